Background: an optimization exercise with open tools, aiming at small area, a short achievable clock period and few clock cycles per item. Do not read the settings as production practice.
Function was checked by simulation only, so behaviour that the tests miss may differ from the original.
Order is by start time. A run may have started before the one above it ended, and the first run may already hold edits.
The series may have gaps, and a smaller design here may also do less where the tests do not look.

**config.mk**
```make
export PLATFORM = sky130hd
export DESIGN_NAME = bitmap_page_allocator_top
export DESIGN_NICKNAME = bitmap_page_allocator_top
export VERILOG_FILES = /design/flow/design.v
export SDC_FILE = /design/flow/constraint.sdc
export NUM_CORES = 4
export LEC_CHECK = 0
export CAP_MARGIN = 20
export CORE_MARGIN = 2
export CORE_UTILIZATION = 35
export SLEW_MARGIN = 20
export SYNTH_MEMORY_MAX_BITS = 8192
```
**constraint.sdc**
```tcl
create_clock -name core_clock -period 12.0 [get_ports {clk_i}]
set_input_delay 2.4000 -clock core_clock [delete_from_list [all_inputs] [get_ports {clk_i}]]
set_output_delay 2.4000 -clock core_clock [all_outputs]
set_load 0.01 [all_outputs]
```
**design.v**
```verilog
package bpa_pkg;
  localparam int MAX_PAGES   = 4096;
  localparam int WORD_BITS   = 32;
  localparam int MAP_WORDS   = (MAX_PAGES + WORD_BITS - 1) / WORD_BITS;
  localparam int PAGE_W      = $clog2(MAX_PAGES);
  localparam int CNT_W       = PAGE_W + 1;
  localparam int BIT_W       = $clog2(WORD_BITS);
  localparam int WADDR_W     = $clog2(MAP_WORDS);
  localparam int FLIP_W      = BIT_W + 1;
  localparam int OP_W        = 2;
  localparam int STS_W       = 2;
  localparam int IN_TDATA_W  = ((PAGE_W + CNT_W + 7) / 8) * 8;
  localparam int OUT_TDATA_W = ((PAGE_W + 2 * CNT_W + 7) / 8) * 8;
  typedef enum logic [OP_W-1:0] {
    OP_ALLOC    = 2'd0,
    OP_FREE     = 2'd1,
    OP_RUN_FREE = 2'd2,
    OP_RUN_USED = 2'd3
  } op_e;
  typedef enum logic [STS_W-1:0] {
    STS_OK      = 2'd0,
    STS_NO_FREE = 2'd1,
    STS_RANGE   = 2'd2
  } status_e;
  typedef enum logic [1:0] {
    ALU_FIND,
    ALU_SET,
    ALU_CLR
  } alu_mode_e;
  typedef enum logic [2:0] {
    S_IDLE,
    S_CHECK,
    S_READ,
    S_MODIFY,
    S_DONE
  } state_e;
  typedef struct packed {
    alu_mode_e            mode;
    logic [WADDR_W-1:0]   addr;
    logic [PAGE_W-1:0]    lo;
    logic [CNT_W-1:0]     end_pg;
    logic [WORD_BITS-1:0] data;
  } alu_req_t;
  typedef struct packed {
    logic [WORD_BITS-1:0] data;
    logic [FLIP_W-1:0]    flips;
    logic                 found;
    logic [BIT_W-1:0]     bit_idx;
  } alu_rsp_t;
endpackage
module bpa_ram #(
  parameter int WIDTH = 32,
  parameter int DEPTH = 128
) (
  input  logic                     clk_i,
  input  logic                     we_i,
  input  logic [$clog2(DEPTH)-1:0] waddr_i,
  input  logic [WIDTH-1:0]         wdata_i,
  input  logic [$clog2(DEPTH)-1:0] raddr_i,
  output logic [WIDTH-1:0]         rdata_o
);
  logic [WIDTH-1:0] mem_q [DEPTH];
  always_ff @(posedge clk_i) begin
    if (we_i) begin
      mem_q[waddr_i] <= wdata_i;
    end
    rdata_o <= mem_q[raddr_i];
  end
endmodule
import bpa_pkg::*;
module bpa_word_alu (
  input  bpa_pkg::alu_req_t req_i,
  output bpa_pkg::alu_rsp_t rsp_o
);
  logic [BIT_W-1:0]     lo_sh;
  logic [WORD_BITS-1:0] lo_mask;
  logic [WORD_BITS-1:0] hi_mask;
  logic [WORD_BITS-1:0] mask;
  logic [WORD_BITS-1:0] free_bits;
  logic [WORD_BITS-1:0] first_one;
  logic [WORD_BITS-1:0] flip_bits;
  logic [BIT_W-1:0]     bit_idx;
  logic [FLIP_W-1:0]    lvl [BIT_W+1][WORD_BITS];
  always_comb begin
    lo_sh   = (req_i.lo[PAGE_W-1:BIT_W] == req_i.addr) ? req_i.lo[BIT_W-1:0] : '0;
    lo_mask = {WORD_BITS{1'b1}} << lo_sh;
    if (req_i.end_pg[CNT_W-1:BIT_W] == {1'b0, req_i.addr}) begin
      hi_mask = ~({WORD_BITS{1'b1}} << req_i.end_pg[BIT_W-1:0]);
    end else begin
      hi_mask = {WORD_BITS{1'b1}};
    end
    mask = lo_mask & hi_mask;
    free_bits = ~req_i.data & mask;
    first_one = free_bits & (~free_bits + WORD_BITS'(1));
    bit_idx   = '0;
    for (int b = 0; b < WORD_BITS; b++) begin
      if (first_one[b]) begin
        bit_idx = bit_idx | BIT_W'(b);
      end
    end
    rsp_o.found   = |free_bits;
    rsp_o.bit_idx = bit_idx;
    case (req_i.mode)
      ALU_FIND: begin
        rsp_o.data = req_i.data | first_one;
        flip_bits  = first_one;
      end
      ALU_SET: begin
        rsp_o.data = req_i.data | mask;
        flip_bits  = mask & ~req_i.data;
      end
      ALU_CLR: begin
        rsp_o.data = req_i.data & ~mask;
        flip_bits  = mask & req_i.data;
      end
      default: begin
        rsp_o.data = req_i.data;
        flip_bits  = '0;
      end
    endcase
    for (int l = 0; l <= BIT_W; l++) begin
      for (int i = 0; i < WORD_BITS; i++) begin
        lvl[l][i] = '0;
      end
    end
    for (int i = 0; i < WORD_BITS; i++) begin
      lvl[0][i] = FLIP_W'(flip_bits[i]);
    end
    for (int l = 1; l <= BIT_W; l++) begin
      for (int i = 0; i < (WORD_BITS >> l); i++) begin
        lvl[l][i] = lvl[l-1][2*i] + lvl[l-1][2*i+1];
      end
    end
    rsp_o.flips = lvl[BIT_W][0];
  end
endmodule
import bpa_pkg::*;
module bitmap_page_allocator_top (
  input  logic                               clk_i,
  input  logic                               rst_ni,
  input  logic                               cfg_valid_i,
  output logic                               cfg_ready_o,
  input  logic [bpa_pkg::CNT_W-1:0]          cfg_data_i,
  input  logic                               s_axis_tvalid,
  output logic                               s_axis_tready,
  input  logic [bpa_pkg::IN_TDATA_W-1:0]     s_axis_tdata,   
  input  logic [bpa_pkg::OP_W-1:0]           s_axis_tuser,   
  output logic                               m_axis_tvalid,
  input  logic                               m_axis_tready,
  output logic [bpa_pkg::OUT_TDATA_W-1:0]    m_axis_tdata,   
  output logic [bpa_pkg::STS_W-1:0]          m_axis_tuser    
);
  bpa_pkg::state_e               state_q, state_d;
  bpa_pkg::op_e                  op_q, op_d;
  logic [PAGE_W-1:0]    idx_q, idx_d;
  logic [CNT_W-1:0]     cnt_q, cnt_d;
  logic [WADDR_W-1:0]   word_q, word_d;
  logic [PAGE_W-1:0]    lo_q, lo_d;
  logic [CNT_W-1:0]     end_q, end_d;
  logic [CNT_W-1:0]     tot_q, tot_d;
  logic [CNT_W-1:0]     used_q, used_d;
  logic [MAP_WORDS-1:0] vld_q, vld_d;
  bpa_pkg::status_e              status_q, status_d;
  logic [PAGE_W-1:0]    grant_q, grant_d;
  logic [WADDR_W-1:0]   rd_addr_q;
  logic                 out_vld_q, out_vld_d;
  logic                 out_load;
  bpa_pkg::status_e              out_status_q;
  logic [PAGE_W-1:0]    out_grant_q;
  logic [CNT_W-1:0]     out_used_q;
  logic [CNT_W-1:0]     out_free_q;
  logic                 ram_we;
  logic [WADDR_W-1:0]   ram_raddr;
  logic [WORD_BITS-1:0] ram_rdata;
  logic [WORD_BITS-1:0] map_word;
  logic [CNT_W-1:0]     cfg_sat;
  logic [CNT_W:0]       run_end;
  logic [CNT_W-1:0]     end_m1;
  logic                 last_word;
  logic [CNT_W-1:0]     flips_ext;
  bpa_pkg::alu_req_t             alu_req;
  bpa_pkg::alu_rsp_t             alu_rsp;
  bpa_ram #(
    .WIDTH (WORD_BITS),
    .DEPTH (MAP_WORDS)
  ) u_map (
    .clk_i   (clk_i),
    .we_i    (ram_we),
    .waddr_i (word_q),
    .wdata_i (alu_rsp.data),
    .raddr_i (ram_raddr),
    .rdata_o (ram_rdata)
  );
  bpa_word_alu u_alu (
    .req_i (alu_req),
    .rsp_o (alu_rsp)
  );
  assign map_word = vld_q[rd_addr_q] ? ram_rdata : {WORD_BITS{1'b1}};
  always_comb begin
    unique case (op_q)
      OP_ALLOC:              alu_req.mode = ALU_FIND;
      OP_RUN_USED:           alu_req.mode = ALU_SET;
      OP_FREE, OP_RUN_FREE:  alu_req.mode = ALU_CLR;
    endcase
    alu_req.addr   = word_q;
    alu_req.lo     = lo_q;
    alu_req.end_pg = end_q;
    alu_req.data   = map_word;
  end
  assign cfg_sat   = (cfg_data_i > CNT_W'(MAX_PAGES)) ? CNT_W'(MAX_PAGES) : cfg_data_i;
  assign run_end   = {2'b00, idx_q} + {1'b0, cnt_q};
  assign end_m1    = end_q - CNT_W'(1);
  assign last_word = (word_q == end_m1[PAGE_W-1:BIT_W]);
  assign flips_ext = CNT_W'(alu_rsp.flips);
  always_comb begin
    state_d   = state_q;
    op_d      = op_q;
    idx_d     = idx_q;
    cnt_d     = cnt_q;
    word_d    = word_q;
    lo_d      = lo_q;
    end_d     = end_q;
    tot_d     = tot_q;
    used_d    = used_q;
    vld_d     = vld_q;
    status_d  = status_q;
    grant_d   = grant_q;
    out_vld_d = out_vld_q & ~m_axis_tready;
    out_load  = 1'b0;
    ram_we    = 1'b0;
    ram_raddr = word_q;
    s_axis_tready = 1'b0;
    cfg_ready_o   = (state_q == S_IDLE);
    unique case (state_q)
      S_IDLE: begin
        s_axis_tready = 1'b1;
        if (cfg_valid_i) begin
          tot_d  = cfg_sat;
          used_d = cfg_sat;
          vld_d  = '0;
        end
        if (s_axis_tvalid) begin
          op_d     = bpa_pkg::op_e'(s_axis_tuser);
          idx_d    = s_axis_tdata[PAGE_W-1:0];
          cnt_d    = s_axis_tdata[PAGE_W+CNT_W-1:PAGE_W];
          status_d = STS_OK;
          grant_d  = '0;
          state_d  = S_CHECK;
        end
      end
      S_CHECK: begin
        unique case (op_q)
          OP_ALLOC: begin
            if (used_q < tot_q) begin
              lo_d    = '0;
              end_d   = tot_q;
              word_d  = '0;
              state_d = S_READ;
            end else begin
              status_d = STS_NO_FREE;
              state_d  = S_DONE;
            end
          end
          OP_FREE: begin
            if ({1'b0, idx_q} >= tot_q) begin
              status_d = STS_RANGE;
              state_d  = S_DONE;
            end else begin
              lo_d    = idx_q;
              end_d   = {1'b0, idx_q} + CNT_W'(1);
              word_d  = idx_q[PAGE_W-1:BIT_W];
              state_d = S_READ;
            end
          end
          OP_RUN_FREE, OP_RUN_USED: begin
            if (run_end > {1'b0, tot_q}) begin
              status_d = STS_RANGE;
              state_d  = S_DONE;
            end else if (cnt_q == '0) begin
              state_d = S_DONE;
            end else begin
              lo_d    = idx_q;
              end_d   = run_end[CNT_W-1:0];
              word_d  = idx_q[PAGE_W-1:BIT_W];
              state_d = S_READ;
            end
          end
        endcase
      end
      S_READ: begin
        state_d = S_MODIFY;
      end
      S_MODIFY: begin
        ram_we        = 1'b1;
        ram_raddr     = word_q + WADDR_W'(1);
        vld_d[word_q] = 1'b1;
        if (alu_req.mode == ALU_CLR) begin
          used_d = used_q - flips_ext;
        end else begin
          used_d = used_q + flips_ext;
        end
        if (op_q == OP_ALLOC && alu_rsp.found) begin
          grant_d = {word_q, alu_rsp.bit_idx};
          state_d = S_DONE;
        end else if (last_word) begin
          if (op_q == OP_ALLOC) begin
            status_d = STS_NO_FREE;
          end
          state_d = S_DONE;
        end else begin
          word_d = word_q + WADDR_W'(1);
        end
      end
      S_DONE: begin
        if (!out_vld_q || m_axis_tready) begin
          out_load  = 1'b1;
          out_vld_d = 1'b1;
          state_d   = S_IDLE;
        end
      end
      default: begin
        state_d = S_IDLE;
      end
    endcase
  end
  always_ff @(posedge clk_i or negedge rst_ni) begin
    if (!rst_ni) begin
      state_q   <= S_IDLE;
      op_q      <= OP_ALLOC;
      word_q    <= '0;
      tot_q     <= '0;
      used_q    <= '0;
      vld_q     <= '0;
      status_q  <= STS_OK;
      out_vld_q <= 1'b0;
    end else begin
      state_q   <= state_d;
      op_q      <= op_d;
      word_q    <= word_d;
      tot_q     <= tot_d;
      used_q    <= used_d;
      vld_q     <= vld_d;
      status_q  <= status_d;
      out_vld_q <= out_vld_d;
    end
  end
  always_ff @(posedge clk_i) begin
    idx_q     <= idx_d;
    cnt_q     <= cnt_d;
    lo_q      <= lo_d;
    end_q     <= end_d;
    grant_q   <= grant_d;
    rd_addr_q <= ram_raddr;
    if (out_load) begin
      out_status_q <= status_q;
      out_grant_q  <= grant_q;
      out_used_q   <= used_q;
      out_free_q   <= tot_q - used_q;
    end
  end
  assign m_axis_tvalid = out_vld_q;
  assign m_axis_tuser  = out_status_q;
  assign m_axis_tdata  = {(OUT_TDATA_W - PAGE_W - 2 * CNT_W)'(0),
                          out_free_q, out_used_q, out_grant_q};
endmodule
```
**run.sh**
```bash
#!/bin/bash
# synth_recipe.tcl (not shown) runs the flow's synth.tcl, then flattens the netlist and writes it again
# the make line also repeats each setting of config.mk as NAME=value (left out here)
make -C /OpenROAD-flow-scripts/flow DESIGN_CONFIG=/design/flow/config.mk WORK_HOME=/design/flow/orfs CLKGATE_MAP_FILE= SYNTH_SCRIPT=/design/flow/synth_recipe.tcl finish
```
==> results.cfg, run 1 <==
[detailed_routing]
final_antenna_net_count = 0
dr_total_vias = 94700
drt_iter0_drc = 11300
wirelength_mm = 489
drc = 0
firstDrtPassIters = 6
viasPerCell = 5.59
routedWlPerCell_um = 28.9

[global_route]
grt_pass1_vias = 94400
grt_max_degree = 127
track_usage = 0.187
grt.overflow.total = 0
grt_antenna_before_repair = 28
grt_pass1_wl_mm = 695

[synth]
synthFlopType = edfxtp_1
async_flop_share = 0.0384
yosysWarnings = 4
syn_area_per_cell_sq_um = 18.5
synth_area_sq_um = 177000
netlist_top_cells_count = 4198 x edfxtp_1, 1291 x nand2_1, 1050 x mux4_2
yosysTopAreaCell = edfxtp_1
seq_area_frac_synth = 0.741
synth_top_cells_by_area = edfxtp_1 71%, mux4_2 13%, nand2_1 2.7%, dfrtp_1 2.4%, a311oi_1 0.96%
synth-edff-count = 4198
yosys_register_bits = 4406
synth_cell_types = 98
synth_top_area_frac = 0.713
synthCells = 9580
synth_most_common_cell = edfxtp_1

[cells_and_area]
multi_input_area_sq_um = 44500
register_area_sq_um = 131000
final_layout_size_suffix_gt1_frac = 0.221
fill_cells = 44800
nets = 10000
area_delta_synth_final_pct = 14.4

[floorplanning]
start_util = 0.351
core-area_sq_um = 504000
io_pins = 97
die_area_sq_um = 511000
die_h_um = 715
fp.dieW_um = 715
num_rows = 261

[setup_path]
critPathLaunchType = flop
end_kind = flop
cp_slowest_cell = nor4_1
critPathKind = reg -> reg
cp.arrival_ns = 11.68
path_max_fanout = 16
required_ns = 12.86
slowest_delay_ns = 0.64

[clock_network]
postCtsHoldBufs = 0
numClockSinks = 4406
post_cts_buffers = 0
cts_resized = 0
cts_buffer_depth = 4
htree_levels = 5
worstSkewPairLatency_ns = 1.06
tritoncts = built
cts_root_buffer = clkbuf_16
clk_pin_slew_ns = 0.06
cts_buffers = 446

[place]
place_congestion = 0.853
dp_hpwl_mm = 278
portBuffers = 87

[timing]
slew_viol_final = 0
clock.fmax_mhz = 92.4
finalHoldViolations = 0
rsz0062_at_grt = no
post-route-period-util = 0.902
tns_ns = 0
setup_viol = 0
finalCriticalPeriod_ns = 10.82
skew_ns = 0.101
slew_headroom = 0.0937
worstMarginPinSlew_ns = 1.35

[worst_hold_path]
min_path_type = reg -> reg

[status]
status = complete, no violations

[flow_run]
cap_viol_max_count = 0
kinds of logic after synthesis:
kind of cell	after synthesis	share of synthesized area
AO/OA/AOI/OAI	958	0.0381
XOR/XNOR	76	0.00381
adder cells (fa/ha/maj)	125	0.0101
buffers and inverters	706	0.0162
flip-flops	4406	0.741
multiplexers	1086	0.136
other	1	0.0000212
AND/OR/NAND/NOR	2222	0.0547
cell usage in the layout, fill, tap and decap left out, types with 93 or more instances in the layout:
cell type / count
a31oi_1: 95
o21ai_0: 207
and3_1: 142
a21oi_1: 112
nor2_4: 128
ha_1: 94
clkbuf_16: 450
edfxtp_1: 4198
clkinv_1: 127
nand2_1: 1286
dfrtp_1: 169
buf_4: 279
nor2_1: 155
inv_1: 121
nand3_1: 303
clkinv_2: 93
a311oi_1: 171
mux4_2: 1050
stage by stage:
| step | hold WS, ns | cells | utilization | instance area (sq um) | setup WS [ns] |
|---|---|---|---|---|---|
| CTS | 0.419 | 16900 | 0.401 | 202000 | 1.18 |
| global placement | 0.409 | 16100 | 0.373 | 188000 | 0.970 |
| detailed placement | 0.405 | 16100 | 0.373 | 188000 | 1.20 |
| finish | 0.418 | 17000 | 0.401 | 202000 | 1.18 |
| floorplan | 0.400 | 9581 | - | 177000 | 2.45 |
| global route | 0.428 | 16900 | 0.401 | 202000 | 0.391 |
critical path: cells and delay by family, from the launching register on:
kind            cells  cell delay, ns
buf+inv             6            0.45
simple gates       10            2.88
compound gates      9            2.44
fa+ha+maj           9            3.54
xor+xnor            2            0.53
mux                 1            0.29
flops               1            0.61
final timing paths:
| kind | end | from | depth (start not counted) | slack (ns) |
|---|---|---|---|---|
| max reg2reg | used_q[12] | end_q[4] | 37 | 1.18 |
| min reg2reg | out_grant_q[6] | grant_q[6] | 0 | 0.42 |
| max | used_q[12] | end_q[4] | 37 | 1.18 |
| min in group asynchronous | used_q[11] | rst_ni | 1 | 1.31 |
| min | out_grant_q[6] | grant_q[6] | 0 | 0.42 |
| max in group asynchronous | vld_q[27] | rst_ni | 3 | 8.91 |
routing by layer:
layer | global-route usage | routed length, um
met1 | 0.258 | 199000
met2 | 0.303 | 234000
met3 | 0.0296 | 39200
met4 | 0.0610 | 16900
met5 | 0 | 38
layout make-up:
| cell class | count | share of cell area |
|---|---|---|
| flip-flops and latches | 4406 | 0.648 |
| multi-input cells | 4469 | 0.220 |
| diodes | 13 | 0.000161 |
| clock inverters | 297 | 0.0121 |
| clock buffers | 526 | 0.0572 |
| repair buffers | 410 | 0.0193 |
| well taps | 6706 | 0.0415 |
| inverters | 126 | 0.00241 |
registers in the layout, indices dropped and copies added (netlist names):
name,cells
cnt_q,13
end_q,13
grant_q,12
idx_q,12
lo_q,12
op_q,2
out_free_q,13
out_grant_q,12
out_status_q,2
out_used_q,13
out_vld_q,1
rd_addr_q,7
state_q,3
status_q,2
tot_q,13
u_map.mem_q,4096
u_map.rdata_o,32
used_q,13
vld_q,128
word_q,7
Testbench counts, summed over its fixed seeds: cycles 190,289, items 9,608.
Power of run 1 is not shown: default switching activity piles up to over one toggle a cycle in this logic, so the estimate is an artifact.
==> inputs of run 2 (changes only) <==
==> design.v (replaced) <==
package bpa_pkg;
  localparam int MAX_PAGES   = 4096;
  localparam int WORD_BITS   = 32;
  localparam int MAP_WORDS   = (MAX_PAGES + WORD_BITS - 1) / WORD_BITS;
  localparam int PAGE_W      = $clog2(MAX_PAGES);
  localparam int CNT_W       = PAGE_W + 1;
  localparam int BIT_W       = $clog2(WORD_BITS);
  localparam int WADDR_W     = $clog2(MAP_WORDS);
  localparam int FLIP_W      = BIT_W + 1;
  localparam int OP_W        = 2;
  localparam int STS_W       = 2;
  localparam int IN_TDATA_W  = ((PAGE_W + CNT_W + 7) / 8) * 8;
  localparam int OUT_TDATA_W = ((PAGE_W + 2 * CNT_W + 7) / 8) * 8;
  typedef enum logic [OP_W-1:0] {
    OP_ALLOC    = 2'd0,
    OP_FREE     = 2'd1,
    OP_RUN_FREE = 2'd2,
    OP_RUN_USED = 2'd3
  } op_e;
  typedef enum logic [STS_W-1:0] {
    STS_OK      = 2'd0,
    STS_NO_FREE = 2'd1,
    STS_RANGE   = 2'd2
  } status_e;
  typedef enum logic [1:0] {
    ALU_FIND,
    ALU_SET,
    ALU_CLR
  } alu_mode_e;
  typedef enum logic [2:0] {
    S_IDLE,
    S_CHECK,
    S_READ,
    S_MODIFY,
    S_DONE
  } state_e;
  typedef struct packed {
    alu_mode_e            mode;
    logic [WADDR_W-1:0]   addr;
    logic [PAGE_W-1:0]    lo;
    logic [CNT_W-1:0]     end_pg;
    logic [WORD_BITS-1:0] data;
  } alu_req_t;
  typedef struct packed {
    logic [WORD_BITS-1:0] data;
    logic [FLIP_W-1:0]    flips;
    logic                 found;
    logic [BIT_W-1:0]     bit_idx;
  } alu_rsp_t;
endpackage
module bpa_ram #(
  parameter int WIDTH = 32,
  parameter int DEPTH = 128
) (
  input  logic                     clk_i,
  input  logic                     we_i,
  input  logic [$clog2(DEPTH)-1:0] waddr_i,
  input  logic [WIDTH-1:0]         wdata_i,
  input  logic [$clog2(DEPTH)-1:0] raddr_i,
  output logic [WIDTH-1:0]         rdata_o
);
  logic [WIDTH-1:0] mem_q [DEPTH];
  always_ff @(posedge clk_i) begin
    if (we_i) begin
      mem_q[waddr_i] <= wdata_i;
    end
    rdata_o <= mem_q[raddr_i];
  end
endmodule
module bpa_word_alu (
  input  logic [31:0] data_i,
  output logic [31:0] data_o
);
  assign data_o = data_i;
endmodule
import bpa_pkg::*;
module bitmap_page_allocator_top (
  input  logic                               clk_i,
  input  logic                               rst_ni,
  input  logic                               cfg_valid_i,
  output logic                               cfg_ready_o,
  input  logic [bpa_pkg::CNT_W-1:0]          cfg_data_i,
  input  logic                               s_axis_tvalid,
  output logic                               s_axis_tready,
  input  logic [bpa_pkg::IN_TDATA_W-1:0]     s_axis_tdata,
  input  logic [bpa_pkg::OP_W-1:0]           s_axis_tuser,
  output logic                               m_axis_tvalid,
  input  logic                               m_axis_tready,
  output logic [bpa_pkg::OUT_TDATA_W-1:0]    m_axis_tdata,
  output logic [bpa_pkg::STS_W-1:0]          m_axis_tuser
);
  localparam int NW = 64;    
  localparam int WB = 64;    
  localparam int NR = 32;    
  localparam int NG = 16;    
  function automatic logic [63:0] pre_or(input logic [63:0] x);
    pre_or = x;
    for (int s = 1; s < 64; s = s * 2) pre_or = pre_or | (pre_or << s);
  endfunction
  function automatic logic [63:0] first1(input logic [63:0] x);
    first1 = x & ~(pre_or(x) << 1);
  endfunction
  function automatic logic [127:0] pre_cnt2(input logic [63:0] x);
    logic [63:0] c1, c2;
    c1 = x;
    c2 = '0;
    for (int s = 1; s < 64; s = s * 2) begin
      c2 = c2 | (c2 << s) | (c1 & (c1 << s));
      c1 = c1 | (c1 << s);
    end
    pre_cnt2 = {c2, c1};
  endfunction
  function automatic logic [13:0] add14(input logic [13:0] a, input logic [13:0] b,
                                        input logic ci);
    logic [13:0] g, p, pp;
    logic [13:0] c;
    g  = a & b;
    p  = a ^ b;
    pp = p;
    for (int s = 1; s < 14; s = s * 2) begin
      g  = g | (pp & (g << s));
      pp = pp & ((pp << s) | ~(14'h3fff << s));
    end
    c = {g[12:0], 1'b0} | ({pp[12:0], 1'b1} & {14{ci}});
    add14 = p ^ c;
  endfunction
  function automatic logic [5:0] enc64(input logic [63:0] x);
    enc64 = '0;
    for (int j = 0; j < 64; j++) begin
      if (x[j]) enc64 = enc64 | 6'(j);
    end
  endfunction
  function automatic logic [63:0] dec64(input logic [5:0] a);
    dec64 = '0;
    dec64[a] = 1'b1;
  endfunction
  function automatic logic [3:0] pop8(input logic [7:0] x);
    logic [1:0] a, b, c, d;
    a = {1'b0, x[0]} + {1'b0, x[1]};
    b = {1'b0, x[2]} + {1'b0, x[3]};
    c = {1'b0, x[4]} + {1'b0, x[5]};
    d = {1'b0, x[6]} + {1'b0, x[7]};
    pop8 = ({2'b00, a} + {2'b00, b}) + ({2'b00, c} + {2'b00, d});
  endfunction
  logic              s_rdy_q, cfg_rdy_q;
  logic              rq_v_q, rq_one_q;
  logic [1:0]        rq_op_q;
  logic [5:0]        rq_low_q, rq_lob_q;   
  logic [6:0]        rq_hiw_q;             
  logic [5:0]        rq_hib_q;
  logic              rq_nochg_q;
  logic              rq_last_q;            
  logic              rq_over_q;            
  logic [5:0]        wb_q;                 
  logic [5:0]        whi_q;                
  logic              whi_ok_q;             
  logic [5:0]        ra_e_q;               
  logic [4:0]        ra_o_q;               
  logic [12:0]       tot_q, used_q, free_q;
  logic [NW-1:0]     vld_q, hf_q;
  logic [WB-1:0]     m0_q [NR];
  logic [WB-1:0]     m1_q [NR];
  logic              hnone_q, snone_q;
  logic [5:0]        hfi_q, sec_q;
  logic              p1_v_q, p1_dv_q, p1_neg_q, p1_inc_q;
  logic [1:0]        p1_sts_q;
  logic [11:0]       p1_gr_q;
  logic [3:0]        p1_pc_q [NG];
  logic              p2_v_q, p2_dv_q, p2_neg_q;
  logic [1:0]        p2_sts_q;
  logic [11:0]       p2_gr_q;
  logic [7:0]        p2_delta_q;
  logic              o_v_q, s_v_q;
  logic [1:0]        o_sts_q, s_sts_q;
  logic [11:0]       o_gr_q, s_gr_q;
  logic [12:0]       o_u_q, s_u_q, o_f_q, s_f_q;
  wire stall = s_v_q;
  wire        is_alloc  = (rq_op_q == 2'd0);
  wire        is_set    = (rq_op_q == 2'd3);
  wire        e_go      = rq_v_q & ~stall;
  wire        range_err = rq_over_q | ({rq_hiw_q, rq_hib_q} > tot_q);
  wire        wb0       = wb_q[0];
  logic [6:0]  w_e, w_o;
  logic        e_gt_lo, e_eq_lo, e_lt_hi, e_eq_hi;
  logic        o_gt_lo, o_eq_lo, o_lt_hi, o_eq_hi;
  logic [WB-1:0] t_lo, t_hi, mask0, mask1;
  assign w_e     = {ra_e_q, 1'b0};
  assign w_o     = {1'b0, ra_o_q, 1'b1};
  assign e_gt_lo = w_e >  {1'b0, rq_low_q};
  assign e_eq_lo = w_e == {1'b0, rq_low_q};
  assign e_lt_hi = w_e <  rq_hiw_q;
  assign e_eq_hi = w_e == rq_hiw_q;
  assign o_gt_lo = w_o >  {1'b0, rq_low_q};
  assign o_eq_lo = w_o == {1'b0, rq_low_q};
  assign o_lt_hi = w_o <  rq_hiw_q;
  assign o_eq_hi = w_o == rq_hiw_q;
  always_comb begin
    for (int j = 0; j < WB; j++) begin
      t_lo[j]  = (6'(j) >= rq_lob_q);
      t_hi[j]  = (6'(j) <  rq_hib_q);
      mask0[j] = (e_gt_lo | (e_eq_lo & t_lo[j])) & (e_lt_hi | (e_eq_hi & t_hi[j]));
      mask1[j] = (o_gt_lo | (o_eq_lo & t_lo[j])) & (o_lt_hi | (o_eq_hi & t_hi[j]));
    end
  end
  logic [4:0]    ra0, ra1;
  logic [WB-1:0] rd0, rd1, rv0w, rv1w, a_word;
  logic          rv0, rv1;
  assign ra0    = is_alloc ? hfi_q[5:1] : ra_e_q[4:0];
  assign ra1    = is_alloc ? hfi_q[5:1] : ra_o_q;
  assign rd0    = m0_q[ra0];
  assign rd1    = m1_q[ra1];
  assign a_word = hfi_q[0] ? rd1 : rd0;
  assign rv0    = vld_q[{ra_e_q[4:0], 1'b0}] & ~ra_e_q[5];
  assign rv1    = vld_q[{ra_o_q, 1'b1}];
  assign rv0w   = rv0 ? rd0 : {WB{1'b1}};
  assign rv1w   = rv1 ? rd1 : {WB{1'b1}};
  logic [WB-1:0] a_free, a_first, a_new;
  logic [5:0]    a_bit;
  logic          a_still;
  logic [127:0] a_cnt;
  assign a_free  = ~a_word;
  assign a_cnt   = pre_cnt2(a_free);
  assign a_first = a_free & ~(a_cnt[63:0] << 1);
  assign a_new   = a_word | a_first;
  assign a_bit   = enc64(a_first);
  assign a_still = a_cnt[127];
  logic [WB-1:0] r_new0, r_new1, fl0, fl1;
  assign r_new0 = is_set ? (rv0w | mask0) : (rv0w & ~mask0);
  assign r_new1 = is_set ? (rv1w | mask1) : (rv1w & ~mask1);
  assign fl0    = mask0 & (is_set ? ~rv0w : rv0w);
  assign fl1    = mask1 & (is_set ? ~rv1w : rv1w);
  wire run_wr = e_go & ~is_alloc & ~range_err & ~rq_nochg_q;
  wire al_wr  = e_go & is_alloc & ~hnone_q;
  logic [WB-1:0] wd0, wd1;
  logic [NR-1:0] we0, we1;
  assign wd0 = is_alloc ? a_new : r_new0;
  assign wd1 = is_alloc ? a_new : r_new1;
  always_comb begin
    for (int r = 0; r < NR; r++) begin
      we0[r] = (al_wr & ~hfi_q[0] & (hfi_q[5:1] == 5'(r))) | (run_wr & (ra_e_q == 6'(r)));
      we1[r] = (al_wr &  hfi_q[0] & (hfi_q[5:1] == 5'(r))) | (run_wr & (ra_o_q == 5'(r)));
    end
  end
  wire hf0_new = ~&r_new0;
  wire hf1_new = ~&r_new1;
  logic [5:0]    wlo, whi;
  logic          whi_ok;
  logic [NW-1:0] kmask, kset, f1h, f2h, below;
  logic [127:0]  kcnt;
  logic [5:0]    f1, f2;
  logic          f1_ok, f2_ok, kb1, kb2;
  assign wlo    = wb_q;
  assign whi    = whi_q;
  assign whi_ok = whi_ok_q;
  always_comb begin
    if (is_alloc) begin
      kmask = hnone_q ? '0 : dec64(hfi_q);
    end else begin
      kmask = dec64(wlo) | (whi_ok ? dec64(whi) : '0);
    end
    for (int j = 0; j < NW; j++) below[j] = (6'(j) < wlo);
  end
  assign kset  = hf_q & ~kmask;
  assign kcnt  = pre_cnt2(kset);
  assign f1h   = kset & ~(kcnt[63:0] << 1);
  assign f2h   = kset & (kcnt[63:0] << 1) & ~(kcnt[127:64] << 1);
  assign f1    = enc64(f1h);
  assign f2    = enc64(f2h);
  assign f1_ok = kcnt[63];
  assign f2_ok = kcnt[127];
  assign kb1   = |(f1h & below);
  assign kb2   = |(f2h & below);
  wire n_lo = wb0 ? hf1_new : hf0_new;
  wire n_hi = whi_ok & (wb0 ? hf0_new : hf1_new);
  logic       hnone_n, snone_n;
  logic [5:0] hfi_n, sec_n;
  always_comb begin
    hnone_n = hnone_q;
    snone_n = snone_q;
    hfi_n   = hfi_q;
    sec_n   = sec_q;
    if (al_wr) begin
      if (!a_still) begin
        hnone_n = snone_q;
        hfi_n   = sec_q;
        snone_n = snone_q | ~f2_ok;
        sec_n   = f2;
      end
    end else if (run_wr) begin
      if (kb1) begin
        hnone_n = 1'b0;
        hfi_n   = f1;
        if (kb2) begin
          snone_n = 1'b0;
          sec_n   = f2;
        end else if (n_lo) begin
          snone_n = 1'b0;
          sec_n   = wlo;
        end else if (n_hi) begin
          snone_n = 1'b0;
          sec_n   = whi;
        end else begin
          snone_n = ~f2_ok;
          sec_n   = f2;
        end
      end else if (n_lo) begin
        hnone_n = 1'b0;
        hfi_n   = wlo;
        snone_n = n_hi ? 1'b0 : ~f1_ok;
        sec_n   = n_hi ? whi : f1;
      end else if (n_hi) begin
        hnone_n = 1'b0;
        hfi_n   = whi;
        snone_n = ~f1_ok;
        sec_n   = f1;
      end else begin
        hnone_n = ~f1_ok;
        hfi_n   = f1;
        snone_n = ~f2_ok;
        sec_n   = f2;
      end
    end
  end
  wire e_done  = is_alloc | range_err | rq_nochg_q | rq_last_q;
  wire e_fin   = e_go & e_done;
  wire e_iter  = e_go & ~e_done;
  logic [3:0] pc [NG];
  always_comb begin
    for (int g = 0; g < NG / 2; g++) begin
      pc[g]          = pop8(fl0[8*g +: 8]);
      pc[g + NG / 2] = pop8(fl1[8*g +: 8]);
    end
  end
  logic [1:0]  e_sts;
  logic [11:0] e_gr;
  always_comb begin
    e_sts = STS_OK;
    e_gr  = '0;
    if (is_alloc) begin
      if (!hnone_q) e_gr  = {hfi_q, a_bit};
      else          e_sts = STS_NO_FREE;
    end else if (range_err) begin
      e_sts = STS_RANGE;
    end
  end
  logic [7:0] p1_sum;
  always_comb begin
    logic [4:0] s1 [8];
    logic [5:0] s2 [4];
    logic [6:0] s3 [2];
    for (int g = 0; g < 8; g++) s1[g] = {1'b0, p1_pc_q[2*g]} + {1'b0, p1_pc_q[2*g+1]};
    for (int g = 0; g < 4; g++) s2[g] = {1'b0, s1[2*g]} + {1'b0, s1[2*g+1]};
    for (int g = 0; g < 2; g++) s3[g] = {1'b0, s2[2*g]} + {1'b0, s2[2*g+1]};
    p1_sum = {1'b0, s3[0]} + {1'b0, s3[1]} + {7'd0, p1_inc_q};
  end
  logic [12:0] used_n, free_n;
  always_comb begin
    used_n = 13'(add14({1'b0, used_q}, p2_neg_q ? ~{6'd0, p2_delta_q} : {6'd0, p2_delta_q},
                       p2_neg_q));
    free_n = 13'(add14({1'b0, free_q}, p2_neg_q ? {6'd0, p2_delta_q} : ~{6'd0, p2_delta_q},
                       ~p2_neg_q));
  end
  wire r_v = p2_v_q & ~stall;
  wire s_acc   = s_axis_tvalid & s_rdy_q;
  wire cfg_acc = cfg_valid_i & cfg_rdy_q;
  wire pop     = o_v_q & m_axis_tready;
  logic [1:0]  in_op;
  logic [11:0] in_idx;
  logic [12:0] in_cnt;
  logic [13:0] in_hi;
  logic [5:0]  in_wb;
  assign in_op  = s_axis_tuser;
  assign in_idx = s_axis_tdata[11:0];
  assign in_cnt = s_axis_tdata[24:12];
  assign in_hi  = add14({2'b00, in_idx}, in_op[1] ? {1'b0, in_cnt} : 14'd1, 1'b0);
  assign in_wb  = in_idx[11:6];
  wire   in_last = ~in_op[1] | ((in_cnt[12:8] == 5'd0) &&
                                ({1'b0, in_cnt[7:0]} + {3'b000, in_idx[5:0]} <= 9'd128));
  wire       rq_v_n   = (rq_v_q & ~e_fin) | s_acc;
  wire       new_one  = ~(in_op[1] & (in_cnt > 13'd65));
  wire [5:0] wb_next  = wb_q + 6'd2;
  wire       nxt_last = ({rq_hiw_q, rq_hib_q} <= {1'b0, wb_q + 7'd4, 6'd0});
  logic      rq_one_n;
  always_comb begin
    if (s_acc)       rq_one_n = new_one;
    else if (e_iter) rq_one_n = nxt_last;
    else             rq_one_n = rq_one_q;
  end
  wire s_v_n     = s_v_q ? ~pop : (r_v & o_v_q & ~m_axis_tready);
  wire s_rdy_n   = ~rq_v_n | (~s_v_n & rq_one_n);
  wire p1_dv_n   = e_go | (stall & p1_dv_q);
  wire p2_dv_n   = stall ? p2_dv_q : p1_dv_q;
  wire cfg_rdy_n = ~rq_v_n & ~p1_dv_n & ~p2_dv_n;
  logic [12:0] cfg_sat;
  assign cfg_sat = (cfg_data_i > 13'd4096) ? 13'd4096 : cfg_data_i;
  always_ff @(posedge clk_i or negedge rst_ni) begin
    if (!rst_ni) begin
      s_rdy_q   <= 1'b0;
      cfg_rdy_q <= 1'b0;
      rq_v_q    <= 1'b0;
      p1_v_q    <= 1'b0;
      p1_dv_q   <= 1'b0;
      p2_v_q    <= 1'b0;
      p2_dv_q   <= 1'b0;
      o_v_q     <= 1'b0;
      s_v_q     <= 1'b0;
      tot_q     <= '0;
      used_q    <= '0;
      free_q    <= '0;
      vld_q     <= '0;
      hf_q      <= '0;
      hnone_q   <= 1'b1;
      snone_q   <= 1'b1;
    end else begin
      s_rdy_q   <= s_rdy_n;
      cfg_rdy_q <= cfg_rdy_n;
      rq_v_q    <= rq_v_n;
      s_v_q     <= s_v_n;
      p1_dv_q   <= p1_dv_n;
      p2_dv_q   <= p2_dv_n;
      if (!stall) begin
        p1_v_q <= e_fin;
        p2_v_q <= p1_v_q;
      end
      if (s_v_q) begin
        if (pop) o_v_q <= 1'b1;
      end else if (!o_v_q || pop) begin
        o_v_q <= r_v;
      end
      if (cfg_acc) begin
        tot_q   <= cfg_sat;
        used_q  <= cfg_sat;
        free_q  <= '0;
        vld_q   <= '0;
        hf_q    <= '0;
        hnone_q <= 1'b1;
        snone_q <= 1'b1;
      end else begin
        if (!stall && p2_dv_q) begin
          used_q <= used_n;
          free_q <= free_n;
        end
        hnone_q <= hnone_n;
        snone_q <= snone_n;
        for (int r = 0; r < NR; r++) begin
          if (we0[r]) begin
            vld_q[2*r] <= 1'b1;
            hf_q[2*r]  <= is_alloc ? a_still : hf0_new;
          end
          if (we1[r]) begin
            vld_q[2*r+1] <= 1'b1;
            hf_q[2*r+1]  <= is_alloc ? a_still : hf1_new;
          end
        end
      end
    end
  end
  always_ff @(posedge clk_i) begin
    rq_one_q <= rq_one_n;
    hfi_q    <= hfi_n;
    sec_q    <= sec_n;
    if (s_rdy_q) begin
      rq_op_q    <= in_op;
      rq_low_q   <= in_idx[11:6];
      rq_lob_q   <= in_idx[5:0];
      rq_hiw_q   <= in_hi[12:6];
      rq_hib_q   <= in_hi[5:0];
      rq_nochg_q <= in_op[1] & (in_cnt == 13'd0);
      rq_over_q  <= in_hi[13];
      rq_last_q  <= in_last;
      wb_q       <= in_wb;
      whi_q      <= in_wb + 6'd1;
      whi_ok_q   <= ~&in_wb;
      ra_e_q     <= 6'({1'b0, in_wb[5:1]} + {5'd0, in_wb[0]});
      ra_o_q     <= in_wb[5:1];
    end else if (e_iter) begin
      rq_last_q  <= nxt_last;
      wb_q       <= wb_next;
      whi_q      <= whi_q + 6'd2;
      whi_ok_q   <= (whi_q < 6'd62);
      ra_e_q     <= ra_e_q + 6'd1;
      ra_o_q     <= ra_o_q + 5'd1;
    end
    if (!stall) begin
      p1_neg_q <= ~is_alloc & ~is_set;
      p1_inc_q <= al_wr;
      p1_sts_q <= e_sts;
      p1_gr_q  <= e_gr;
      for (int g = 0; g < NG; g++) p1_pc_q[g] <= run_wr ? pc[g] : 4'd0;
      p2_neg_q   <= p1_neg_q;
      p2_sts_q   <= p1_sts_q;
      p2_gr_q    <= p1_gr_q;
      p2_delta_q <= p1_sum;
    end
    for (int r = 0; r < NR; r++) begin
      if (we0[r]) m0_q[r] <= wd0;
      if (we1[r]) m1_q[r] <= wd1;
    end
    if (!s_v_q && o_v_q && !pop && r_v) begin
      s_sts_q <= p2_sts_q;
      s_gr_q  <= p2_gr_q;
      s_u_q   <= used_n;
      s_f_q   <= free_n;
    end
    if (s_v_q) begin
      if (pop) begin
        o_sts_q <= s_sts_q;
        o_gr_q  <= s_gr_q;
        o_u_q   <= s_u_q;
        o_f_q   <= s_f_q;
      end
    end else if (!o_v_q || pop) begin
      o_sts_q <= p2_sts_q;
      o_gr_q  <= p2_gr_q;
      o_u_q   <= used_n;
      o_f_q   <= free_n;
    end
  end
  assign s_axis_tready = s_rdy_q;
  assign cfg_ready_o   = cfg_rdy_q;
  assign m_axis_tvalid = o_v_q;
  assign m_axis_tuser  = o_sts_q;
  assign m_axis_tdata  = {2'b00, o_f_q, o_u_q, o_gr_q};
endmodule
--- a/config.mk
+++ b/config.mk
@@ -8,5 +8,6 @@
 export CAP_MARGIN = 20
 export CORE_MARGIN = 2
-export CORE_UTILIZATION = 35
+export CORE_UTILIZATION = 30
+export SETUP_SLACK_MARGIN = 5
 export SLEW_MARGIN = 20
 export SYNTH_MEMORY_MAX_BITS = 8192
==> run 2 against run 1 <==
Hold slack worse by 0.023 ns. Largest cell class unchanged. Synthesized area is 19% higher. Fmax up 47%. Still clean on timing, DRC and antenna. Global-route usage grew 11 points. Critical path depth shrank 12. Core utilization down 3.7 points. Cell count grew 56%. Sequential share of layout area is 10 points lower. Clock skew up 0.015 ns.
==> results.cfg, run 2 <==
[synth]
syn_area_per_cell_sq_um = 13.3
seq_area_frac_synth = 0.659
synth_cell_types = 140
synth_top_area_frac = 0.619
netlist_top_cells_count = 4345 x edfxtp_1, 1151 x o21ai_0, 869 x nand2_1
yosysTopAreaCell = edfxtp_1
synth_top_cells_by_area = edfxtp_1 62%, o21ai_0 2.7%, a22oi_1 2.5%, dfrtp_1 2.1%, a21oi_1 1.9%
synthFlopType = edfxtp_1
yosysWarnings = 8
synth_most_common_cell = edfxtp_1
synth_area_sq_um = 211000
async_flop_share = 0.0377
yosys_register_bits = 4716
synthCells = 15800
synth-edff-count = 4345

[detailed_routing]
viasPerCell = 6.63
drt_iter0_drc = 36400
wirelength_mm = 1140
firstDrtPassIters = 10
final_antenna_net_count = 0
drc = 0
dr_total_vias = 176000
routedWlPerCell_um = 42.9

[timing]
finalHoldViolations = 0
slew_headroom = 0.0764
tns_ns = 0
slew_viol_final = 0
rsz0062_at_grt = yes
post-route-period-util = 0.612
timing.final.ws_setup_ns = 4.66
skew_ns = 0.116
clock.fmax_mhz = 136
finalCriticalPeriod_ns = 7.34
setup_viol = 0
worstMarginPinSlew_ns = 1.39

[floorplanning]
die_h_um = 842
start_util = 0.301
die_area_sq_um = 709000
io_pins = 97
num_rows = 307
core-area_sq_um = 699000
fp.dieW_um = 842

[setup_path]
required_ns = 12.94
worst-r2r-cell-count = 25
r2r-start = rq_op_q[0]
end_kind = flop
cp_num_buf_inv = 10
cp.arrival_ns = 8.28
cp_slowest_cell = or4_4
worst-path-stages = 25
slowest_delay_ns = 0.62
path_max_fanout = 16
critPathKind = reg -> reg
crit_start = rq_op_q[0]
regToRegSetupSlack_ns = 4.66
critPathLaunchType = flop
path_delay_family = buffers and inverters

[clock_network]
htree_levels = 5
numClockSinks = 4716
worstSkewPairLatency_ns = 1.12
cts_root_buffer = clkbuf_16
cts_buffer_depth = 4
tritoncts = built
clk_pin_slew_ns = 0.07
cts_buffers = 467
postCtsHoldBufs = 0

[cells_and_area]
mostFrequentLayoutCells = 4345 x edfxtp_1, 1126 x buf_4, 1083 x o21ai_0
final_common_cell = edfxtp_1
area_delta_synth_final_pct = 21.1
final_layout_size_suffix_gt1_frac = 0.193
final_util = 0.365
design_area_sq_um = 255000
nets = 17100
top_regs = m0_q (2048), m1_q (2048)

[global_route]
track_usage = 0.300
grt_pass1_wl_mm = 1460
grt_antenna_before_repair = 123
grt_pass1_vias = 157000
grt.overflow.total = 0
grt_max_degree = 108

[place]
place_congestion = 0.978
dp_worst_setup_slack_ns = 2.47
portBuffers = 87
dpl-instance-area_sq_um = 230000
dp_hpwl_mm = 697

[flow_run]
cap_viol_max_count = 0

[worst_hold_path]
hold_path.startpoint = p1_gr_q[0]
min_path_type = reg -> reg

[status]
status = complete, no violations
==> run 2: changes by cell type after synthesis, moves of 249 or more <==
| cell | change |
|---|---|
| a22oi_1 | +685 |
| a21oi_1 | +682 |
| nor2_1 | +442 |
| o22ai_1 | +299 |
| inv_1 | +249 |
| o21ai_0 | +943 |
| nand2_1 | -422 |
| a22o_1 | +377 |
| clkbuf_1 | +320 |
| mux4_2 | -1035 |
==> run 2: what timing repair did <==
action / CTS / global route
cloned: 38 / 27
pin swaps: 151 / 82
setup endpoints to repair: 4573 / 1598
setup buffers: 342 / 148
resized for setup: 568 / 320
==> run 2: worst min path at each step <==
stage	cells after the start	slack (ns)	end
final	0	0.39	p2_gr_q[0]
after global routing	0	0.40	p2_gr_q[0]
after CTS	0	0.37	p2_gr_q[0]
after detailed placement	0	0.40	p2_gr_q[1]
after global placement	0	0.40	p2_gr_q[9]
after floorplan	0	0.40	p2_gr_q[0]
==> run 2: logic make-up after synthesis <==
kind of cell / Yosys count / share of synthesized area
XOR/XNOR: 199 / 0.00827
AO/OA/AOI/OAI: 5332 / 0.179
other: 1 / 0.0000178
multiplexers: 273 / 0.0145
flip-flops: 4716 / 0.659
AND/OR/NAND/NOR: 3408 / 0.0846
buffers and inverters: 1521 / 0.0307
adder cells (fa/ha/maj): 336 / 0.0236
==> run 2: metal layers <==
layer	vias to the layer above	track usage	wire, um
li1	65600	-	-
met1	88700	0.387	401000
met2	17300	0.427	462000
met3	3953	0.108	179000
met4	93	0.188	92000
met5	-	0.00413	1380
==> run 2: through the flow <==
stage / hold slack [ns] / instances
2_1_floorplan: 0.400 / 15800
3_3_place_gp: 0.404 / 25000
3_5_place_dp: 0.405 / 25000
4_1_cts: 0.369 / 26200
5_1_grt: 0.400 / 26400
6_report: 0.395 / 26500
==> run 2: layout make-up <==
type                       count  area [sq um]
fill                       66400        444000
sequential                  4716        139000
multi-input combinational   9562         71400
timing repair buffer        1615         16700
clock buffer                 598         12400
tap                         9270         11600
clock inverter               256          2480
inverter                     383          1450
antenna                      100           250
==> run 2: worst reg2reg max path, cell delays in order (launching register included) <==
cell and delay (ns):
edfxtp_1 0.41, inv_2 0.12, ha_4 0.19, buf_16 0.21, buf_12 0.18, buf_16 0.17, nand3_4 0.16, buf_12 0.21
a21oi_4 0.54, buf_6 0.44, a22oi_1 0.16, o221ai_1 0.60, nor3b_2 0.11, buf_4 0.24, o31ai_4 0.45, nor2_1 0.21
a2111oi_2 0.37, nand4_1 0.24, or4_4 0.62, nor4_4 0.36, buf_4 0.29, buf_4 0.30, a2111oi_4 0.10, a31oi_4 0.21
buf_12 0.22, nor3_2 0.11
Testbench counts for the RTL of run 2, summed over its fixed seeds: cycles 9,771, items 9,608.
Power of run 2 is left out for the same reason.
==> inputs of run 3 (changes only) <==
--- a/config.mk
+++ b/config.mk
@@ -9,4 +9,7 @@
 export CORE_MARGIN = 2
 export CORE_UTILIZATION = 30
+export CTS_BUF_LIST = sky130_fd_sc_hd__clkbuf_8
+export CTS_CLUSTER_SIZE = 24
+export PLACE_DENSITY = 0.45
 export SETUP_SLACK_MARGIN = 5
 export SLEW_MARGIN = 20
==> run 3 against run 2 <==
Synthesized cell count stayed put. Synthesized area unchanged. Fmax increased by 2.7%. Cell area up 1.2%. Register-to-register slack gained 0.19 ns. Via count is 0.37% higher. Clock-buffer cell count is 219 higher. Still clean.
==> results.cfg, run 3 <==
[status]
status = complete, no violations

[worst_hold_path]
min_path_type = reg -> reg
hold_end = p2_neg_q
holdPathStages = 0
hold_path.startpoint = p1_neg_q

[synth]
synth_cell_types = 140
async_flop_share = 0.0377
synth_top_cells_by_area = edfxtp_1 62%, o21ai_0 2.7%, a22oi_1 2.5%, dfrtp_1 2.1%, a21oi_1 1.9%
synth_top_area_frac = 0.619
syn_area_per_cell_sq_um = 13.3
netlist_top_cells_count = 4345 x edfxtp_1, 1151 x o21ai_0, 869 x nand2_1
synthCells = 15800
yosys_register_bits = 4716
synth_area_sq_um = 211000
yosysTopAreaCell = edfxtp_1
synth_most_common_cell = edfxtp_1
seq_area_frac_synth = 0.659
synth-edff-count = 4345
synthFlopType = edfxtp_1
yosysWarnings = 8

[detailed_routing]
wirelength_mm = 1230
final_antenna_net_count = 0
dr_total_vias = 176000
drt_iter0_drc = 32800
firstDrtPassIters = 10
viasPerCell = 6.45
drc = 0
routedWlPerCell_um = 45.2

[clock_network]
clk_pin_slew_ns = 0.06
cts_root_buffer = clkbuf_8
tritoncts = built
cts_buffer_depth = 4
worstSkewPairLatency_ns = 1.48
postCtsHoldBufs = 0
numClockSinks = 4716
htree_levels = 6
cts_buffers = 794

[setup_path]
path_max_fanout = 17
cp.arrival_ns = 8.28
end_kind = flop
r2r_end = p1_gr_q[4]
worst-r2r-cell-count = 28
slowest_delay_ns = 0.81
critPathLaunchType = flop
cp_slowest_cell = a222oi_1
regToRegSetupSlack_ns = 4.85
required_ns = 13.13
cp_common_cell = buf_4
critPathKind = reg -> reg
r2r-start = rq_op_q[0]

[timing]
setup_viol = 0
clock.fmax_mhz = 140
worstMarginPinSlew_ns = 1.31
skew_ns = 0.242
slew_viol_final = 0
rsz0062_at_grt = yes
finalCriticalPeriod_ns = 7.15
finalHoldViolations = 0
tns_ns = 0
post-route-period-util = 0.595
slew_headroom = 0.127
whs_ns = 0.420

[global_route]
grt_antenna_before_repair = 145
grt_pass1_vias = 158000
grt_pass1_wl_mm = 1570
grt.overflow.total = 0
grt_max_degree = 113
track_usage = 0.326

[cells_and_area]
final_common_cell = edfxtp_1
nets = 17700
final_layout_size_suffix_gt1_frac = 0.221
area_delta_synth_final_pct = 22.6
mostFrequentLayoutCells = 4345 x edfxtp_1, 1267 x buf_4, 1078 x o21ai_0
fill_cells = 67600
top_regs = m0_q (2048), m1_q (2048)
design_area_sq_um = 258000

[floorplanning]
fp.dieW_um = 842
io_pins = 97
die_h_um = 842
start_util = 0.301
num_rows = 307
die_area_sq_um = 709000
core-area_sq_um = 699000

[place]
place_congestion = 0.975
dp_hpwl_mm = 746
portBuffers = 87
dpl-instance-area_sq_um = 230000

[flow_run]
cap_viol_max_count = 0
run 3: cell counts after synthesis:
No cell type changed its count.
run 3: what timing repair did:
action | 4_1_cts | 5_1_grt
pin swaps | 179 | 119
gates resized for setup | 601 | 504
setup buffers | 407 | 314
cloned | 40 | 35
endpoints found under the setup margin | 4192 | 2112
run 3: critical path, delay by kind of cell, from the launching register on:
kind,cells,cell delay [ns]
AND/OR/NAND/NOR,7,1.37
buffers and inverters,13,2.25
AO/OA/AOI/OAI,6,2.17
adder cells (fa/ha/maj),1,0.18
flip-flops,1,0.38
multiplexers,1,0.32
run 3: worst max-delay path by stage:
stage               slack, ns   startpoint             end
finish                   4.85   rq_op_q[0]      p1_gr_q[4]
global route             4.81   rq_op_q[0]  p1_pc_q[14][2]
CTS                      4.88   rq_op_q[1]  p1_pc_q[15][1]
detailed placement       1.90   rq_op_q[0]     m1_q[1][59]
global placement         2.06   rq_op_q[0]      p1_gr_q[3]
floorplan                2.50  rq_hib_q[0]        hf_q[27]
run 3: layout make-up:
type,instances,area [sq um],area share
multi-input combinational,9578,72500,0.281
antenna,87,218,0.000843
sequential,4716,139000,0.537
inverter,383,1450,0.00561
tap,9270,11600,0.0449
clock buffer,817,11200,0.0435
clock inverter,604,3100,0.0120
timing repair buffer,1855,19400,0.0752
run 3: cells by family after synthesis:
kind of cell             count (synthesis)  share of synthesized area
AND/OR/NAND/NOR                       3408                     0.0846
XOR/XNOR                               199                    0.00827
AO/OA/AOI/OAI                         5332                      0.179
other                                    1                  0.0000178
flip-flops                            4716                      0.659
adder cells (fa/ha/maj)                336                     0.0236
buffers and inverters                 1521                     0.0307
multiplexers                           273                     0.0145
run 3: through the flow:
step,cells,util,worst slack [ns]
after CTS,26900,0.361,4.88
after detailed placement,25000,0.329,1.90
final,27300,0.369,4.85
after global routing,27200,0.369,4.81
after global placement,25000,0.329,2.06
after floorplan,15800,-,2.50
run 3: layer usage:
metal,vias to the layer above,track usage,share of wire
li1,66900,-,-
met1,92100,0.446,0.39
met2,14100,0.479,0.42
met3,3041,0.0868,0.13
met4,60,0.162,0.063
met5,-,0,0.00043
Power of run 3 is left out for the same reason.
==> inputs of run 4 (changes only) <==
--- a/design.v
+++ b/design.v
@@ -145,5 +145,5 @@
   logic              s_rdy_q, cfg_rdy_q;
   logic              rq_v_q, rq_one_q;
-  logic [1:0]        rq_op_q;
+  logic              rq_alloc_q, rq_set_q;   
   logic [5:0]        rq_low_q, rq_lob_q;   
   logic [6:0]        rq_hiw_q;             
@@ -176,6 +176,6 @@
   logic [12:0]       o_u_q, s_u_q, o_f_q, s_f_q;
   wire stall = s_v_q;
-  wire        is_alloc  = (rq_op_q == 2'd0);
-  wire        is_set    = (rq_op_q == 2'd3);
+  wire        is_alloc  = rq_alloc_q;
+  wire        is_set    = rq_set_q;
   wire        e_go      = rq_v_q & ~stall;
   wire        range_err = rq_over_q | ({rq_hiw_q, rq_hib_q} > tot_q);
@@ -219,6 +219,9 @@
   logic          a_still;
   logic [127:0] a_cnt;
+  logic [127:0] a_cnt0, a_cnt1;
   assign a_free  = ~a_word;
-  assign a_cnt   = pre_cnt2(a_free);
+  assign a_cnt0  = pre_cnt2(~rd0);
+  assign a_cnt1  = pre_cnt2(~rd1);
+  assign a_cnt   = hfi_q[0] ? a_cnt1 : a_cnt0;
   assign a_first = a_free & ~(a_cnt[63:0] << 1);
   assign a_new   = a_word | a_first;
@@ -461,5 +464,6 @@
     sec_q    <= sec_n;
     if (s_rdy_q) begin
-      rq_op_q    <= in_op;
+      rq_alloc_q <= (in_op == 2'd0);
+      rq_set_q   <= (in_op == 2'd3);
       rq_low_q   <= in_idx[11:6];
       rq_lob_q   <= in_idx[5:0];
==> run 4 against run 3 <==
The layout now fails its checks (capacitance limit, slew limit). Critical path depth is 6 lower. Clock skew is 0.066 ns lower. Highest routed layer unchanged. Sequential share of layout area is 0.39 points higher. Cell count is 2.1% higher. Setup slack worse by 0.13 ns. Hold slack worse by 0.010 ns. Cell area is 0.72% lower.
==> results.cfg, run 4 <==
[status]
status = finished with violations
failed_checks = capacitance limit, slew limit

[synth]
synth_top_cells_by_area = edfxtp_1 61%, o21ai_0 2.7%, a22oi_1 2.6%, dfrtp_1 2.1%, a21oi_1 2.0%
yosysTopAreaCell = edfxtp_1
synth_cell_types = 124
synth-edff-count = 4345
synthCells = 16400
synth_area_sq_um = 213000
yosysWarnings = 8
synth_most_common_cell = edfxtp_1
async_flop_share = 0.0377
netlist_top_cells_count = 4345 x edfxtp_1, 1132 x o21ai_0, 1035 x nor2_1
yosys_register_bits = 4716
syn_area_per_cell_sq_um = 13.0
seq_area_frac_synth = 0.652
synthFlopType = edfxtp_1
synth_top_area_frac = 0.613

[global_route]
grt_pass1_vias = 162000
grt_pass1_wl_mm = 1610
track_usage = 0.333
grt_max_degree = 68
grt.overflow.total = 0
grt_antenna_before_repair = 177

[setup_path]
crit_start = hfi_q[5]
cp_slowest_cell = a2111o_2
regToRegSetupSlack_ns = 4.73
path_max_fanout = 43
critPathLaunchType = flop
worst-r2r-cell-count = 22
required_ns = 13.10
cp_common_cell = buf_4
slowest_delay_ns = 0.62
crit_path_cell_trace = buf_12, nor4bb_4, buf_4, nor2_4, buf_6, a21oi_1, a2111o_1, a2111o_2, o21ai_4, a22oi_1, buf_4, or4bb_1, nor3_2, nand4_1, buf_4, buf_4, o21ai_0, a222oi_1, o2111ai_2, nand4b_1, o41a_1, buf_4
end_kind = flop
r2r_end = p1_gr_q[5]
cp.arrival_ns = 8.37
r2r-start = hfi_q[5]
critPathKind = reg -> reg

[detailed_routing]
dr_total_vias = 180000
viasPerCell = 6.45
wirelength_mm = 1250
drt_iter0_drc = 33000
routedWlPerCell_um = 45.0
drc = 0
firstDrtPassIters = 8
final_antenna_net_count = 0

[floorplanning]
fp.dieW_um = 847
io_pins = 97
num_rows = 309
core-area_sq_um = 708000
die_area_sq_um = 717000
die_h_um = 847
start_util = 0.301

[clock_network]
clk_pin_slew_ns = 0.06
cts_buffers = 798
cts_root_buffer = clkbuf_8
numClockSinks = 4716
worstSkewPairLatency_ns = 1.47
tritoncts = built
htree_levels = 6
cts_buffer_depth = 4

[cells_and_area]
final_common_cell = edfxtp_1
finalNonFillerCells = 27900
top_regs = m0_q (2048), m1_q (2048)
fill_cells = 69000
mostFrequentLayoutCells = 4345 x edfxtp_1, 1157 x buf_4, 1038 x o21ai_0
final_layout_size_suffix_gt1_frac = 0.200
design_area_sq_um = 256000
area_delta_synth_final_pct = 20.4
nets = 18000

[place]
dp_hpwl_mm = 787
dpl-instance-area_sq_um = 233000
portBuffers = 87
dp.cells = 25900
place_congestion = 1.03

[worst_hold_path]
hold_path.startpoint = p1_neg_q
min_path_type = reg -> reg
hold_end = p2_neg_q
holdPathStages = 0

[timing]
skew_ns = 0.176
tns_ns = 0
rsz0062_at_grt = yes
clock.fmax_mhz = 137
slew_viol_final = 3
finalCriticalPeriod_ns = 7.27
worstMarginPinSlew_ns = 2.09
slew_headroom = -0.407
finalHoldViolations = 0
setup_viol = 0
post-route-period-util = 0.606

[flow_run]
cap_viol_max_count = 1
[run 4: changes by cell type in the layout (fill, tap and decap cells not counted), sizes merged, moves of 38 or more]
| cell | before | now |
|---|---|---|
| mux2 | 99 | 138 |
| o22ai | 322 | 381 |
| nand2 | 885 | 999 |
| nand3 | 283 | 363 |
| nor2 | 740 | 1045 |
| buf | 1729 | 1499 |
| a21oi | 803 | 862 |
| a211oi | 206 | 60 |
| nand2b | 64 | 102 |
| nor3 | 323 | 283 |
| nor4 | 142 | 191 |
[run 4: metrics by stage]
step           setup WS, ns   util  hold slack, ns
4_1_cts                4.87  0.359           0.400
5_1_grt                4.77  0.362           0.390
3_3_place_gp          0.901  0.329           0.402
2_1_floorplan          3.10      -           0.400
3_5_place_dp           2.25  0.329           0.405
6_report               4.73  0.362           0.410
[run 4: critical path: cells and delay by family, from the launching register on]
kind	cells	cell delay, ns
AO/OA/AOI/OAI	9	2.94
buffers and inverters	7	1.70
flip-flops	1	0.43
AND/OR/NAND/NOR	6	1.57
[run 4: cell families (layout without fill, tap and decap cells)]
family,Yosys count,count (layout),synth area share
DFF,4716,4716,0.652
buffers and inverters,1558,3419,0.0309
adders and majority gates,330,330,0.0230
muxes,321,322,0.0167
other,1,81,0.0000176
xor gates and xnor gates,198,198,0.00814
and+or+nand+nor,3995,4016,0.0951
AOI/OAI and AO/OA,5301,5304,0.175
[run 4: worst max-delay path by stage]
stage                       end
floorplan              hf_q[15]
global placement           flop
detailed placement         flop
CTS                 m1_q[5][47]
global route               flop
finish               p1_gr_q[5]
[run 4: final cells by class]
cell class / count / area, sq um / area share
clock inverters: 589 / 3230 / 0.0126
inverters: 392 / 1490 / 0.00581
well taps: 9485 / 11900 / 0.0463
clock buffers: 829 / 11400 / 0.0445
repair buffers: 1609 / 16000 / 0.0622
diodes: 79 / 198 / 0.000771
flip-flops and latches: 4716 / 139000 / 0.541
multi-input cells: 10200 / 73500 / 0.287
[run 4: per-layer routing]
layer	track usage	part of all wire	wire length (um)
met3	0.0940	0.13	160000
met4	0.164	0.061	76300
met1	0.453	0.39	490000
met2	0.489	0.42	527000
met5	0	0.00071	892
[run 4: timing repair]
| action | in CTS | in global routing |
|---|---|---|
| cloned | 31 | 12 |
| setup endpoints to repair | 4257 | 811 |
| pin swaps | 143 | 43 |
| setup buffers | 340 | 87 |
| gates resized for setup | 573 | 227 |
| hold buffers | 0 | 0 |
Testbench counts for the RTL of run 4, summed over its fixed seeds: cycles 9,771, items 9,608.
Power of run 4 is not shown: the default activity estimate is doubtful for this run.
==> inputs of run 5 (changes only) <==
--- a/design.v
+++ b/design.v
@@ -102,10 +102,28 @@
   endfunction
   function automatic logic [127:0] pre_cnt2(input logic [63:0] x);
-    logic [63:0] c1, c2;
-    c1 = x;
-    c2 = '0;
-    for (int s = 1; s < 64; s = s * 2) begin
-      c2 = c2 | (c2 << s) | (c1 & (c1 << s));
-      c1 = c1 | (c1 << s);
+    logic [63:0] l1, l2, c1, c2;
+    logic [7:0]  g1, g2, p1, p2;
+    for (int g = 0; g < 8; g++) begin
+      logic [7:0] a1, a2;
+      a1 = x[8*g +: 8];
+      a2 = '0;
+      for (int s = 1; s < 8; s = s * 2) begin
+        a2 = a2 | (a2 << s) | (a1 & (a1 << s));
+        a1 = a1 | (a1 << s);
+      end
+      l1[8*g +: 8] = a1;
+      l2[8*g +: 8] = a2;
+      g1[g] = a1[7];
+      g2[g] = a2[7];
+    end
+    p1 = '0;
+    p2 = '0;
+    for (int g = 1; g < 8; g++) begin
+      p2[g] = p2[g-1] | g2[g-1] | (p1[g-1] & g1[g-1]);
+      p1[g] = p1[g-1] | g1[g-1];
+    end
+    for (int j = 0; j < 64; j++) begin
+      c1[j] = p1[j/8] | l1[j];
+      c2[j] = p2[j/8] | l2[j] | (p1[j/8] & l1[j]);
     end
     pre_cnt2 = {c2, c1};
@@ -157,4 +175,5 @@
   logic [5:0]        ra_e_q;               
   logic [4:0]        ra_o_q;               
+  logic [4:0]        ra0_q, ra1_q;         
   logic [12:0]       tot_q, used_q, free_q;
   logic [NW-1:0]     vld_q, hf_q;
@@ -206,6 +225,6 @@
   logic [WB-1:0] rd0, rd1, rv0w, rv1w, a_word;
   logic          rv0, rv1;
-  assign ra0    = is_alloc ? hfi_q[5:1] : ra_e_q[4:0];
-  assign ra1    = is_alloc ? hfi_q[5:1] : ra_o_q;
+  assign ra0    = ra0_q;
+  assign ra1    = ra1_q;
   assign rd0    = m0_q[ra0];
   assign rd1    = m1_q[ra1];
@@ -395,4 +414,18 @@
   wire p2_dv_n   = stall ? p2_dv_q : p1_dv_q;
   wire cfg_rdy_n = ~rq_v_n & ~p1_dv_n & ~p2_dv_n;
+  logic [5:0] ra_e_n;
+  logic [4:0] ra_o_n;
+  logic       nxt_alloc;
+  always_comb begin
+    if (s_rdy_q) begin
+      ra_e_n    = 6'({1'b0, in_wb[5:1]} + {5'd0, in_wb[0]});
+      ra_o_n    = in_wb[5:1];
+      nxt_alloc = (in_op == 2'd0);
+    end else begin
+      ra_e_n    = e_iter ? ra_e_q + 6'd1 : ra_e_q;
+      ra_o_n    = e_iter ? ra_o_q + 5'd1 : ra_o_q;
+      nxt_alloc = is_alloc;
+    end
+  end
   logic [12:0] cfg_sat;
   assign cfg_sat = (cfg_data_i > 13'd4096) ? 13'd4096 : cfg_data_i;
@@ -461,4 +494,8 @@
   always_ff @(posedge clk_i) begin
     rq_one_q <= rq_one_n;
+    ra_e_q   <= ra_e_n;
+    ra_o_q   <= ra_o_n;
+    ra0_q    <= nxt_alloc ? hfi_n[5:1] : ra_e_n[4:0];
+    ra1_q    <= nxt_alloc ? hfi_n[5:1] : ra_o_n;
     hfi_q    <= hfi_n;
     sec_q    <= sec_n;
@@ -476,6 +513,4 @@
       whi_q      <= in_wb + 6'd1;
       whi_ok_q   <= ~&in_wb;
-      ra_e_q     <= 6'({1'b0, in_wb[5:1]} + {5'd0, in_wb[0]});
-      ra_o_q     <= in_wb[5:1];
     end else if (e_iter) begin
       rq_last_q  <= nxt_last;
@@ -483,6 +518,4 @@
       whi_q      <= whi_q + 6'd2;
       whi_ok_q   <= (whi_q < 6'd62);
-      ra_e_q     <= ra_e_q + 6'd1;
-      ra_o_q     <= ra_o_q + 5'd1;
     end
     if (!stall) begin
--- a/config.mk
+++ b/config.mk
@@ -6,11 +6,9 @@
 export NUM_CORES = 4
 export LEC_CHECK = 0
-export CAP_MARGIN = 20
+export CAP_MARGIN = 25
 export CORE_MARGIN = 2
 export CORE_UTILIZATION = 30
-export CTS_BUF_LIST = sky130_fd_sc_hd__clkbuf_8
-export CTS_CLUSTER_SIZE = 24
 export PLACE_DENSITY = 0.45
 export SETUP_SLACK_MARGIN = 5
-export SLEW_MARGIN = 20
+export SLEW_MARGIN = 25
 export SYNTH_MEMORY_MAX_BITS = 8192
==> run 5 against run 4 <==
The run now finishes clean. Setup slack better by 0.091 ns. Sequential share of layout area is 2.8 points higher. Clock-buffer cell count is 134 lower. Cell count is 6.9% lower. Global-route usage is 4.5 points lower. Largest cell class unchanged.
==> results.cfg, run 5 <==
[cells_and_area]
design_area_sq_um = 242000
top_regs = m0_q (2048), m1_q (2048)
mostFrequentLayoutCells = 4329 x edfxtp_1, 1355 x nand3_1, 985 x nor2_1
finalNonFillerCells = 26000
nets = 16600
final_common_cell = edfxtp_1
final_layout_size_suffix_gt1_frac = 0.141
area_delta_synth_final_pct = 16.6

[setup_path]
required_ns = 12.97
cp_slowest_cell = o21ai_0
cp_num_buf_inv = 6
r2r_end = ra1_q[4]
regToRegSetupSlack_ns = 4.82
worst-r2r-cell-count = 21
critPathLaunchType = flop
crit_path_cell_trace = buf_6, nand3_1, buf_4, nor2_4, buf_8, a2111oi_0, nand4_1, nor4_2, buf_4, o21ai_0, o2111a_1, nand4_1, and4b_1, nand4_2, buf_12, o21ai_2, buf_4, mux2_2, a211o_1, a21oi_2, a21oi_1
path_delay_family = compound AO/OA/AOI/OAI gates
cp_common_cell = buf_4
cp.arrival_ns = 8.15
end_kind = flop
path_max_fanout = 22
worst-path-stages = 21
critPathKind = reg -> reg
slowest_delay_ns = 0.74
r2r-start = ra1_q[3]

[global_route]
grt_pass1_wl_mm = 1380
grt_max_degree = 117
grt.overflow.total = 0
track_usage = 0.289
grt_pass1_vias = 146000
grt_antenna_before_repair = 123

[floorplanning]
io_pins = 97
die_h_um = 836
start_util = 0.301
core-area_sq_um = 690000
num_rows = 305
fp.dieW_um = 836
die_area_sq_um = 698000

[worst_hold_path]
hold_end = p2_neg_q
hold_path.startpoint = p1_neg_q
holdPathStages = 0
min_path_type = reg -> reg

[clock_network]
numClockSinks = 4662
htree_levels = 6
clk_pin_slew_ns = 0.06
cts_buffer_depth = 4
cts_root_buffer = clkbuf_16
worstSkewPairLatency_ns = 1.17
tritoncts = built
cts_buffers = 525

[timing]
finalCriticalPeriod_ns = 7.18
skew_ns = 0.0683
timing.final.ws_setup_ns = 4.82
tns_ns = 0
worstMarginPinSlew_ns = 1.39
clock.fmax_mhz = 139
setup_viol = 0
finalHoldViolations = 0
rsz0062_at_grt = yes
post-route-period-util = 0.599
slew_headroom = 0.0711
slew_viol_final = 0

[detailed_routing]
drt_iter0_drc = 24600
dr_total_vias = 159000
firstDrtPassIters = 10
wirelength_mm = 1050
drc = 0
viasPerCell = 6.14
final_antenna_net_count = 0
routedWlPerCell_um = 40.5

[synth]
synth_comb_area_leader = simple AND/OR/NAND/NOR gates
synth-compound-area-share = 0.107
yosys_register_bits = 4662
syn_area_per_cell_sq_um = 13.1
seq_area_frac_synth = 0.663
async_flop_share = 0.0382
synthFlopType = edfxtp_1
synth_fa_ha_area_frac = 0.0218
synth_area_sq_um = 207000
synth_top_area_frac = 0.627
synthCells = 15800
synth_top_cells_by_area = edfxtp_1 63%, nand3_1 3.3%, and3_1 2.4%, dfrtp_1 2.1%, nor2_1 1.9%
synth_cell_types = 132
synth_most_common_cell = edfxtp_1
yosysWarnings = 8
muxShareOfSynthArea = 0.0196
synthSimpleGateAreaFrac = 0.146
synth-edff-count = 4329
synth_xor_area_frac = 0.00882
netlist_top_cells_count = 4329 x edfxtp_1, 1364 x nand3_1, 1044 x nor2_1
yosysTopAreaCell = edfxtp_1

[place]
place_congestion = 1.02
dpl-instance-area_sq_um = 223000
dp.cells = 24800
dp_hpwl_mm = 656
dp_worst_setup_slack_ns = 3.57
portBuffers = 87

[status]
status = complete, no violations

[flow_run]
cap_viol_max_count = 0
## run 5: cell types whose count changed in the layout (fill, tap and decap cells not counted), moves of 188 or more
cell and delta:
o22ai_1 -229, o21ai_0 -568, nand3_1 +1009, buf_4 -395, and3_1 +688, nand4_1 +188
clkbuf_8 -825, clkbuf_16 +534, a21oi_1 -244, a22oi_1 -240, nand2_1 -207, inv_1 -368
a22o_1 -241
## run 5: final cells by class
class / count / area (sq um)
diodes: 68 / 170
clock buffers: 695 / 14300
repair buffers: 1004 / 9290
multi-input cells: 9755 / 65800
fillers: 67300 / 448000
inverters: 325 / 1270
clock inverters: 238 / 1860
flip-flops and latches: 4662 / 138000
well taps: 9210 / 11500
## run 5: worst register-to-register path, stage by stage (launching register included)
cell	delay, ns
dfxtp_4	0.55
buf_6	0.30
nand3_1	0.36
buf_4	0.39
nor2_4	0.48
buf_8	0.45
a2111oi_0	0.26
nand4_1	0.26
nor4_2	0.09
buf_4	0.20
o21ai_0	0.75
o2111a_1	0.31
nand4_1	0.27
and4b_1	0.36
nand4_2	0.11
buf_12	0.19
o21ai_2	0.22
buf_4	0.30
mux2_2	0.37
a211o_1	0.34
a21oi_2	0.31
a21oi_1	0.16
## run 5: how the worst max path moves through the flow
stage | startpoint | to | slack, ns
after global routing | hfi_q[3] | sec_q[4] | 4.91
after global placement | ra0_q[0] | m0_q[17][61] | 3.52
after floorplan | hfi_q[0] | hf_q[40] | 4.53
final | ra1_q[3] | ra1_q[4] | 4.82
after detailed placement | ra1_q[2] | ra1_q[4] | 3.57
after CTS | ra_e_q[3] | ra1_q[4] | 4.83
## run 5: cells by family (layout without fill, tap and decap cells)
logic type,Yosys count,in the layout
multiplexers,380,380
buffers and inverters,1413,2262
AND/OR/NAND/NOR,5689,5691
flip-flops,4662,4662
other,1,70
XOR/XNOR,209,209
adder cells (fa/ha/maj),291,291
AO/OA/AOI/OAI,3180,3182
## run 5: timing repair
item / in CTS / in global routing
resized for setup: 177 / 71
setup buffers: 93 / 36
hold endpoints to repair: 0 / 0
pin swaps: 32 / 6
endpoints found under the setup margin: 3303 / 457
gates cloned: 4 / 1
hold buffers: 0 / 0
## run 5: layer usage
layer / GRT usage / vias up / wire length [um]
met5: 0 / - / 252
met4: 0.0987 / 36 / 43200
met3: 0.0673 / 1715 / 120000
met2: 0.420 / 10400 / 442000
met1: 0.421 / 84200 / 447000
li1: - / 63000 / -
## run 5: through the flow
stage / hold WS (ns) / util
after floorplan: 0.400 / -
after global placement: 0.404 / 0.323
after detailed placement: 0.408 / 0.323
after CTS: 0.403 / 0.349
after global routing: 0.419 / 0.350
final: 0.408 / 0.351
Testbench counts for the RTL of run 5, summed over its fixed seeds: cycles 9,771, items 9,608.
Power of run 5 is not shown: the default activity estimate is doubtful for this run.
==> inputs of run 6 (changes only) <==
--- a/config.mk
+++ b/config.mk
@@ -10,5 +10,4 @@
 export CORE_UTILIZATION = 30
 export PLACE_DENSITY = 0.45
-export SETUP_SLACK_MARGIN = 5
 export SLEW_MARGIN = 25
 export SYNTH_MEMORY_MAX_BITS = 8192
==> run 6 against run 5 <==
Still clean. First-iteration DRC count grew 1.2%. Fmax is 19% lower. Cell count shrank 0.57%. Critical endpoint unchanged. Highest routed layer unchanged.
==> results.cfg, run 6 <==
[synth]
synthCells = 15800
synth_top_cells_by_area = edfxtp_1 63%, nand3_1 3.3%, and3_1 2.4%, dfrtp_1 2.1%, nor2_1 1.9%
yosysWarnings = 8
seq_area_frac_synth = 0.663
synth_top_area_frac = 0.627
synthFlopType = edfxtp_1
synth_most_common_cell = edfxtp_1
synth_area_sq_um = 207000
synth_cell_types = 132
synth-edff-count = 4329
async_flop_share = 0.0382
yosysTopAreaCell = edfxtp_1
netlist_top_cells_count = 4329 x edfxtp_1, 1364 x nand3_1, 1044 x nor2_1
syn_area_per_cell_sq_um = 13.1
yosys_register_bits = 4662

[worst_hold_path]
hold_path.startpoint = p1_neg_q
hold_end = p2_neg_q
min_path_type = reg -> reg
holdPathStages = 0

[detailed_routing]
drt_iter0_drc = 24900
viasPerCell = 6.13
drc = 0
wirelength_mm = 1040
final_antenna_net_count = 0
firstDrtPassIters = 6
dr_total_vias = 158000
routedWlPerCell_um = 40.4

[clock_network]
cts_resized = 0
clk_pin_slew_ns = 0.06
post_cts_buffers = 0
worstSkewPairLatency_ns = 1.12
cts_buffer_depth = 4
postCtsHoldBufs = 0
numClockSinks = 4662
cts_buffers = 525
tritoncts = built
cts_root_buffer = clkbuf_16
htree_levels = 6

[timing]
timing.final.ws_setup_ns = 3.13
rsz0062_at_grt = no
slew_viol_final = 0
post-route-period-util = 0.739
setup_viol = 0
slew_headroom = 0.145
tns_ns = 0
clock.fmax_mhz = 113
finalHoldViolations = 0
worstMarginPinSlew_ns = 1.28
finalCriticalPeriod_ns = 8.87
skew_ns = 0.0780

[cells_and_area]
final_layout_size_suffix_gt1_frac = 0.128
top_regs = m0_q (2048), m1_q (2048)
final_common_cell = edfxtp_1
final_util = 0.347
fill_cells = 67500
nets = 16500
mostFrequentLayoutCells = 4329 x edfxtp_1, 1364 x nand3_1, 988 x nor2_1
area_delta_synth_final_pct = 15.4
design_area_sq_um = 239000

[flow_run]
cap_viol_max_count = 0

[global_route]
grt_max_degree = 117
grt_pass1_vias = 145000
grt_antenna_before_repair = 119
track_usage = 0.286
grt_pass1_wl_mm = 1370
grt.overflow.total = 0

[setup_path]
critPathLaunchType = flop
r2r_end = ra1_q[4]
r2r-start = ra0_q[0]
regToRegSetupSlack_ns = 3.13
worst-r2r-cell-count = 18
end_kind = flop
required_ns = 12.92
path_max_fanout = 67
critPathKind = reg -> reg
cp.arrival_ns = 9.78

[floorplanning]
start_util = 0.301
fp.dieW_um = 836
core-area_sq_um = 690000
io_pins = 97
num_rows = 305
die_area_sq_um = 698000
die_h_um = 836

[place]
dpl-instance-area_sq_um = 223000
dp_hpwl_mm = 656
place_congestion = 1.02
dp_worst_setup_slack_ns = 3.57
portBuffers = 87

[status]
status = complete, no violations
[run 6: cell type report]
class / instances / area, sq um / area share
inverter: 325 / 1270 / 0.00530
tap: 9210 / 11500 / 0.0481
clock inverter: 238 / 1860 / 0.00777
antenna: 53 / 133 / 0.000554
multi-input combinational: 9751 / 65100 / 0.272
sequential: 4662 / 138000 / 0.575
timing repair buffer: 874 / 7690 / 0.0321
clock buffer: 695 / 14300 / 0.0596
[run 6: metal layers]
metal	vias to the layer above	share of wire	track usage	wire length (um)
li1	62700	-	-	-
met1	83900	0.43	0.418	449000
met2	9912	0.42	0.417	440000
met3	1582	0.11	0.0672	114000
met4	26	0.038	0.0939	40100
met5	-	0.00018	0	183
[run 6: worst max-delay path, cell delays in order, from the launching register on]
cell and delay (ns):
dfxtp_4 0.65, buf_12 0.40, nand3_2 0.71, nor2_4 0.46, buf_4 0.61, a2111oi_0 0.24, nand4_1 0.16, o22a_1 0.88
nor3_1 0.17, a2111oi_0 0.89, nand4_1 0.29, nor4_4 0.80, a31oi_1 0.22, o21ai_2 0.15, buf_4 0.32, mux2_2 0.37
a211o_1 0.34, a21oi_1 0.48, a21oi_1 0.20
[run 6: logic make-up (layout without fill, tap and decap cells)]
logic type | count (synthesis) | count (layout) | synth area share
XOR/XNOR | 209 | 209 | 0.00882
AND/OR/NAND/NOR | 5689 | 5689 | 0.146
flip-flops | 4662 | 4662 | 0.663
multiplexers | 380 | 380 | 0.0196
adder cells (fa/ha/maj) | 291 | 291 | 0.0218
AO/OA/AOI/OAI | 3180 | 3180 | 0.107
other | 1 | 55 | 0.0000181
buffers and inverters | 1413 | 2132 | 0.0329
[run 6: worst max-delay path by stage]
stage	slack, ns	cells past startpoint	to	start
2_1_floorplan	4.53	8	hf_q[40]	hfi_q[0]
3_3_place_gp	3.52	14	m0_q[17][61]	ra0_q[0]
3_5_place_dp	3.57	18	ra1_q[4]	ra1_q[2]
4_1_cts	3.54	18	ra1_q[4]	ra1_q[2]
5_1_grt	3.34	19	ra1_q[4]	ra1_q[3]
6_report	3.13	18	ra1_q[4]	ra0_q[0]
[run 6: stage by stage]
step / cells / hold WS (ns)
2_1_floorplan: 15800 / 0.400
3_3_place_gp: 24800 / 0.404
3_5_place_dp: 24800 / 0.408
4_1_cts: 25700 / 0.403
5_1_grt: 25800 / 0.419
6_report: 25800 / 0.411
Power of run 6 is not shown: the default activity estimate is doubtful for this run.
==> inputs of run 7 (changes only) <==
==> flow/run.sh (new file) <==
#!/bin/bash
set -euo pipefail
export SETUP_SLACK_MARGIN=7
bash standard.sh > standard.log 2>&1
==> standard.sh (new file) <==
#!/bin/bash
# synth_recipe.tcl (not shown) runs the flow's synth.tcl, then flattens the netlist and writes it again
# the make line also repeats each setting of config.mk as NAME=value (left out here)
make -C /OpenROAD-flow-scripts/flow DESIGN_CONFIG=/design/flow/config.mk WORK_HOME=/design/flow/orfs CLKGATE_MAP_FILE= SYNTH_SCRIPT=/design/flow/synth_recipe.tcl "${@:-finish}"
removed: run.sh
==> run 7 against run 6 <==
Now fails the layout checks on capacitance limit, slew limit. Register-to-register slack improved by 2.8 ns. Non-clock buffer count increased by 1940. Clock skew increased by 0.043 ns. Global-route usage increased by 3.4 points. Core utilization increased by 6.1 points. Routed wire length increased by 17%. Highest routed layer unchanged.
==> results.cfg, run 7 <==
[synth]
synth_xor_area_frac = 0.00882
synth_cell_types = 132
synth_most_common_cell = edfxtp_1
synth_top_area_frac = 0.627
synth_top_cells_by_area = edfxtp_1 63%, nand3_1 3.3%, and3_1 2.4%, dfrtp_1 2.1%, nor2_1 1.9%
netlist_top_cells_count = 4329 x edfxtp_1, 1364 x nand3_1, 1044 x nor2_1
synth_fa_ha_area_frac = 0.0218
synth_area_sq_um = 207000
yosysWarnings = 8
synth-edff-count = 4329
muxShareOfSynthArea = 0.0196
syn_area_per_cell_sq_um = 13.1
synthFlopType = edfxtp_1
synthCells = 15800
seq_area_frac_synth = 0.663
yosysTopAreaCell = edfxtp_1
async_flop_share = 0.0382
synth_comb_area_leader = simple AND/OR/NAND/NOR gates
synth-compound-area-share = 0.107
synthSimpleGateAreaFrac = 0.146
yosys_register_bits = 4662

[place]
dp_hpwl_mm = 637
place_congestion = 0.969
portBuffers = 87

[timing]
slew_viol_final = 14
worstMarginPinSlew_ns = 1.53
slew_headroom = -0.0254
rsz0062_at_grt = yes
tns_ns = 0
finalCriticalPeriod_ns = 6.03
post-route-period-util = 0.503
clock.fmax_mhz = 166
setup_viol = 0
skew_ns = 0.121
finalHoldViolations = 0

[global_route]
track_usage = 0.320
grt_antenna_before_repair = 150
grt.overflow.total = 0
grt_pass1_wl_mm = 1520
grt_pass1_vias = 156000
grt_max_degree = 127

[clock_network]
clk_pin_slew_ns = 0.06
cts_buffer_depth = 4
worstSkewPairLatency_ns = 1.16
tritoncts = built
cts_root_buffer = clkbuf_16
numClockSinks = 4662
htree_levels = 6
cts_buffers = 524
postCtsHoldBufs = 0

[cells_and_area]
fill_cells = 63900
final_layout_size_suffix_gt1_frac = 0.286
area_delta_synth_final_pct = 35.9
mostFrequentLayoutCells = 4329 x edfxtp_1, 1302 x nand3_1, 1242 x buf_4
nets = 18500
final_common_cell = edfxtp_1
top_regs = m0_q (2048), m1_q (2048)

[setup_path]
critPathKind = reg -> reg
path_max_fanout = 93
required_ns = 12.85
critPathLaunchType = flop
end_kind = flop
cp.arrival_ns = 6.88

[status]
failed_checks = capacitance limit, slew limit
status = finished with violations

[flow_run]
cap_viol_max_count = 2

[floorplanning]
start_util = 0.301
die_h_um = 836
fp.dieW_um = 836
io_pins = 97
core-area_sq_um = 690000
num_rows = 305
die_area_sq_um = 698000

[detailed_routing]
firstDrtPassIters = 7
final_antenna_net_count = 0
drt_iter0_drc = 31200
routedWlPerCell_um = 43.9
drc = 0
wirelength_mm = 1220
dr_total_vias = 176000
viasPerCell = 6.34

[worst_hold_path]
min_path_type = reg -> reg
run 7: cell counts after synthesis:
Identical to the previous run, type by type.
run 7: final timing paths:
check / start / to / slack, ns / cells past startpoint
min reg2reg: p1_gr_q[10] / p2_gr_q[10] / 0.42 / 0
min in group asynchronous: rst_ni / free_q[11] / 1.31 / 1
max in group asynchronous: rst_ni / hf_q[36] / 8.60 / 3
max reg2reg: ra0_q[2] / p1_pc_q[7][2] / 5.97 / 23
min: p1_gr_q[10] / p2_gr_q[10] / 0.42 / 0
max: ra0_q[2] / p1_pc_q[7][2] / 5.97 / 23
run 7: worst max-delay path: stages (launching register included):
cell and delay, ns:
dfxtp_4 0.53, buf_16 0.19, buf_8 0.13, nor2b_4 0.05, buf_12 0.13, buf_16 0.17
and3_4 0.43, a2111oi_4 0.28, nand4_1 0.17, or3_4 0.40, o21ai_4 0.12, nand2_2 0.11
xnor2_2 0.14, nor2_1 0.08, fa_1 0.51, inv_1 0.05, fa_1 0.47, inv_1 0.05
fa_1 0.52, ha_4 0.14, inv_1 0.05, fa_2 0.38, xor2_4 0.29, nor2_1 0.08
run 7: cells by family after synthesis:
group | after synthesis
AND/OR/NAND/NOR | 5689
flip-flops | 4662
AO/OA/AOI/OAI | 3180
buffers and inverters | 1413
multiplexers | 380
adder cells (fa/ha/maj) | 291
XOR/XNOR | 209
other | 1
run 7: area by class of cell:
cell class / instances / area [sq um] / area share
antenna: 95 / 238 / 0.000843
tap: 9210 / 11500 / 0.0409
multi-input combinational: 9800 / 75400 / 0.268
sequential: 4662 / 138000 / 0.488
timing repair buffer: 2814 / 39300 / 0.139
inverter: 325 / 1620 / 0.00576
clock buffer: 679 / 14100 / 0.0499
timing repair inverter: 9 / 78.8 / 0.000280
clock inverter: 235 / 2000 / 0.00709
run 7: stage by stage:
stage / instances / instance area, sq um / hold slack (ns) / util / setup slack, ns
after floorplan: 15800 / 208000 / 0.400 / - / 5.70
after global placement: 24800 / 223000 / 0.405 / 0.323 / 3.47
after detailed placement: 24800 / 223000 / 0.406 / 0.323 / 3.46
after CTS: 27000 / 266000 / 0.421 / 0.386 / 6.15
after global routing: 27800 / 282000 / 0.423 / 0.408 / 6.00
final: 27800 / 282000 / 0.419 / 0.409 / 5.97
run 7: per-layer routing:
metal | vias up | routed length, um | share of wire | global-route usage
li1 | 67100 | - | - | -
met1 | 92100 | 465000 | 0.38 | 0.439
met2 | 14000 | 510000 | 0.42 | 0.473
met3 | 3205 | 162000 | 0.13 | 0.0785
met4 | 58 | 85400 | 0.070 | 0.161
met5 | - | 540 | 0.00044 | 0
run 7: repair_timing:
action / CTS / global route
endpoints found under the setup margin: 8103 / 5713
gates cloned: 230 / 202
resized for setup: 2469 / 1358
endpoints found under the hold margin: 0 / 0
pin swaps: 402 / 398
setup buffers: 1049 / 535
Power of run 7 is not shown: default switching activity piles up to over one toggle a cycle in this logic, so the estimate is an artifact.
==> inputs of run 8 (changes only) <==
==> flow/run.sh (replaced) <==
#!/bin/bash
set -euo pipefail
export SETUP_SLACK_MARGIN=6
bash standard.sh > standard.log 2>&1
--- a/config.mk
+++ b/config.mk
@@ -6,8 +6,8 @@
 export NUM_CORES = 4
 export LEC_CHECK = 0
-export CAP_MARGIN = 25
+export CAP_MARGIN = 30
 export CORE_MARGIN = 2
 export CORE_UTILIZATION = 30
 export PLACE_DENSITY = 0.45
-export SLEW_MARGIN = 25
+export SLEW_MARGIN = 30
 export SYNTH_MEMORY_MAX_BITS = 8192
==> run 8 against run 7 <==
Critical path type unchanged. Synthesized area unchanged. Setup slack worse by 0.19 ns. Synthesized cell count unchanged. Largest cell class unchanged. Register-to-register slack lost 0.19 ns. Non-clock buffer count fell by 1359. Now clean on timing, DRC and antenna. Critical endpoint is now m1_q[9][18]. Via count is 7.7% lower. Fmax down 3.0%. Die area did not move.
==> results.cfg, run 8 <==
[timing]
post-route-period-util = 0.518
slew_viol_final = 0
tns_ns = 0
setup_viol = 0
rsz0062_at_grt = yes
slew_headroom = 0.230
worstMarginPinSlew_ns = 1.15
finalCriticalPeriod_ns = 6.22
skew_ns = 0.113
finalHoldViolations = 0
clock.fmax_mhz = 161

[clock_network]
cts_buffer_depth = 4
htree_levels = 6
worstSkewPairLatency_ns = 1.15
tritoncts = built
cts_root_buffer = clkbuf_16
clk_pin_slew_ns = 0.06
numClockSinks = 4662
cts_buffers = 524

[floorplanning]
core-area_sq_um = 690000
fp.dieW_um = 836
die_h_um = 836
die_area_sq_um = 698000
io_pins = 97
num_rows = 305
start_util = 0.301

[setup_path]
critPathLaunchType = flop
worst-r2r-cell-count = 16
end_kind = flop
path_max_fanout = 46
cp_common_cell = buf_4
required_ns = 12.60
cp_slowest_cell = o21ai_1
regToRegSetupSlack_ns = 5.78
cp.arrival_ns = 6.82
critPathKind = reg -> reg
crit_path_cell_trace = buf_6, bufbuf_16, and3b_4, clkbuf_8, and3_1, a2111oi_1, and4_1, a21oi_4, nand4_1, buf_4, nor4b_1, buf_4, nand2_1, o22ai_1, o21ai_1, nand2_2
slowest_delay_ns = 0.80

[place]
dp.cells = 24800
dp_hpwl_mm = 627
place_congestion = 0.945
portBuffers = 87

[synth]
synth_area_sq_um = 207000
synth_cell_types = 132
synth_fa_ha_area_frac = 0.0218
yosysWarnings = 8
yosysTopAreaCell = edfxtp_1
synthFlopType = edfxtp_1
synth_top_cells_by_area = edfxtp_1 63%, nand3_1 3.3%, and3_1 2.4%, dfrtp_1 2.1%, nor2_1 1.9%
synthCells = 15800
seq_area_frac_synth = 0.663
synthSimpleGateAreaFrac = 0.146
yosys_register_bits = 4662
synth-compound-area-share = 0.107
synth_xor_area_frac = 0.00882
synth_top_area_frac = 0.627
synth-edff-count = 4329
muxShareOfSynthArea = 0.0196
netlist_top_cells_count = 4329 x edfxtp_1, 1364 x nand3_1, 1044 x nor2_1
async_flop_share = 0.0382
syn_area_per_cell_sq_um = 13.1
synth_most_common_cell = edfxtp_1
synth_comb_area_leader = simple AND/OR/NAND/NOR gates

[detailed_routing]
firstDrtPassIters = 6
viasPerCell = 6.17
routedWlPerCell_um = 40.9
wirelength_mm = 1080
drc = 0
dr_total_vias = 163000
final_antenna_net_count = 0
drt_iter0_drc = 26800

[global_route]
grt_max_degree = 120
grt_pass1_vias = 148000
grt_pass1_wl_mm = 1410
track_usage = 0.294
grt_antenna_before_repair = 134
grt.overflow.total = 0

[flow_run]
cap_viol_max_count = 0

[cells_and_area]
final_common_cell = edfxtp_1
top_regs = m0_q (2048), m1_q (2048)
final_layout_size_suffix_gt1_frac = 0.186
nets = 17100
mostFrequentLayoutCells = 4329 x edfxtp_1, 1338 x nand3_1, 954 x nor2_1
area_delta_synth_final_pct = 21.8
finalNonFillerCells = 26400

[worst_hold_path]
holdPathStages = 0
min_path_type = reg -> reg

[status]
status = complete, no violations
-- run 8: cell counts after synthesis --
No cell type changed its count.
-- run 8: per-layer routing --
metal / wire length (um) / GRT usage / vias up
met5: 356 / 0 / -
met2: 470000 / 0.444 / 10900
met3: 119000 / 0.0568 / 2072
li1: - / - / 64000
met1: 437000 / 0.412 / 85900
met4: 54600 / 0.126 / 50
-- run 8: repair_timing --
action,in CTS,in global routing
setup endpoints to repair,5730,1927
hold buffers,0,0
cloned,72,19
setup buffers,392,132
pin swaps,173,144
gates resized for setup,1027,406
-- run 8: worst max-delay path, delay by kind of cell, from the launching register on --
family          cells  cell delay [ns]
flops               1             0.43
compound gates      4             1.73
buf+inv             5             1.09
simple gates        7             2.23
-- run 8: cell type report --
cell class | instances | area (sq um)
Fill cell | 66500 | 437000
Sequential cell | 4662 | 138000
Clock buffer | 666 | 13900
Inverter | 325 | 1430
Tap cell | 9210 | 11500
Antenna cell | 74 | 185
Timing Repair Buffer | 1455 | 17200
Multi-Input combinational cell | 9763 | 68900
Clock inverter | 244 | 1970
-- run 8: path summary, 6_finish.rpt --
path,from,to
min in group asynchronous,rst_ni,free_q[9]
max reg2reg,ra0_q[1],m1_q[9][18]
max,ra0_q[1],m1_q[9][18]
min,p1_gr_q[8],p2_gr_q[8]
max in group asynchronous,rst_ni,hf_q[36]
min reg2reg,p1_gr_q[8],p2_gr_q[8]
-- run 8: kinds of logic (layout without fill, tap and decap cells) --
family / Yosys count / count (layout)
mux: 380 / 380
xor+xnor: 209 / 209
other cells: 1 / 76
compound gates: 3180 / 3182
flops: 4662 / 4662
fa+ha+maj: 291 / 291
simple gates: 5689 / 5699
buf+inv: 1413 / 2690
-- run 8: through the flow --
step	worst slack, ns	utilization	area (sq um)	hold WS, ns
CTS	5.87	0.361	249000	0.417
detailed placement	3.32	0.323	223000	0.405
finish	5.78	0.366	253000	0.416
global route	5.87	0.366	253000	0.421
floorplan	4.53	-	208000	0.400
global placement	3.31	0.323	222000	0.403
Power of run 8 is not shown: the default activity estimate is doubtful for this run.

## afterwards: timing with drivers on the ports
Ports are ideal in the flow. The routed layouts listed here were re-timed in OpenROAD.
Step 1 assumes that a clkbuf_16 drives the clock port and a buf_2 every other input.
Step 2 also shifts input and output timing later by t, the mid clock arrival at the registers, as if the neighbouring blocks saw the same clock.
a / b / c = ideal ports / drivers / drivers and shift; a / b = the first two.
run | t, ns | setup WS [ns] | worst setup path after step 2 | clock arrival spread, ns | cell pins on the clock port's net
run 1 | 1.135 | 1.180 / 1.180 / 1.180 | register to register | 0.102 / 0.101 | 1
run 2 | 1.177 | 4.659 / 4.659 / 4.659 | register to register | 0.116 / 0.117 | 1
run 3 | 1.498 | 4.854 / 4.854 / 4.854 | register to register | 0.242 / 0.242 | 1
run 4 | 1.536 | 4.727 / 4.727 / 4.727 | register to register | 0.176 / 0.176 | 1
run 5 | 1.246 | 4.818 / 4.818 / 4.818 | register to register | 0.069 / 0.069 | 1
run 6 | 1.219 | 3.135 / 3.135 / 3.135 | register to register | 0.078 / 0.078 | 1
run 7 | 1.239 | 5.969 / 5.969 / 5.969 | register to register | 0.121 / 0.120 | 1
run 8 | 1.252 | 5.784 / 5.784 / 5.784 | register to register | 0.113 / 0.113 | 1
